This is an optimization exercise on Yosys and OpenROAD, whose aim is a short achievable clock period and few clock cycles, not a production implementation.
Where RTL was checked, it was by simulation tests only, not by an equivalence proof against the original.
Runs are listed by start time; runs that overlapped did not see each other's results, and the first one shown may already differ from the original design.
The series may have gaps, and a smaller design here may also do less where the tests do not look.
No functional check of the RTL was part of run 3.
Power is estimated from default activity; no workload was simulated.

==> flow/design.v <==
package apb_seq_pkg;
    localparam int addr_w     = 16;
    localparam int data_w     = 32;
    localparam int prog_depth = 32;
    localparam int pc_w       = 5;
    localparam int op_w       = 3;
    localparam int cmd_w      = op_w + addr_w + data_w;
    localparam logic [op_w-1:0] op_write  = 3'd0;
    localparam logic [op_w-1:0] op_read   = 3'd1;
    localparam logic [op_w-1:0] op_branch = 3'd2;
    localparam logic [op_w-1:0] op_goto   = 3'd3;
    localparam int st_w = 3;
    localparam logic [st_w-1:0] st_idle      = 3'd0;
    localparam logic [st_w-1:0] st_decode    = 3'd1;
    localparam logic [st_w-1:0] st_wait_xfer = 3'd2;
    localparam logic [st_w-1:0] st_finished  = 3'd3;
    localparam logic [st_w-1:0] st_failed    = 3'd4;
    localparam int op_lsb     = addr_w + data_w;
    localparam int addr_lsb   = data_w;
    localparam int target_lsb = addr_w + data_w - pc_w;
endpackage
`timescale 1ns/1ps
import apb_seq_pkg::*;
module cmd_store (
    input  logic            clk,
    input  logic            load_en,
    input  logic [pc_w-1:0] load_addr,
    input  logic [cmd_w-1:0] load_word,
    input  logic [pc_w-1:0] pc,
    output logic [cmd_w-1:0] fetch_word
);
    logic [cmd_w-1:0] mem [prog_depth];
    always_ff @(posedge clk) begin
        if (load_en) begin
            mem[load_addr] <= load_word;
        end
    end
    assign fetch_word = mem[pc];
endmodule
`timescale 1ns/1ps
import apb_seq_pkg::*;
module apb_master (
    input  logic              clk,
    input  logic              rst_n,
    input  logic              issue,
    input  logic              xfer_write,
    input  logic [addr_w-1:0] xfer_addr,
    input  logic [data_w-1:0] xfer_wdata,
    output logic              xfer_done,
    output logic              xfer_err,
    output logic              xfer_rdata_nz,
    output logic [addr_w-1:0] paddr,
    output logic              psel,
    output logic              penable,
    output logic              pwrite,
    output logic [data_w-1:0] pwdata,
    input  logic              pready,
    input  logic [data_w-1:0] prdata,
    input  logic              pslverr
);
    logic access_end;
    assign access_end = psel && penable && pready;
    always_ff @(posedge clk or negedge rst_n) begin
        if (!rst_n) begin
            psel    <= 1'b0;
            penable <= 1'b0;
            pwrite  <= 1'b0;
        end else begin
            if (issue) begin
                psel    <= 1'b1;
                penable <= 1'b0;
                pwrite  <= xfer_write;
            end else if (psel && !penable) begin
                penable <= 1'b1;
            end else if (access_end) begin
                psel    <= 1'b0;
                penable <= 1'b0;
            end
        end
    end
    always_ff @(posedge clk) begin
        if (issue) begin
            paddr  <= xfer_addr;
            pwdata <= xfer_wdata;
        end
    end
    assign xfer_done     = access_end;
    assign xfer_err      = pslverr;
    assign xfer_rdata_nz = |prdata;
endmodule
`timescale 1ns/1ps
import apb_seq_pkg::*;
module seq_control (
    input  logic              clk,
    input  logic              rst_n,
    input  logic              start,
    input  logic [pc_w:0]     prog_len,
    input  logic [cmd_w-1:0]  fetch_word,
    output logic [pc_w-1:0]   pc,
    output logic              issue,
    output logic              xfer_write,
    output logic [addr_w-1:0] xfer_addr,
    output logic [data_w-1:0] xfer_wdata,
    input  logic              xfer_done,
    input  logic              xfer_err,
    input  logic              xfer_rdata_nz,
    output logic              done,
    output logic              error
);
    logic [st_w-1:0] state;
    logic [pc_w:0]   pc_cnt;
    logic [pc_w:0]   pc_inc;
    logic            branch_flag;
    logic            rd_pending;
    logic            at_end;
    logic            is_access;
    assign pc     = pc_cnt[pc_w-1:0];
    assign pc_inc = pc_cnt + 1'b1;
    assign at_end = pc_cnt >= prog_len;
    assign is_access = (fetch_word[op_lsb +: op_w] == op_write) || (fetch_word[op_lsb +: op_w] == op_read);
    assign issue      = (state == st_decode) && !at_end && is_access;
    assign xfer_write = fetch_word[op_lsb +: op_w] == op_write;
    assign xfer_addr  = fetch_word[addr_lsb +: addr_w];
    assign xfer_wdata = fetch_word[data_w-1:0];
    assign done  = state == st_finished;
    assign error = state == st_failed;
    always_ff @(posedge clk or negedge rst_n) begin
        if (!rst_n) begin
            state       <= st_idle;
            pc_cnt      <= '0;
            branch_flag <= 1'b0;
            rd_pending  <= 1'b0;
        end else begin
            case (state)
                st_idle, st_finished, st_failed: begin
                    if (start) begin
                        state  <= st_decode;
                        pc_cnt <= '0;
                    end
                end
                st_decode: begin
                    if (at_end) begin
                        state <= st_finished;
                    end else begin
                        case (fetch_word[op_lsb +: op_w])
                            op_write, op_read: begin
                                rd_pending <= fetch_word[op_lsb +: op_w] == op_read;
                                state      <= st_wait_xfer;
                            end
                            op_goto: begin
                                pc_cnt <= {1'b0, fetch_word[target_lsb +: pc_w]};
                            end
                            op_branch: begin
                                if (branch_flag) begin
                                    pc_cnt <= {1'b0, fetch_word[target_lsb +: pc_w]};
                                end else begin
                                    pc_cnt <= pc_inc;
                                end
                            end
                            default: begin
                                state <= st_failed;
                            end
                        endcase
                    end
                end
                st_wait_xfer: begin
                    if (xfer_done) begin
                        if (xfer_err) begin
                            state <= st_failed;
                        end else begin
                            if (rd_pending) begin
                                branch_flag <= xfer_rdata_nz;
                            end
                            pc_cnt <= pc_inc;
                            state  <= st_decode;
                        end
                    end
                end
                default: begin
                    state <= st_idle;
                end
            endcase
        end
    end
endmodule
`timescale 1ns/1ps
import apb_seq_pkg::*;
module apb_seq_top (
    input  logic              clk,
    input  logic              rst_n,
    input  logic              load_en,
    input  logic [pc_w-1:0]   load_addr,
    input  logic [cmd_w-1:0]  load_word,
    input  logic [pc_w:0]     prog_len,
    input  logic              start,
    output logic              done,
    output logic              error,
    output logic [addr_w-1:0] paddr,
    output logic              psel,
    output logic              penable,
    output logic              pwrite,
    output logic [data_w-1:0] pwdata,
    input  logic              pready,
    input  logic [data_w-1:0] prdata,
    input  logic              pslverr
);
    logic [pc_w-1:0]   pc;
    logic [cmd_w-1:0]  fetch_word;
    logic              issue;
    logic              xfer_write;
    logic [addr_w-1:0] xfer_addr;
    logic [data_w-1:0] xfer_wdata;
    logic              xfer_done;
    logic              xfer_err;
    logic              xfer_rdata_nz;
    cmd_store u_store (
        .clk        (clk),
        .load_en    (load_en),
        .load_addr  (load_addr),
        .load_word  (load_word),
        .pc         (pc),
        .fetch_word (fetch_word)
    );
    seq_control u_ctrl (
        .clk           (clk),
        .rst_n         (rst_n),
        .start         (start),
        .prog_len      (prog_len),
        .fetch_word    (fetch_word),
        .pc            (pc),
        .issue         (issue),
        .xfer_write    (xfer_write),
        .xfer_addr     (xfer_addr),
        .xfer_wdata    (xfer_wdata),
        .xfer_done     (xfer_done),
        .xfer_err      (xfer_err),
        .xfer_rdata_nz (xfer_rdata_nz),
        .done          (done),
        .error         (error)
    );
    apb_master u_apb (
        .clk           (clk),
        .rst_n         (rst_n),
        .issue         (issue),
        .xfer_write    (xfer_write),
        .xfer_addr     (xfer_addr),
        .xfer_wdata    (xfer_wdata),
        .xfer_done     (xfer_done),
        .xfer_err      (xfer_err),
        .xfer_rdata_nz (xfer_rdata_nz),
        .paddr         (paddr),
        .psel          (psel),
        .penable       (penable),
        .pwrite        (pwrite),
        .pwdata        (pwdata),
        .pready        (pready),
        .prdata        (prdata),
        .pslverr       (pslverr)
    );
endmodule
==> flow/run.sh <==
#!/bin/bash
# synth_recipe.tcl (not shown) runs the flow's synth.tcl, then flattens the netlist and writes it again
# the make line also repeats each setting of config.mk as NAME=value (left out here)
make -C /OpenROAD-flow-scripts/flow DESIGN_CONFIG=/design/flow/config.mk WORK_HOME=/design/flow/orfs CLKGATE_MAP_FILE= SYNTH_SCRIPT=/design/flow/synth_recipe.tcl finish
==> flow/config.mk <==
export PLATFORM = sky130hd
export DESIGN_NAME = apb_seq_top
export DESIGN_NICKNAME = apb_seq_top
export VERILOG_FILES = /design/flow/design.v
export SDC_FILE = /design/flow/constraint.sdc
export NUM_CORES = 4
export LEC_CHECK = 0
export CAP_MARGIN = 20
export CORE_MARGIN = 2
export CORE_UTILIZATION = 40
export SLEW_MARGIN = 20
==> flow/constraint.sdc <==
create_clock -name core_clock -period 4.0 [get_ports {clk}]
set_input_delay 0.8000 -clock core_clock [delete_from_list [all_inputs] [get_ports {clk}]]
set_output_delay 0.8000 -clock core_clock [all_outputs]
set_load 0.01 [all_outputs]
==> summary.txt, run 1 <==
status=complete, no violations; CTS H-tree depth=4; deepest clock path buffer count=3; max frequency=303 MHz; Initial Util=40.2%; Post-synth top cells=edfxtp_1 (1680), mux2i_1 (383), o221ai_1 (216); CP startpoint kind=register; Num CTS Buffers=172; die span in x=408 µm; gpl congestion=0.725; most repeated library cell on the critical path=buf_12; clock slew at reported path FFs=0.06 ns; Layout Skew=0.0291 ns; TritonCTS clock tree=done; fin nets=3626; pwr dens=602 nW/µm²; Total GRT Usage=19.0%; global-route wire length before repair=233000 µm; slew of the pin with the lowest slew margin=1.06 ns; setup_tns=0 ns; Post-DP Area=70500 µm²; final instance area=75800 µm²; Critical Path End Type=register; RSZ-0062 raised after global routing=false; CTS resizes=0; slowest CP cell=dfrtp_4; initial antenna violation count=4; hpwl dp=80400 µm; WL final=159000 µm; Max-Cap Viols=0; Seq/Total Area, Yosys=77.8%; clock share of power=33.8%; Clock Sinks=1694; Synth cell types=64; Internal Pwr Total=33.0 mW; maximum VDD drop=480 µV; die height=408 µm; die area=166000 µm²; crit share post-route=82.6%; Buf/Inv on CP=2; Crit Path Max Fanout=103; total gr overflow=0; post-layout min period=3.30 ns; Top FF cell, synth=edfxtp_1; total core area=162000 µm²; Leak=23.4 nW; Pwr Total=45.7 mW; Syn Area/Cell=20.0 µm²; Hold Worst Slack=0.424 ns; Slew Limit Fails=0; Fin. Hold Viols=0; Slew HR=29.1%; # IOs=153; synth warn=3; hold_buf cts=0; Vias=32900; Post CTS Setup Buffer Count=0; row cnt=148; Iter 0 DRT Violations=3118; Sequential Power Share=45.2%; Syn Std Cell Area=65300 µm²; vias per cell=5.64; cell taking the most area after synthesis=edfxtp_1; critical path class=register to register; first-pass iteration count of the detailed router=8; Crit path max-delay family=buffers and inverters; Synth top area share=77.3%; clk latency of the worst-skew pair=0.80 ns; number of global-route vias before repair=33500; Routed Antenna Nets=0; Avg WL per Cell=27.3 µm; critical path required time=4.51 ns; top post-synthesis cells by area=edfxtp_1 (77%), mux4_2 (7.2%), mux2i_1 (5.9%); synthesis-to-layout area growth=16.2%; Port Buffer Count=152; Syn Nets=3374; Post-Synthesis Cells=3267; Setup-failing EPs final=0; DRC errors left=0; longest individual stage delay on the worst path=0.84 ns; root buffer cell=clkbuf_16; logic gate share of total power=21.0%; #FFs+latches synth=1694; layout cell share with drive strength beyond 1=17.1%; NetSw=12.6 mW; CP arrival=3.81 ns; ys async rst share=0.826%; largest net degree at the start of global routing=104; ant diodes=0; Hold Path Class=primary input to async pin; most common cell in the netlist=edfxtp_1; CP cell instances=buf_12, buf_12, mux4_2, o221ai_1, o21ai_0; Post-synth EDFFs=1680; Switching Fraction=27.7%
routing by layer:
metal | track usage [%] | vias to the layer above | part of all wire (%)
met1 | 27.1 | 17600 | 44
li1 | - | 14200 | -
met5 | 0 | - | 0.015
met4 | 4.46 | 4 | 1.7
met2 | 30.6 | 984 | 49
met3 | 3.06 | 206 | 5.5
placed cells by master (no fill, tap or decap), types with 6 or more instances in the layout:
cell type        Yosys  layout
clkbuf_16            0     176
clkdlybuf4s50_1      0     135
mux4_2             210     210
dfrtp_1             14       9
o21ai_0             52      52
edfxtp_1          1680    1680
buf_4               18      50
clkinv_2             0      29
nor4_1               8       8
nor2_4               0      33
bufinv_16            0      11
o22ai_1             44      44
inv_1               10       9
mux4_1               8       8
a21oi_1             57      57
nand2_1            172     171
buf_2               70      17
nand4_1              6       6
nor2_1              99      66
o221ai_1           216     216
buf_12               0      61
ha_1                 7       7
a22oi_1             10      10
mux2i_1            383     383
nor3_1               6       6
inv_6                0       7
nor2b_1              9       9
a221oi_1             8       8
clkbuf_1            82      44
nand3_1             13      13
clkinv_1             1      33
power groups by stage:
| stage | combinational (mW) | clock, mW | sequential [mW] |
|---|---|---|---|
| finish | 9.59 | 15.5 | 20.6 |
| floorplan | 6.89 | 0 | 20.6 |
| CTS | 9.71 | 15.8 | 20.7 |
| global route | 10.4 | 16.5 | 20.7 |
| global placement | 9.62 | 0 | 21.0 |
| detailed placement | 9.69 | 0 | 21.0 |
per-stage QoR:
stage / instances / utilization, % / worst slack (ns)
2_1_floorplan: 3267 / - / -0.0583
3_3_place_gp: 5519 / 43.4 / 0.745
3_5_place_dp: 5519 / 43.4 / 0.709
4_1_cts: 5830 / 46.7 / 0.702
5_1_grt: 5831 / 46.7 / 0.601
6_report: 5831 / 46.7 / 0.695
kinds of logic after synthesis:
kind of cell	Yosys count	share of synthesized area, %
buf+inv	197	1.44
xor+xnor	2	0.0268
flops	1694	77.8
fa+ha+maj	7	0.134
mux	604	13.5
compound gates	424	4.85
simple gates	339	2.23
path summary, 6_finish.rpt:
| path | start | to | slack (ns) | depth (start not counted) |
|---|---|---|---|---|
| worst max register to register | u_ctrl.pc_cnt[0] | u_apb.pwdata[24] | 0.70 | 5 |
| min in group core_clock | load_word[30] | u_store.mem[14][30] | 0.52 | 1 |
| worst min-delay path | rst_n | u_ctrl.branch_flag | 0.42 | 1 |
| max in group asynchronous | rst_n | u_ctrl.pc_cnt[3] | 3.06 | 1 |
| worst min register to register | u_apb.pwrite | u_apb.pwrite | 0.53 | 1 |
| worst max-delay path | u_ctrl.pc_cnt[0] | u_apb.pwdata[24] | 0.70 | 5 |
registers in the layout, indices dropped and copies added (netlist names), 3 cells and up:
name / cells
u_store.mem: 1632
u_ctrl.state: 3
u_apb.paddr: 16
u_apb.pwdata: 32
u_ctrl.pc_cnt: 6
layout make-up:
class / instances / area [µm²]
Fill cell: 13500 / 86600
Sequential cell: 1694 / 50800
Multi-Input combinational cell: 1376 / 13800
Clock buffer: 220 / 4570
Timing Repair Buffer: 264 / 3040
Tap cell: 2175 / 2720
Clock inverter: 91 / 835
Inverter: 11 / 47.5
Testbench counts, summed over its fixed seeds: cycles 109,497.
==> inputs of run 2 (changes only) <==
==> flow/design.v (replaced) <==
package apb_seq_pkg;
    localparam int addr_w     = 16;
    localparam int data_w     = 32;
    localparam int prog_depth = 32;
    localparam int pc_w       = 5;
    localparam int op_w       = 3;
    localparam int cmd_w      = op_w + addr_w + data_w;
    localparam logic [op_w-1:0] op_write  = 3'd0;
    localparam logic [op_w-1:0] op_read   = 3'd1;
    localparam logic [op_w-1:0] op_branch = 3'd2;
    localparam logic [op_w-1:0] op_goto   = 3'd3;
    localparam int st_w = 3;
    localparam logic [st_w-1:0] st_idle      = 3'd0;
    localparam logic [st_w-1:0] st_decode    = 3'd1;
    localparam logic [st_w-1:0] st_wait_xfer = 3'd2;
    localparam logic [st_w-1:0] st_finished  = 3'd3;
    localparam logic [st_w-1:0] st_failed    = 3'd4;
    localparam int op_lsb     = addr_w + data_w;
    localparam int addr_lsb   = data_w;
    localparam int target_lsb = addr_w + data_w - pc_w;
endpackage
`timescale 1ns/1ps
import apb_seq_pkg::*;
module cmd_store (
    input  logic             clk,
    input  logic             load_en,
    input  logic [pc_w-1:0]  load_addr,
    input  logic [cmd_w-1:0] load_word,
    input  logic [pc_w-1:0]  rd_addr0,
    input  logic [pc_w-1:0]  rd_addr1,
    output logic [cmd_w-1:0] rd_word0,
    output logic [cmd_w-1:0] rd_word1,
    output logic [cmd_w-1:0] word_first
);
    logic [cmd_w-1:0] mem [prog_depth];
    always_ff @(posedge clk) begin
        if (load_en) begin
            mem[load_addr] <= load_word;
        end
    end
    assign rd_word0   = mem[rd_addr0];
    assign rd_word1   = mem[rd_addr1];
    assign word_first = mem[0];
endmodule
`timescale 1ns/1ps
import apb_seq_pkg::*;
module apb_master (
    input  logic              clk,
    input  logic              rst_n,
    input  logic              start_ok,
    input  logic              first_xfer,
    input  logic [cmd_w-1:0]  word_first,
    input  logic              forked,
    input  logic              cur,
    input  logic [1:0]        nb_valid,
    input  logic [1:0]        nb_kind0,
    input  logic [1:0]        nb_kind1,
    input  logic [addr_w-1:0] nb_addr0,
    input  logic [addr_w-1:0] nb_addr1,
    input  logic [data_w-1:0] nb_data0,
    input  logic [data_w-1:0] nb_data1,
    output logic              take,
    output logic              resolve,
    output logic              nc,
    output logic              running,
    output logic              flag,
    output logic              rd_busy,
    output logic              rd_last,
    output logic              done,
    output logic              error,
    output logic [addr_w-1:0] paddr,
    output logic              psel,
    output logic              penable,
    output logic              pwrite,
    output logic [data_w-1:0] pwdata,
    input  logic              pready,
    input  logic [data_w-1:0] prdata,
    input  logic              pslverr
);
    logic       complete;
    logic       nvalid;
    logic [1:0] nkind;
    logic       load_req;
    assign complete = psel && penable && pready;
    assign nc       = forked ? |prdata : cur;
    assign nvalid   = nb_valid[nc];
    assign nkind    = nc ? nb_kind1 : nb_kind0;
    assign take     = running && ((complete && !pslverr) || !psel) && nvalid;
    assign resolve  = complete && forked;
    assign rd_busy  = psel && !pwrite;
    assign rd_last  = complete && !pwrite;
    always_ff @(posedge clk or negedge rst_n) begin
        if (!rst_n) begin
            psel    <= 1'b0;
            penable <= 1'b0;
            done    <= 1'b0;
            error   <= 1'b0;
            running <= 1'b0;
            flag    <= 1'b0;
        end else if (start_ok) begin
            done    <= 1'b0;
            error   <= 1'b0;
            running <= 1'b1;
            psel    <= first_xfer;
            penable <= 1'b0;
        end else if (running) begin
            if (psel && !penable) begin
                penable <= 1'b1;
            end else if (complete && pslverr) begin
                error   <= 1'b1;
                running <= 1'b0;
                psel    <= 1'b0;
                penable <= 1'b0;
            end else if (complete || !psel) begin
                if (complete && !pwrite) begin
                    flag <= |prdata;
                end
                penable <= 1'b0;
                psel    <= nvalid && !nkind[1];
                if (nvalid && nkind[1]) begin
                    running <= 1'b0;
                    done    <= !nkind[0];
                    error   <= nkind[0];
                end
            end
        end
    end
    assign load_req = start_ok || !psel || complete;
    always_ff @(posedge clk) begin
        if (load_req) begin
            if (start_ok) begin
                paddr  <= word_first[addr_lsb +: addr_w];
                pwdata <= word_first[data_w-1:0];
                pwrite <= word_first[op_lsb +: op_w] == op_write;
            end else begin
                paddr  <= nc ? nb_addr1 : nb_addr0;
                pwdata <= nc ? nb_data1 : nb_data0;
                pwrite <= (nc ? nb_kind1 : nb_kind0) == 2'd0;
            end
        end
    end
endmodule
`timescale 1ns/1ps
import apb_seq_pkg::*;
module seq_control (
    input  logic              clk,
    input  logic              rst_n,
    input  logic              start_ok,
    input  logic              first_xfer,
    input  logic [pc_w:0]     prog_len,
    input  logic              running,
    input  logic              flag,
    input  logic              rd_busy,
    input  logic              rd_last,
    input  logic [cmd_w-1:0]  rd_word0,
    input  logic [cmd_w-1:0]  rd_word1,
    output logic [pc_w-1:0]   rd_addr0,
    output logic [pc_w-1:0]   rd_addr1,
    input  logic              take,
    input  logic              resolve,
    input  logic              nc,
    output logic              cur,
    output logic              forked,
    output logic [1:0]        nb_valid,
    output logic [1:0]        nb_kind0,
    output logic [1:0]        nb_kind1,
    output logic [addr_w-1:0] nb_addr0,
    output logic [addr_w-1:0] nb_addr1,
    output logic [data_w-1:0] nb_data0,
    output logic [data_w-1:0] nb_data1
);
    localparam logic [1:0] k_write = 2'd0;
    localparam logic [1:0] k_read  = 2'd1;
    localparam logic [1:0] k_done  = 2'd2;
    localparam logic [1:0] k_err   = 2'd3;
    logic [pc_w:0] plen;
    logic [pc_w:0] ptr [2];
    logic [pc_w:0] ptr_nx [2];
    logic [1:0]    prod;
    logic [1:0]    prod_kind [2];
    logic          fork_go;
    logic [pc_w:0] fork_fall;
    logic [pc_w:0] fork_tgt;
    logic          flag_known;
    assign rd_addr0 = ptr[0][pc_w-1:0];
    assign rd_addr1 = ptr[1][pc_w-1:0];
    logic [1:0]       cur_kind;
    logic [1:0]       fgo;
    logic [pc_w:0]    ffall [2];
    logic [pc_w:0]    ftgt [2];
    assign cur_kind   = cur ? nb_kind1 : nb_kind0;
    assign flag_known = !(nb_valid[cur] && cur_kind == k_read) && !rd_busy;
    fetch_path #(.taken(1'b0)) u_path0 (
        .act        (running && (forked || !cur)),
        .forked     (forked),
        .flag       (flag),
        .flag_known (flag_known),
        .rd_last    (rd_last),
        .plen       (plen),
        .ptr        (ptr[0]),
        .full       (nb_valid[0]),
        .full_rd    (nb_kind0 == k_read),
        .word       (rd_word0),
        .ptr_nx     (ptr_nx[0]),
        .prod       (prod[0]),
        .prod_kind  (prod_kind[0]),
        .fork_go    (fgo[0]),
        .fork_fall  (ffall[0]),
        .fork_tgt   (ftgt[0])
    );
    fetch_path #(.taken(1'b1)) u_path1 (
        .act        (running && (forked || cur)),
        .forked     (forked),
        .flag       (flag),
        .flag_known (flag_known),
        .rd_last    (rd_last),
        .plen       (plen),
        .ptr        (ptr[1]),
        .full       (nb_valid[1]),
        .full_rd    (nb_kind1 == k_read),
        .word       (rd_word1),
        .ptr_nx     (ptr_nx[1]),
        .prod       (prod[1]),
        .prod_kind  (prod_kind[1]),
        .fork_go    (fgo[1]),
        .fork_fall  (ffall[1]),
        .fork_tgt   (ftgt[1])
    );
    assign fork_go   = |fgo;
    assign fork_fall = cur ? ffall[1] : ffall[0];
    assign fork_tgt  = cur ? ftgt[1] : ftgt[0];
    always_ff @(posedge clk or negedge rst_n) begin
        if (!rst_n) begin
            ptr[0]   <= '0;
            ptr[1]   <= '0;
            cur      <= 1'b0;
            forked   <= 1'b0;
            nb_valid <= 2'b00;
            plen     <= '0;
        end else if (start_ok) begin
            plen     <= prog_len;
            ptr[0]   <= first_xfer ? 6'd1 : 6'd0;
            ptr[1]   <= first_xfer ? 6'd1 : 6'd0;
            forked   <= 1'b0;
            nb_valid <= 2'b00;
        end else begin
            if (fork_go) begin
                ptr[0] <= fork_fall;
                ptr[1] <= fork_tgt;
                forked <= 1'b1;
            end else begin
                ptr[0] <= ptr_nx[0];
                ptr[1] <= ptr_nx[1];
            end
            for (int f = 0; f < 2; f++) begin
                if (prod[f]) nb_valid[f] <= 1'b1;
                else if (take && nc == (f == 1)) nb_valid[f] <= 1'b0;
            end
            if (resolve) begin
                forked <= 1'b0;
                cur    <= nc;
                nb_valid[!nc] <= 1'b0;
            end
        end
    end
    always_ff @(posedge clk) begin
        if (prod[0]) begin
            nb_kind0 <= prod_kind[0];
            nb_addr0 <= rd_word0[addr_lsb +: addr_w];
            nb_data0 <= rd_word0[data_w-1:0];
        end
        if (prod[1]) begin
            nb_kind1 <= prod_kind[1];
            nb_addr1 <= rd_word1[addr_lsb +: addr_w];
            nb_data1 <= rd_word1[data_w-1:0];
        end
    end
endmodule
module fetch_path #(
    parameter logic taken = 1'b0
) (
    input  logic             act,
    input  logic             forked,
    input  logic             flag,
    input  logic             flag_known,
    input  logic             rd_last,
    input  logic [pc_w:0]    plen,
    input  logic [pc_w:0]    ptr,
    input  logic             full,
    input  logic             full_rd,
    input  logic [cmd_w-1:0] word,
    output logic [pc_w:0]    ptr_nx,
    output logic             prod,
    output logic [1:0]       prod_kind,
    output logic             fork_go,
    output logic [pc_w:0]    fork_fall,
    output logic [pc_w:0]    fork_tgt
);
    logic [op_w-1:0] op;
    logic [pc_w:0]   tgt;
    logic [pc_w:0]   inc;
    assign op  = word[op_lsb +: op_w];
    assign tgt = {1'b0, word[target_lsb +: pc_w]};
    assign inc = ptr + 1'b1;
    assign fork_fall = inc;
    assign fork_tgt  = tgt;
    always_comb begin
        ptr_nx    = ptr;
        prod      = 1'b0;
        prod_kind = 2'd3;
        fork_go   = 1'b0;
        if (act) begin
            if (ptr >= plen) begin
                prod      = !full;
                prod_kind = 2'd2;
            end else if (op == op_write || op == op_read) begin
                prod      = !full;
                prod_kind = (op == op_read) ? 2'd1 : 2'd0;
                if (!full) ptr_nx = inc;
            end else if (op == op_goto) begin
                ptr_nx = tgt;
            end else if (op == op_branch) begin
                if (forked) begin
                    if (!(full && full_rd)) ptr_nx = taken ? tgt : inc;
                end else if (flag_known) begin
                    ptr_nx = flag ? tgt : inc;
                end else if (!full && !rd_last) begin
                    fork_go = 1'b1;
                end
            end else begin
                prod      = !full;
                prod_kind = 2'd3;
            end
        end
    end
endmodule
`timescale 1ns/1ps
import apb_seq_pkg::*;
module apb_seq_top (
    input  logic              clk,
    input  logic              rst_n,
    input  logic              load_en,
    input  logic [pc_w-1:0]   load_addr,
    input  logic [cmd_w-1:0]  load_word,
    input  logic [pc_w:0]     prog_len,
    input  logic              start,
    output logic              done,
    output logic              error,
    output logic [addr_w-1:0] paddr,
    output logic              psel,
    output logic              penable,
    output logic              pwrite,
    output logic [data_w-1:0] pwdata,
    input  logic              pready,
    input  logic [data_w-1:0] prdata,
    input  logic              pslverr
);
    logic [pc_w-1:0]   rd_addr0, rd_addr1;
    logic [cmd_w-1:0]  rd_word0, rd_word1, word_first;
    logic              start_ok, first_xfer;
    logic              running, flag, rd_busy, rd_last;
    logic              take, resolve, nc, cur, forked;
    logic [1:0]        nb_valid, nb_kind0, nb_kind1;
    logic [addr_w-1:0] nb_addr0, nb_addr1;
    logic [data_w-1:0] nb_data0, nb_data1;
    logic [op_w-1:0]   op_first;
    assign start_ok   = start && !running;
    assign op_first   = word_first[op_lsb +: op_w];
    assign first_xfer = (prog_len != '0) && (op_first == op_write || op_first == op_read);
    cmd_store u_store (
        .clk        (clk),
        .load_en    (load_en),
        .load_addr  (load_addr),
        .load_word  (load_word),
        .rd_addr0   (rd_addr0),
        .rd_addr1   (rd_addr1),
        .rd_word0   (rd_word0),
        .rd_word1   (rd_word1),
        .word_first (word_first)
    );
    seq_control u_ctrl (
        .clk        (clk),
        .rst_n      (rst_n),
        .start_ok   (start_ok),
        .first_xfer (first_xfer),
        .prog_len   (prog_len),
        .running    (running),
        .flag       (flag),
        .rd_busy    (rd_busy),
        .rd_last    (rd_last),
        .rd_word0   (rd_word0),
        .rd_word1   (rd_word1),
        .rd_addr0   (rd_addr0),
        .rd_addr1   (rd_addr1),
        .take       (take),
        .resolve    (resolve),
        .nc         (nc),
        .cur        (cur),
        .forked     (forked),
        .nb_valid   (nb_valid),
        .nb_kind0   (nb_kind0),
        .nb_kind1   (nb_kind1),
        .nb_addr0   (nb_addr0),
        .nb_addr1   (nb_addr1),
        .nb_data0   (nb_data0),
        .nb_data1   (nb_data1)
    );
    apb_master u_apb (
        .clk        (clk),
        .rst_n      (rst_n),
        .start_ok   (start_ok),
        .first_xfer (first_xfer),
        .word_first (word_first),
        .forked     (forked),
        .cur        (cur),
        .nb_valid   (nb_valid),
        .nb_kind0   (nb_kind0),
        .nb_kind1   (nb_kind1),
        .nb_addr0   (nb_addr0),
        .nb_addr1   (nb_addr1),
        .nb_data0   (nb_data0),
        .nb_data1   (nb_data1),
        .take       (take),
        .resolve    (resolve),
        .nc         (nc),
        .running    (running),
        .flag       (flag),
        .rd_busy    (rd_busy),
        .rd_last    (rd_last),
        .done       (done),
        .error      (error),
        .paddr      (paddr),
        .psel       (psel),
        .penable    (penable),
        .pwrite     (pwrite),
        .pwdata     (pwdata),
        .pready     (pready),
        .prdata     (prdata),
        .pslverr    (pslverr)
    );
endmodule
==> summary.txt, run 2 <==
status=complete, no violations; clk latency of the worst-skew pair=0.85 ns; CTS H-tree depth=4; Crit path max-delay family=simple AND/OR/NAND/NOR gates; deepest clock path buffer count=3; Clock Sinks=1809; largest net degree at the start of global routing=117; cells on worst reg2reg path=10; FF-to-FF Start=u_ctrl.ptr[0][1]; max frequency=269 MHz; Layout Skew=0.0359 ns; Initial Util=40.2%; synth warn=11; WL final=250000 µm; most common cell in the netlist=edfxtp_1; Post CTS Setup Buffer Count=0; # IOs=153; die span in x=461 µm; Vias=48400; TritonCTS clock tree=done; Top FF cell, synth=edfxtp_1; reg-to-reg endpoint=u_ctrl.ptr[1][2]; die area=212000 µm²; Post-synth EDFFs=1781; Max-Cap Viols=0; Syn Std Cell Area=83400 µm²; Setup-failing EPs final=0; setup_tns=0 ns; R2R Setup Slk=0.28 ns; WP depth=10; Port Buffer Count=152; Hold Path Class=primary input to register; vias per cell=6.23; Leak=30.3 nW; Avg WL per Cell=32.3 µm; crit share post-route=92.9%; longest individual stage delay on the worst path=0.72 ns; Synth top area share=64.1%; CP arrival=4.44 ns; Iter 0 DRT Violations=5529; synthesis-to-layout area growth=14.3%; Slew HR=21.0%; Syn Nets=4752; Fin. Hold Viols=0; Final Util=46.0%; most common cell after layout, fill and taps aside=edfxtp_1; Crit Path Max Fanout=25; Biggest register=u_store.mem; number of global-route vias before repair=48800; total core area=207000 µm²; row cnt=167; die height=461 µm; Post-Synthesis Cells=4638; post-layout min period=3.72 ns; Slew Limit Fails=0; first-pass iteration count of the detailed router=8; initial antenna violation count=16; slowest CP cell=dfrtp_4; maximum VDD drop=697 µV; fin nets=4924; pwr dens=704 nW/µm²; Seq/Total Area, Yosys=65.0%; global-route wire length before repair=356000 µm; ys async rst share=1.55%; CTS resizes=0; root buffer cell=clkbuf_16; #FFs+latches synth=1809; commonest non-fill, non-tap cells in the layout=edfxtp_1 (1781), mux4_2 (685), mux2i_1 (427); critical path required time=4.72 ns; RSZ-0062 raised after global routing=false; Routed Antenna Nets=0; Total GRT Usage=23.5%; clock slew at reported path FFs=0.06 ns; max FFs per register=1632; hold_buf cts=0; hpwl dp=134000 µm; Syn Area/Cell=18.0 µm²; Post-synth top cells=edfxtp_1 (1781), mux4_2 (685), mux2i_1 (427); crit path launch=u_ctrl.ptr[0][1]; Critical Path End Type=register; top post-synthesis cells by area=edfxtp_1 (64%), mux4_2 (18%), mux2i_1 (5.1%); cell taking the most area after synthesis=edfxtp_1; Synth cell types=62; gpl congestion=0.838; Buf/Inv on CP=1; DRC errors left=0; # fillers=17500; CP startpoint kind=register; Worst setup endpoint=u_ctrl.ptr[1][2]; slew of the pin with the lowest slew margin=1.18 ns; total gr overflow=0; Num CTS Buffers=192; critical path class=register to register; CP cell instances=buf_4, mux2i_1, a22oi_1, nand2_1, o21ai_1, nor2_1, nand4_1, a221oi_1, a2111oi_0, mux2_2; layout cell share with drive strength beyond 1=25.9%
run 2: area by class of cell:
cell class	count	area, µm²	share of cell area, %
clock inverters	110	963	1.01
multi-input cells	2473	28000	29.4
well taps	2788	3490	3.66
diodes	6	15.0	0.0157
repair buffers	315	3570	3.75
clock buffers	241	5010	5.26
inverters	19	73.8	0.0774
flip-flops and latches	1809	54200	56.9
run 2: report_power, final:
group          switching, mW  internal [mW]
logic                   14.7           11.8
clock network           7.54           9.60
registers              0.896           22.6
total                   23.1           44.0
run 2: worst min-delay path by stage:
stage	slack (ns)	from	endpoint	cells after the start
3_3_place_gp	0.52	u_ctrl.plen[0]	u_ctrl.plen[0]	2
6_report	0.46	load_word[37]	u_store.mem[3][37]	1
4_1_cts	0.48	rst_n	u_ctrl.plen[1]	1
5_1_grt	0.47	load_word[37]	u_store.mem[3][37]	1
3_5_place_dp	0.51	u_ctrl.plen[0]	u_ctrl.plen[0]	2
2_1_floorplan	0.47	u_apb.flag	u_apb.flag	2
run 2: metal layers:
metal  vias to the layer above  part of all wire (%)  track usage [%]
met4                         6                   3.1             7.71
met1                     25900                    40             31.7
li1                      19800                     -                -
met2                      2235                    49             39.0
met5                         -                 0.016                0
met3                       401                   7.1             3.53
run 2: cells by family after synthesis:
logic type | after synthesis | synth area share, %
xor+xnor | 7 | 0.0735
simple gates | 589 | 2.95
compound gates | 650 | 4.94
buf+inv | 356 | 1.88
mux | 1213 | 25.0
fa+ha+maj | 14 | 0.210
flops | 1809 | 65.0
run 2: through the flow:
stage          hold slack [ns]  power, mW  worst slack, ns  instances  cell area (µm²)
2_1_floorplan            0.470       41.9          -0.0578       4638            83500
3_3_place_gp             0.520       50.2            0.472       7404            89500
3_5_place_dp             0.513       50.4            0.441       7404            89500
4_1_cts                  0.476       67.5            0.406       7755            95400
5_1_grt                  0.467       69.9            0.144       7758            95300
6_report                 0.461       67.1            0.283       7761            95300
Testbench counts for the RTL of run 2, summed over its fixed seeds: cycles 86,476.
==> inputs of run 3 (changes only) <==
==> flow/design.v (replaced) <==
package apb_seq_pkg;
    localparam int addr_w     = 16;
    localparam int data_w     = 32;
    localparam int prog_depth = 32;
    localparam int pc_w       = 5;
    localparam int op_w       = 3;
    localparam int cmd_w      = op_w + addr_w + data_w;
    localparam logic [op_w-1:0] op_write  = 3'd0;
    localparam logic [op_w-1:0] op_read   = 3'd1;
    localparam logic [op_w-1:0] op_branch = 3'd2;
    localparam logic [op_w-1:0] op_goto   = 3'd3;
    localparam int st_w = 3;
    localparam logic [st_w-1:0] st_idle      = 3'd0;
    localparam logic [st_w-1:0] st_decode    = 3'd1;
    localparam logic [st_w-1:0] st_wait_xfer = 3'd2;
    localparam logic [st_w-1:0] st_finished  = 3'd3;
    localparam logic [st_w-1:0] st_failed    = 3'd4;
    localparam int op_lsb     = addr_w + data_w;
    localparam int addr_lsb   = data_w;
    localparam int target_lsb = addr_w + data_w - pc_w;
endpackage
`timescale 1ns/1ps
import apb_seq_pkg::*;
module cmd_store (
    input  logic                  clk,
    input  logic                  load_en,
    input  logic [pc_w-1:0]       load_addr,
    input  logic [cmd_w-1:0]      load_word,
    input  logic [prog_depth-1:0] sel0,
    input  logic [prog_depth-1:0] sel1,
    input  logic [prog_depth-1:0] sel_s,
    output logic [cmd_w-1:0]      rd_start,
    output logic [cmd_w-1:0]      word_first_nx,
    output logic [cmd_w-1:0]      rd_word0,
    output logic [cmd_w-1:0]      rd_word1,
    output logic [cmd_w-1:0]      word_first
);
    logic [cmd_w-1:0] mem [prog_depth];
    always_ff @(posedge clk) begin
        if (load_en) begin
            mem[load_addr] <= load_word;
        end
    end
    always_comb begin
        rd_word0 = '0;
        rd_word1 = '0;
        rd_start = '0;
        for (int i = 0; i < prog_depth; i++) begin
            rd_word0 = rd_word0 | (mem[i] & {cmd_w{sel0[i]}});
            rd_word1 = rd_word1 | (mem[i] & {cmd_w{sel1[i]}});
            rd_start = rd_start | (mem[i] & {cmd_w{sel_s[i]}});
        end
    end
    assign word_first = mem[0];
    assign word_first_nx = (load_en && load_addr == '0) ? load_word : mem[0];
endmodule
`timescale 1ns/1ps
import apb_seq_pkg::*;
module apb_master (
    input  logic              clk,
    input  logic              rst_n,
    input  logic              start_ok,
    input  logic              first_xfer,
    input  logic [cmd_w-1:0]  word_first,
    input  logic              forked,
    input  logic              sel_by_data,
    input  logic              dep_buf,
    output logic              rd_nz,
    input  logic              cur,
    input  logic [1:0]        nb_valid,
    input  logic [1:0]        nb_kind0,
    input  logic [1:0]        nb_kind1,
    input  logic [addr_w-1:0] nb_addr0,
    input  logic [addr_w-1:0] nb_addr1,
    input  logic [data_w-1:0] nb_data0,
    input  logic [data_w-1:0] nb_data1,
    output logic              take,
    output logic              resolve,
    output logic              nc,
    output logic              running,
    output logic              flag,
    output logic              flag_nx,
    output logic              rd_busy,
    output logic              rd_last,
    output logic              done,
    output logic              error,
    output logic [addr_w-1:0] paddr,
    output logic              psel,
    output logic              penable,
    output logic              pwrite,
    output logic [data_w-1:0] pwdata,
    input  logic              pready,
    input  logic [data_w-1:0] prdata,
    input  logic              pslverr
);
    logic       complete;
    logic       nvalid;
    logic [1:0] nkind;
    logic       load_req;
    assign complete = psel && penable && pready;
    assign rd_nz    = |prdata;
    assign nc       = cur ^ (sel_by_data && rd_nz);
    assign nvalid   = nb_valid[nc];
    assign nkind    = nc ? nb_kind1 : nb_kind0;
    assign take     = running && ((complete && !pslverr) || !psel) && nvalid;
    assign resolve  = complete && forked && !dep_buf;
    assign rd_busy  = psel && !pwrite;
    assign rd_last  = complete && !pwrite;
    assign flag_nx  = (!start_ok && running && complete && !pslverr && !pwrite) ? rd_nz : flag;
    always_ff @(posedge clk or negedge rst_n) begin
        if (!rst_n) begin
            flag <= 1'b0;
        end else begin
            flag <= flag_nx;
        end
    end
    always_ff @(posedge clk or negedge rst_n) begin
        if (!rst_n) begin
            psel    <= 1'b0;
            penable <= 1'b0;
            done    <= 1'b0;
            error   <= 1'b0;
            running <= 1'b0;
        end else if (start_ok) begin
            done    <= 1'b0;
            error   <= 1'b0;
            running <= 1'b1;
            psel    <= first_xfer;
            penable <= 1'b0;
        end else if (running) begin
            if (psel && !penable) begin
                penable <= 1'b1;
            end else if (complete && pslverr) begin
                error   <= 1'b1;
                running <= 1'b0;
                psel    <= 1'b0;
                penable <= 1'b0;
            end else if (complete || !psel) begin
                penable <= 1'b0;
                psel    <= nvalid && !nkind[1];
                if (nvalid && nkind[1]) begin
                    running <= 1'b0;
                    done    <= !nkind[0];
                    error   <= nkind[0];
                end
            end
        end
    end
    assign load_req = start_ok || !psel || complete;
    always_ff @(posedge clk or negedge rst_n) begin
        if (!rst_n) begin
            paddr  <= '0;
            pwdata <= '0;
            pwrite <= 1'b0;
        end else if (load_req) begin
            if (start_ok) begin
                paddr  <= word_first[addr_lsb +: addr_w];
                pwdata <= word_first[data_w-1:0];
                pwrite <= word_first[op_lsb +: op_w] == op_write;
            end else begin
                paddr  <= nc ? nb_addr1 : nb_addr0;
                pwdata <= nc ? nb_data1 : nb_data0;
                pwrite <= (nc ? nb_kind1 : nb_kind0) == 2'd0;
            end
        end
    end
endmodule
`timescale 1ns/1ps
import apb_seq_pkg::*;
module seq_control (
    input  logic                  clk,
    input  logic                  rst_n,
    input  logic                  start_ok,
    input  logic [pc_w:0]         prog_len,
    input  logic [cmd_w-1:0]      word_first_nx,
    input  logic                  flag_nx,
    input  logic [cmd_w-1:0]      rd_start,
    output logic [prog_depth-1:0] sel_s,
    input  logic                  running,
    input  logic                  flag,
    input  logic                  rd_busy,
    input  logic                  rd_last,
    input  logic [cmd_w-1:0]      rd_word0,
    input  logic [cmd_w-1:0]      rd_word1,
    output logic [prog_depth-1:0] sel0,
    output logic [prog_depth-1:0] sel1,
    input  logic                  take,
    input  logic                  resolve,
    input  logic                  nc,
    input  logic                  rd_nz,
    output logic                  sel_by_data,
    output logic                  dep_buf,
    output logic                  cur,
    output logic                  forked,
    output logic [1:0]            nb_valid,
    output logic [1:0]            nb_kind0,
    output logic [1:0]            nb_kind1,
    output logic [addr_w-1:0]     nb_addr0,
    output logic [addr_w-1:0]     nb_addr1,
    output logic [data_w-1:0]     nb_data0,
    output logic [data_w-1:0]     nb_data1
);
    localparam logic [1:0] k_read = 2'd1;
    logic [1:0]        b_valid;
    logic [1:0]        b_kind0, b_kind1;
    logic [addr_w-1:0] b_addr0, b_addr1;
    logic [data_w-1:0] b_data0, b_data1;
    logic [prog_depth-1:0] in_range;
    logic [prog_depth-1:0] in_range_nx;
    logic [prog_depth-1:0] init_sel;
    logic [prog_depth-1:0] init_sel_nx;
    logic                  init_end;
    logic [op_w-1:0]       op_first;
    logic [1:0]            prod;
    logic [1:0]            prod_kind0, prod_kind1;
    logic [cmd_w-1:0]      prod_word0, prod_word1;
    logic [1:0]            fgo;
    logic [prog_depth-1:0] ftgt0, ftgt1;
    logic                  flag_known;
    logic [1:0]            cur_kind;
    logic                  fork_ok;
    logic                  pre;
    logic                  cur_new;
    logic [1:0]            own_rd;
    always_comb begin
        for (int i = 0; i < prog_depth; i++) begin
            in_range_nx[i] = prog_len > i;
        end
    end
    assign op_first = word_first_nx[op_lsb +: op_w];
    always_comb begin
        if (op_first == op_goto || (op_first == op_branch && flag_nx)) begin
            init_sel_nx = 32'd1 << word_first_nx[target_lsb +: pc_w];
        end else if (op_first[op_w-1]) begin
            init_sel_nx = 32'd1;
        end else begin
            init_sel_nx = 32'd2;
        end
    end
    always_ff @(posedge clk) begin
        init_sel <= init_sel_nx;
    end
    assign sel_s = init_sel;
    assign init_end = !(|(init_sel & in_range_nx));
    assign cur_kind   = cur ? b_kind1 : b_kind0;
    assign flag_known = !(b_valid[cur] && cur_kind == k_read) && !rd_busy;
    assign fork_ok    = !(rd_last && !(b_valid[cur] && cur_kind == k_read));
    assign sel_by_data = forked && !dep_buf && !pre;
    assign cur_new    = cur ^ rd_nz;
    assign own_rd[0]  = b_valid[0] && b_kind0 == k_read && !(!cur && (dep_buf || pre));
    assign own_rd[1]  = b_valid[1] && b_kind1 == k_read && !(cur && (dep_buf || pre));
    fetch_path u_path0 (
        .clk        (clk),
        .rst_n      (rst_n),
        .start_ok   (start_ok),
        .init_sel   (init_sel),
        .init_end   (init_end),
        .in_range   (in_range),
        .act        (running && (forked || !cur)),
        .forked     (forked),
        .is_fall    (!cur),
        .flag       (flag),
        .flag_known (flag_known),
        .fork_ok    (fork_ok),
        .full       (b_valid[0]),
        .own_rd     (own_rd[0]),
        .rd_word    (rd_word0),
        .rd_start   (rd_start),
        .sel        (sel0),
        .fork_in    (fgo[1]),
        .fork_tgt_in(ftgt1),
        .fork_out   (fgo[0]),
        .fork_tgt   (ftgt0),
        .prod       (prod[0]),
        .prod_kind  (prod_kind0),
        .prod_word  (prod_word0)
    );
    fetch_path u_path1 (
        .clk        (clk),
        .rst_n      (rst_n),
        .start_ok   (start_ok),
        .init_sel   (init_sel),
        .init_end   (init_end),
        .in_range   (in_range),
        .act        (running && (forked || cur)),
        .forked     (forked),
        .is_fall    (cur),
        .flag       (flag),
        .flag_known (flag_known),
        .fork_ok    (fork_ok),
        .full       (b_valid[1]),
        .own_rd     (own_rd[1]),
        .rd_word    (rd_word1),
        .rd_start   (rd_start),
        .sel        (sel1),
        .fork_in    (fgo[0]),
        .fork_tgt_in(ftgt0),
        .fork_out   (fgo[1]),
        .fork_tgt   (ftgt1),
        .prod       (prod[1]),
        .prod_kind  (prod_kind1),
        .prod_word  (prod_word1)
    );
    assign nb_valid = b_valid | prod;
    assign nb_kind0 = b_valid[0] ? b_kind0 : prod_kind0;
    assign nb_kind1 = b_valid[1] ? b_kind1 : prod_kind1;
    assign nb_addr0 = b_valid[0] ? b_addr0 : prod_word0[addr_lsb +: addr_w];
    assign nb_addr1 = b_valid[1] ? b_addr1 : prod_word1[addr_lsb +: addr_w];
    assign nb_data0 = b_valid[0] ? b_data0 : prod_word0[data_w-1:0];
    assign nb_data1 = b_valid[1] ? b_data1 : prod_word1[data_w-1:0];
    always_ff @(posedge clk or negedge rst_n) begin
        if (!rst_n) begin
            cur      <= 1'b0;
            forked   <= 1'b0;
            dep_buf  <= 1'b0;
            pre      <= 1'b0;
            b_valid <= 2'b00;
            in_range <= '0;
        end else if (start_ok) begin
            in_range <= in_range_nx;
            forked   <= 1'b0;
            dep_buf  <= 1'b0;
            pre      <= 1'b0;
            b_valid <= 2'b00;
        end else begin
            if (|fgo) begin
                forked  <= 1'b1;
                dep_buf <= b_valid[cur] && cur_kind == k_read && !take;
                pre     <= b_valid[cur] && cur_kind != k_read && !take;
            end else if (take) begin
                dep_buf <= 1'b0;
            end
            if (take && !nc) b_valid[0] <= 1'b0;
            else if (prod[0]) b_valid[0] <= 1'b1;
            if (take && nc) b_valid[1] <= 1'b0;
            else if (prod[1]) b_valid[1] <= 1'b1;
            if (resolve) begin
                forked <= 1'b0;
                pre    <= 1'b0;
                cur    <= cur_new;
                if (cur_new) b_valid[0] <= 1'b0;
                else         b_valid[1] <= 1'b0;
            end
        end
    end
    always_ff @(posedge clk) begin
        if (prod[0]) begin
            b_kind0 <= prod_kind0;
            b_addr0 <= prod_word0[addr_lsb +: addr_w];
            b_data0 <= prod_word0[data_w-1:0];
        end
        if (prod[1]) begin
            b_kind1 <= prod_kind1;
            b_addr1 <= prod_word1[addr_lsb +: addr_w];
            b_data1 <= prod_word1[data_w-1:0];
        end
    end
endmodule
module fetch_path (
    input  logic                  clk,
    input  logic                  rst_n,
    input  logic                  start_ok,
    input  logic [prog_depth-1:0] init_sel,
    input  logic                  init_end,
    input  logic [prog_depth-1:0] in_range,
    input  logic                  act,
    input  logic                  forked,
    input  logic                  is_fall,
    input  logic                  flag,
    input  logic                  flag_known,
    input  logic                  fork_ok,
    input  logic                  full,
    input  logic                  own_rd,
    input  logic [cmd_w-1:0]      rd_word,
    input  logic [cmd_w-1:0]      rd_start,
    output logic [prog_depth-1:0] sel,
    input  logic                  fork_in,
    input  logic [prog_depth-1:0] fork_tgt_in,
    output logic                  fork_out,
    output logic [prog_depth-1:0] fork_tgt,
    output logic                  prod,
    output logic [1:0]            prod_kind,
    output logic [cmd_w-1:0]      prod_word
);
    logic [prog_depth-1:0] ptr;
    logic                  ptr_end;
    logic [cmd_w-1:0]      w;
    logic                  w_ok;
    logic                  w_end;
    logic [op_w-1:0]       op;
    logic                  load;
    logic                  redirect;
    assign sel       = ptr;
    assign op        = w[op_lsb +: op_w];
    assign fork_tgt  = 32'd1 << w[target_lsb +: pc_w];
    assign prod_word = w;
    always_comb begin
        load      = 1'b0;
        redirect  = 1'b0;
        prod      = 1'b0;
        prod_kind = 2'd3;
        fork_out  = 1'b0;
        if (act) begin
            if (!w_ok) begin
                load = 1'b1;
            end else if (w_end) begin
                prod      = !full;
                prod_kind = 2'd2;
            end else if (op == op_write || op == op_read) begin
                prod      = !full;
                prod_kind = (op == op_read) ? 2'd1 : 2'd0;
                load      = !full;
            end else if (op == op_goto) begin
                redirect = 1'b1;
            end else if (op == op_branch) begin
                if (forked) begin
                    if (!own_rd) begin
                        load     = is_fall;
                        redirect = !is_fall;
                    end
                end else if (flag_known) begin
                    load     = !flag;
                    redirect = flag;
                end else if (fork_ok) begin
                    fork_out = 1'b1;
                    load     = 1'b1;
                end
            end else begin
                prod      = !full;
                prod_kind = 2'd3;
            end
        end
    end
    always_ff @(posedge clk or negedge rst_n) begin
        if (!rst_n) begin
            w_ok    <= 1'b0;
            w_end   <= 1'b0;
            ptr     <= '0;
            ptr_end <= 1'b0;
        end else if (start_ok) begin
            w_ok    <= 1'b1;
            w_end   <= init_end;
            ptr     <= {init_sel[prog_depth-2:0], 1'b0};
            ptr_end <= init_sel[prog_depth-1];
        end else if (fork_in) begin
            w_ok    <= 1'b0;
            ptr     <= fork_tgt_in;
            ptr_end <= 1'b0;
        end else if (redirect) begin
            w_ok    <= 1'b0;
            ptr     <= fork_tgt;
            ptr_end <= 1'b0;
        end else if (load) begin
            w_ok    <= 1'b1;
            w_end   <= ptr_end || !(|(ptr & in_range));
            ptr     <= {ptr[prog_depth-2:0], 1'b0};
            ptr_end <= ptr_end || ptr[prog_depth-1];
        end
    end
    always_ff @(posedge clk) begin
        if (start_ok) begin
            w <= rd_start;
        end else if (load && !fork_in) begin
            w <= rd_word;
        end
    end
endmodule
`timescale 1ns/1ps
import apb_seq_pkg::*;
module apb_seq_top (
    input  logic              clk,
    input  logic              rst_n,
    input  logic              load_en,
    input  logic [pc_w-1:0]   load_addr,
    input  logic [cmd_w-1:0]  load_word,
    input  logic [pc_w:0]     prog_len,
    input  logic              start,
    output logic              done,
    output logic              error,
    output logic [addr_w-1:0] paddr,
    output logic              psel,
    output logic              penable,
    output logic              pwrite,
    output logic [data_w-1:0] pwdata,
    input  logic              pready,
    input  logic [data_w-1:0] prdata,
    input  logic              pslverr
);
    logic [prog_depth-1:0] sel0, sel1;
    logic [cmd_w-1:0]  rd_word0, rd_word1, word_first, word_first_nx, rd_start;
    logic [prog_depth-1:0] sel_s;
    logic              flag_nx;
    logic              start_ok, first_xfer;
    logic              running, flag, rd_busy, rd_last;
    logic              take, resolve, nc, cur, forked, rd_nz, sel_by_data, dep_buf;
    logic [1:0]        nb_valid, nb_kind0, nb_kind1;
    logic [addr_w-1:0] nb_addr0, nb_addr1;
    logic [data_w-1:0] nb_data0, nb_data1;
    logic [op_w-1:0]   op_first;
    assign start_ok   = start && !running;
    assign op_first   = word_first[op_lsb +: op_w];
    assign first_xfer = (prog_len != '0) && (op_first == op_write || op_first == op_read);
    cmd_store u_store (
        .clk        (clk),
        .load_en    (load_en),
        .load_addr  (load_addr),
        .load_word  (load_word),
        .sel0       (sel0),
        .sel1       (sel1),
        .rd_word0   (rd_word0),
        .rd_word1   (rd_word1),
        .word_first (word_first),
        .sel_s      (sel_s),
        .rd_start   (rd_start),
        .word_first_nx(word_first_nx)
    );
    seq_control u_ctrl (
        .clk        (clk),
        .rst_n      (rst_n),
        .start_ok   (start_ok),
        .prog_len   (prog_len),
        .word_first_nx(word_first_nx),
        .flag_nx    (flag_nx),
        .rd_start   (rd_start),
        .sel_s      (sel_s),
        .running    (running),
        .flag       (flag),
        .rd_busy    (rd_busy),
        .rd_last    (rd_last),
        .rd_word0   (rd_word0),
        .rd_word1   (rd_word1),
        .sel0       (sel0),
        .sel1       (sel1),
        .take       (take),
        .resolve    (resolve),
        .nc         (nc),
        .rd_nz      (rd_nz),
        .sel_by_data(sel_by_data),
        .dep_buf    (dep_buf),
        .cur        (cur),
        .forked     (forked),
        .nb_valid   (nb_valid),
        .nb_kind0   (nb_kind0),
        .nb_kind1   (nb_kind1),
        .nb_addr0   (nb_addr0),
        .nb_addr1   (nb_addr1),
        .nb_data0   (nb_data0),
        .nb_data1   (nb_data1)
    );
    apb_master u_apb (
        .clk        (clk),
        .rst_n      (rst_n),
        .start_ok   (start_ok),
        .first_xfer (first_xfer),
        .word_first (word_first),
        .forked     (forked),
        .cur        (cur),
        .nb_valid   (nb_valid),
        .nb_kind0   (nb_kind0),
        .nb_kind1   (nb_kind1),
        .nb_addr0   (nb_addr0),
        .nb_addr1   (nb_addr1),
        .nb_data0   (nb_data0),
        .nb_data1   (nb_data1),
        .take       (take),
        .resolve    (resolve),
        .nc         (nc),
        .rd_nz      (rd_nz),
        .sel_by_data(sel_by_data),
        .dep_buf    (dep_buf),
        .running    (running),
        .flag       (flag),
        .flag_nx    (flag_nx),
        .rd_busy    (rd_busy),
        .rd_last    (rd_last),
        .done       (done),
        .error      (error),
        .paddr      (paddr),
        .psel       (psel),
        .penable    (penable),
        .pwrite     (pwrite),
        .pwdata     (pwdata),
        .pready     (pready),
        .prdata     (prdata),
        .pslverr    (pslverr)
    );
endmodule
--- a/flow/config.mk
+++ b/flow/config.mk
@@ -7,5 +7,7 @@
 export LEC_CHECK = 0
 export CAP_MARGIN = 20
 export CORE_MARGIN = 2
-export CORE_UTILIZATION = 40
+export CORE_UTILIZATION = 65
+export SETUP_SLACK_MARGIN = 2.0
 export SLEW_MARGIN = 20
+export TNS_END_PERCENT = 100
==> summary.txt, run 3 <==
cell taking the most area after synthesis=edfxtp_1; number of global-route vias before repair=113000; largest net degree at the start of global routing=95; Post-Synthesis Cells=7226; hpwl dp=302000 µm; CTS H-tree depth=4; Total GRT Usage=103%; die height=383 µm; Fail Step=global routing; Clock Sinks=2029; deepest clock path buffer count=3; top post-synthesis cells by area=edfxtp_1 (59%), a22oi_1 (15%), dfrtp_1 (4.4%); Port Buffer Count=152; Synth top area share=59.0%; Err=[ERROR GRT-0116] Global routing finished with congestion. Check the congestion regions in the DRC Viewer.; row cnt=139; Post-synth top cells=a22oi_1 (1877), edfxtp_1 (1834), clkbuf_1 (620); root buffer cell=clkbuf_16; Top FF cell, synth=edfxtp_1; Synth cell types=67; Syn Area/Cell=12.9 µm²; Seq/Total Area, Yosys=64.0%; # IOs=153; Syn Std Cell Area=93400 µm²; most common cell in the netlist=a22oi_1; #FFs+latches synth=2029; synth warn=4; Syn Nets=7326; Initial Util=65.3%; Post-synth EDFFs=1834; Num CTS Buffers=197; ys async rst share=8.03%; die span in x=383 µm; global-route wire length before repair=1040000 µm; gpl congestion=1.12; status=aborted with a tool error; total gr overflow=8386
==> run 3: cell types whose count changed after synthesis, sizes merged, moves of 162 or more <==
cell    delta
a22o     +162
mux2i    -372
a22oi   +1829
nand3    +298
nand4    +308
nand2    -220
clkbuf   +463
mux4     -685
==> run 3: power by group through the flow <==
| stage | Clock [mW] | Sequential, mW | Combinational (mW) |
|---|---|---|---|
| after floorplan | 0 | 26.0 | 13.8 |
| after global placement | 0 | 34.2 | 21.7 |
| after detailed placement | 0 | 34.3 | 22.0 |
| after CTS | 19.7 | 28.1 | 44.3 |
==> run 3: per-layer routing <==
metal / global-route usage (%) / overflow
met3: 97.4 / 1229
met1: 99.7 / 1324
met5: 91.2 / 179
met2: 111 / 4002
met4: 105 / 1652
==> run 3: cell families after synthesis <==
kind of cell    synth area share, %
flops                          64.0
buf+inv                        2.97
simple gates                   7.03
mux                            1.19
xor+xnor                     0.0281
compound gates                 24.7
fa+ha+maj                    0.0321
==> run 3: worst max-delay path by stage <==
stage                                  from                      to  slack (ns)  cells after the start
after detailed placement       load_addr[3]     u_ctrl.init_sel[13]        0.41                      7
after floorplan                      pready     u_ctrl.u_path1.w[0]        1.05                      7
after CTS                 u_ctrl.b_kind0[1]  u_ctrl.u_path1.ptr[20]        1.51                      9
after global placement            prdata[6]        u_apb.pwdata[15]        0.54                     10
==> run 3: per-stage QoR <==
| stage | worst slack, ns | power (mW) | cells | instance area, µm² |
|---|---|---|---|---|
| after global placement | 0.537 | 56.0 | 8939 | 99400 |
| after detailed placement | 0.408 | 56.3 | 8939 | 99400 |
| after floorplan | 1.05 | 39.7 | 7226 | 93800 |
| after CTS | 1.51 | 92.0 | 10100 | 121000 |
==> run 3: what timing repair did <==
item | in CTS
pin swaps | 387
setup buffers | 755
gates resized for setup | 1320
cloned | 80
endpoints found under the setup margin | 1826
hold buffers | 0
==> inputs of run 4 (changes only) <==
==> flow/design.v (replaced) <==
package apb_seq_pkg;
    localparam int addr_w     = 16;
    localparam int data_w     = 32;
    localparam int prog_depth = 32;
    localparam int pc_w       = 5;
    localparam int op_w       = 3;
    localparam int cmd_w      = op_w + addr_w + data_w;
    localparam logic [op_w-1:0] op_write  = 3'd0;
    localparam logic [op_w-1:0] op_read   = 3'd1;
    localparam logic [op_w-1:0] op_branch = 3'd2;
    localparam logic [op_w-1:0] op_goto   = 3'd3;
    localparam int st_w = 3;
    localparam logic [st_w-1:0] st_idle      = 3'd0;
    localparam logic [st_w-1:0] st_decode    = 3'd1;
    localparam logic [st_w-1:0] st_wait_xfer = 3'd2;
    localparam logic [st_w-1:0] st_finished  = 3'd3;
    localparam logic [st_w-1:0] st_failed    = 3'd4;
    localparam int op_lsb     = addr_w + data_w;
    localparam int addr_lsb   = data_w;
    localparam int target_lsb = addr_w + data_w - pc_w;
endpackage
`timescale 1ns/1ps
import apb_seq_pkg::*;
module cmd_store (
    input  logic                  clk,
    input  logic                  load_en,
    input  logic [pc_w-1:0]       load_addr,
    input  logic [cmd_w-1:0]      load_word,
    input  logic [prog_depth-1:0] sel0,
    input  logic [prog_depth-1:0] sel1,
    output logic [cmd_w-1:0]      word_first_nx,
    input  logic [prog_depth-1:0] sel_t_nx,
    input  logic [prog_depth-1:0] sel_n_nx,
    output logic [op_w-1:0]       op_t_nx,
    output logic [op_w-1:0]       op_n_nx,
    output logic [cmd_w-1:0]      rd_word0,
    output logic [cmd_w-1:0]      rd_word1,
    output logic [cmd_w-1:0]      word_first
);
    logic [cmd_w-1:0] mem [prog_depth];
    always_ff @(posedge clk) begin
        if (load_en) begin
            mem[load_addr] <= load_word;
        end
    end
    always_comb begin
        rd_word0 = '0;
        rd_word1 = '0;
        for (int i = 0; i < prog_depth; i++) begin
            rd_word0 = rd_word0 | (mem[i] & {cmd_w{sel0[i]}});
            rd_word1 = rd_word1 | (mem[i] & {cmd_w{sel1[i]}});
        end
    end
    assign word_first = mem[0];
    assign word_first_nx = (load_en && load_addr == '0) ? load_word : mem[0];
    always_comb begin
        op_t_nx = '0;
        op_n_nx = '0;
        for (int i = 0; i < prog_depth; i++) begin
            if (load_en && load_addr == i) begin
                op_t_nx = op_t_nx | (load_word[op_lsb +: op_w] & {op_w{sel_t_nx[i]}});
                op_n_nx = op_n_nx | (load_word[op_lsb +: op_w] & {op_w{sel_n_nx[i]}});
            end else begin
                op_t_nx = op_t_nx | (mem[i][op_lsb +: op_w] & {op_w{sel_t_nx[i]}});
                op_n_nx = op_n_nx | (mem[i][op_lsb +: op_w] & {op_w{sel_n_nx[i]}});
            end
        end
    end
endmodule
`timescale 1ns/1ps
import apb_seq_pkg::*;
module apb_master (
    input  logic              clk,
    input  logic              rst_n,
    input  logic              start_ok,
    input  logic              st_issue,
    input  logic [cmd_w-1:0]  st_word,
    input  logic              st_wr,
    input  logic              forked,
    input  logic              sel_by_data,
    input  logic              dep_buf,
    input  logic              nc_base,
    output logic              rd_nz,
    input  logic              cur,
    input  logic [1:0]        nb_valid,
    input  logic [1:0]        nb_kind0,
    input  logic [1:0]        nb_kind1,
    input  logic [addr_w-1:0] nb_addr0,
    input  logic [addr_w-1:0] nb_addr1,
    input  logic [data_w-1:0] nb_data0,
    input  logic [data_w-1:0] nb_data1,
    output logic              take,
    output logic              resolve,
    output logic              nc,
    output logic              running,
    output logic              flag,
    output logic              flag_nx,
    output logic              err_end,
    output logic              psel_nx,
    output logic              pwrite_nx,
    output logic              running_nx,
    output logic              rd_busy,
    output logic              rd_last,
    output logic              done,
    output logic              error,
    output logic [addr_w-1:0] paddr,
    output logic              psel,
    output logic              penable,
    output logic              pwrite,
    output logic [data_w-1:0] pwdata,
    input  logic              pready,
    input  logic [data_w-1:0] prdata,
    input  logic              pslverr
);
    logic       complete;
    logic       nvalid;
    logic [1:0] nkind;
    logic       load_req;
    assign complete = psel && penable && pready;
    assign rd_nz    = |prdata;
    assign nc       = nc_base ^ (sel_by_data && rd_nz);
    assign nvalid   = nb_valid[nc];
    assign nkind    = nc ? nb_kind1 : nb_kind0;
    assign take     = running && ((complete && !pslverr) || !psel) && nvalid;
    assign resolve  = complete && forked && !dep_buf;
    assign rd_busy  = psel && !pwrite;
    assign rd_last  = complete && !pwrite;
    assign err_end  = complete && pslverr;
    assign flag_nx  = (!start_ok && running && complete && !pslverr && !pwrite) ? rd_nz : flag;
    always_ff @(posedge clk or negedge rst_n) begin
        if (!rst_n) begin
            flag <= 1'b0;
        end else begin
            flag <= flag_nx;
        end
    end
    logic psel_d, penable_d, done_d, error_d, running_d;
    always_comb begin
        psel_d    = psel;
        penable_d = penable;
        done_d    = done;
        error_d   = error;
        running_d = running;
        if (start_ok) begin
            done_d    = 1'b0;
            error_d   = 1'b0;
            running_d = 1'b1;
            psel_d    = st_issue;
            penable_d = 1'b0;
        end else if (running) begin
            if (psel && !penable) begin
                penable_d = 1'b1;
            end else if (complete && pslverr) begin
                error_d   = 1'b1;
                running_d = 1'b0;
                psel_d    = 1'b0;
                penable_d = 1'b0;
            end else if (complete || !psel) begin
                penable_d = 1'b0;
                psel_d    = nvalid && !nkind[1];
                if (nvalid && nkind[1]) begin
                    running_d = 1'b0;
                    done_d    = !nkind[0];
                    error_d   = nkind[0];
                end
            end
        end
    end
    assign psel_nx    = psel_d;
    assign running_nx = running_d;
    always_ff @(posedge clk or negedge rst_n) begin
        if (!rst_n) begin
            psel    <= 1'b0;
            penable <= 1'b0;
            done    <= 1'b0;
            error   <= 1'b0;
            running <= 1'b0;
        end else begin
            psel    <= psel_d;
            penable <= penable_d;
            done    <= done_d;
            error   <= error_d;
            running <= running_d;
        end
    end
    assign load_req  = start_ok || !psel || complete;
    assign pwrite_nx = !load_req ? pwrite :
                       start_ok  ? st_wr :
                                   nkind == 2'd0;
    always_ff @(posedge clk or negedge rst_n) begin
        if (!rst_n) begin
            paddr  <= '0;
            pwdata <= '0;
            pwrite <= 1'b0;
        end else begin
            pwrite <= pwrite_nx;
            if (load_req) begin
                if (start_ok) begin
                    paddr  <= st_word[addr_lsb +: addr_w];
                    pwdata <= st_word[data_w-1:0];
                end else begin
                    paddr  <= nc ? nb_addr1 : nb_addr0;
                    pwdata <= nc ? nb_data1 : nb_data0;
                end
            end
        end
    end
endmodule
`timescale 1ns/1ps
import apb_seq_pkg::*;
module seq_control (
    input  logic                  clk,
    input  logic                  rst_n,
    input  logic                  start_ok,
    input  logic [pc_w:0]         prog_len,
    input  logic [cmd_w-1:0]      word_first_nx,
    output logic [prog_depth-1:0] sel_t_nx,
    output logic [prog_depth-1:0] sel_n_nx,
    input  logic [op_w-1:0]       op_t_nx,
    input  logic [op_w-1:0]       op_n_nx,
    input  logic                  flag_nx,
    input  logic                  running,
    input  logic                  running_nx,
    input  logic                  err_end,
    input  logic                  flag,
    input  logic                  psel_nx,
    input  logic                  pwrite_nx,
    input  logic [cmd_w-1:0]      rd_word0,
    input  logic [cmd_w-1:0]      rd_word1,
    output logic [prog_depth-1:0] sel0,
    output logic [prog_depth-1:0] sel1,
    input  logic                  take,
    input  logic                  resolve,
    input  logic                  nc,
    input  logic                  rd_nz,
    output logic                  sel_by_data,
    output logic                  dep_buf,
    output logic                  nc_base,
    input  logic                  rd_last,
    output logic                  st_issue,
    output logic [cmd_w-1:0]      st_word,
    output logic                  st_wr,
    output logic                  cur,
    output logic                  forked,
    output logic [1:0]            nb_valid,
    output logic [1:0]            nb_kind0,
    output logic [1:0]            nb_kind1,
    output logic [addr_w-1:0]     nb_addr0,
    output logic [addr_w-1:0]     nb_addr1,
    output logic [data_w-1:0]     nb_data0,
    output logic [data_w-1:0]     nb_data1
);
    localparam logic [1:0] k_read = 2'd1;
    logic [1:0]        b_valid;
    logic [1:0]        b_kind0, b_kind1;
    logic [addr_w-1:0] b_addr0, b_addr1;
    logic [data_w-1:0] b_data0, b_data1;
    logic [prog_depth-1:0] in_range;
    logic [prog_depth-1:0] in_range_nx;
    logic [prog_depth-1:0] init_sel_nx;
    logic                  st_xfer;
    logic [pc_w-1:0]       st_idx;
    logic                  pend0, pend1;
    logic [op_w-1:0]       op_first;
    logic [1:0]            prod;
    logic [1:0]            prod_kind0, prod_kind1;
    logic [cmd_w-1:0]      prod_word0, prod_word1;
    logic [1:0]            fgo;
    logic [prog_depth-1:0] ftgt0, ftgt1;
    logic                  pre;
    logic                  late;
    logic                  cur_late;
    logic                  cur_new;
    always_comb begin
        for (int i = 0; i < prog_depth; i++) begin
            in_range_nx[i] = prog_len > i;
        end
    end
    assign op_first = word_first_nx[op_lsb +: op_w];
    logic [pc_w-1:0] idx_t_nx, idx_n_nx;
    always_comb begin
        idx_t_nx = '0;
        idx_n_nx = '0;
        if (op_first == op_goto) begin
            idx_t_nx = word_first_nx[target_lsb +: pc_w];
            idx_n_nx = word_first_nx[target_lsb +: pc_w];
        end else if (op_first == op_branch) begin
            idx_t_nx = word_first_nx[target_lsb +: pc_w];
            idx_n_nx = 5'd1;
        end
    end
    assign sel_t_nx    = 32'd1 << idx_t_nx;
    assign sel_n_nx    = 32'd1 << idx_n_nx;
    assign init_sel_nx = flag_nx ? sel_t_nx : sel_n_nx;
    logic                  fork_en_r;
    logic [1:0]            act_r;
    logic [1:0]            br_fall_r;
    logic [1:0]            br_take_r;
    logic                  cur_nx, forked_nx, dep_buf_nx, pre_nx, late_nx;
    logic [1:0]            b_valid_nx;
    logic [1:0]            b_kind0_nx, b_kind1_nx;
    logic                  unk_nx;
    logic [1:0]            own_rd_nx;
    logic [1:0]            cur_kind_nx;
    logic [1:0]            cur_kind;
    assign cur_kind    = cur ? b_kind1 : b_kind0;
    assign st_word     = rd_word0;
    assign st_issue    = st_xfer && (prog_len > {1'b0, st_idx});
    always_ff @(posedge clk) begin
        if (flag_nx) begin
            st_xfer <= op_t_nx == op_write || op_t_nx == op_read;
            st_wr   <= op_t_nx == op_write;
            st_idx  <= idx_t_nx;
        end else begin
            st_xfer <= op_n_nx == op_write || op_n_nx == op_read;
            st_wr   <= op_n_nx == op_write;
            st_idx  <= idx_n_nx;
        end
    end
    assign cur_new     = cur ^ rd_nz;
    assign cur_late    = cur ^ flag;
    logic [1:0] drop;
    assign drop[0] = (resolve && cur_new) || (late && cur_late);
    assign drop[1] = (resolve && !cur_new) || (late && !cur_late);
    always_comb begin
        cur_nx     = cur;
        forked_nx  = forked;
        dep_buf_nx = dep_buf;
        pre_nx     = pre;
        late_nx    = late;
        b_valid_nx = b_valid;
        if (start_ok) begin
            cur_nx     = 1'b0;
            forked_nx  = 1'b0;
            dep_buf_nx = 1'b0;
            pre_nx     = 1'b0;
            late_nx    = 1'b0;
            b_valid_nx = 2'b00;
        end else begin
            if (|fgo) begin
                forked_nx  = 1'b1;
                dep_buf_nx = b_valid[cur] && cur_kind == k_read && !take;
                pre_nx     = b_valid[cur] && cur_kind != k_read && !take;
                late_nx    = rd_last && !(b_valid[cur] && cur_kind == k_read);
            end else if (take) begin
                dep_buf_nx = 1'b0;
            end
            if (take && !nc) b_valid_nx[0] = 1'b0;
            else if (prod[0]) b_valid_nx[0] = 1'b1;
            if (take && nc) b_valid_nx[1] = 1'b0;
            else if (prod[1]) b_valid_nx[1] = 1'b1;
            if (late) begin
                forked_nx = 1'b0;
                pre_nx    = 1'b0;
                late_nx   = 1'b0;
                cur_nx    = cur_late;
                b_valid_nx[!cur_late] = 1'b0;
            end
            if (resolve) begin
                forked_nx = 1'b0;
                pre_nx    = 1'b0;
                cur_nx    = cur_new;
                b_valid_nx[!cur_new] = 1'b0;
            end
        end
    end
    assign b_kind0_nx  = prod[0] ? prod_kind0 : b_kind0;
    assign b_kind1_nx  = prod[1] ? prod_kind1 : b_kind1;
    assign cur_kind_nx = cur_nx ? b_kind1_nx : b_kind0_nx;
    assign unk_nx      = (b_valid_nx[cur_nx] && cur_kind_nx == k_read) || (psel_nx && !pwrite_nx);
    assign own_rd_nx[0] = b_valid_nx[0] && b_kind0_nx == k_read && !(!cur_nx && (dep_buf_nx || pre_nx));
    assign own_rd_nx[1] = b_valid_nx[1] && b_kind1_nx == k_read && !(cur_nx && (dep_buf_nx || pre_nx));
    always_ff @(posedge clk or negedge rst_n) begin
        if (!rst_n) begin
            cur          <= 1'b0;
            forked       <= 1'b0;
            dep_buf      <= 1'b0;
            pre          <= 1'b0;
            late         <= 1'b0;
            b_valid      <= 2'b00;
            in_range     <= '0;
            nc_base      <= 1'b0;
            sel_by_data  <= 1'b0;
            fork_en_r    <= 1'b0;
            act_r        <= 2'b00;
            br_fall_r    <= 2'b00;
            br_take_r    <= 2'b00;
        end else begin
            if (start_ok) in_range <= in_range_nx;
            cur          <= cur_nx;
            forked       <= forked_nx;
            dep_buf      <= dep_buf_nx;
            pre          <= pre_nx;
            late         <= late_nx;
            b_valid      <= b_valid_nx;
            nc_base      <= cur_nx ^ (late_nx && flag_nx);
            sel_by_data  <= forked_nx && !dep_buf_nx && !pre_nx && !late_nx;
            fork_en_r    <= !forked_nx && unk_nx;
            for (int f = 0; f < 2; f++) begin
                act_r[f]     <= running_nx && (forked_nx || cur_nx == f[0]);
                br_fall_r[f] <= forked_nx ? (!own_rd_nx[f] && cur_nx == f[0]) : (unk_nx || !flag_nx);
                br_take_r[f] <= forked_nx ? (!own_rd_nx[f] && cur_nx != f[0]) : (!unk_nx && flag_nx);
            end
        end
    end
    fetch_path u_path0 (
        .clk        (clk),
        .rst_n      (rst_n),
        .start_ok   (start_ok),
        .err_end    (err_end || drop[0]),
        .st_skip    (st_xfer),
        .init_sel   (init_sel_nx),
        .init_end   (1'b0),
        .alt_word   (rd_word1),
        .alt_ptr    (sel1),
        .alt_end    (pend1),
        .ptr_end_o  (pend0),
        .in_range_nx(in_range_nx),
        .in_range   (in_range),
        .act        (act_r[0]),
        .br_fall    (br_fall_r[0]),
        .br_take    (br_take_r[0]),
        .fork_en    (fork_en_r),
        .full       (b_valid[0]),
        .rd_word    (rd_word0),
        .sel        (sel0),
        .fork_in    (fgo[1]),
        .fork_tgt_in(ftgt1),
        .fork_out   (fgo[0]),
        .fork_tgt   (ftgt0),
        .prod       (prod[0]),
        .prod_kind  (prod_kind0),
        .prod_word  (prod_word0)
    );
    fetch_path u_path1 (
        .clk        (clk),
        .rst_n      (rst_n),
        .start_ok   (start_ok),
        .err_end    (err_end || drop[1]),
        .st_skip    (1'b0),
        .init_sel   ({init_sel_nx[prog_depth-2:0], 1'b0}),
        .init_end   (init_sel_nx[prog_depth-1]),
        .alt_word   (rd_word0),
        .alt_ptr    (sel0),
        .alt_end    (pend0),
        .ptr_end_o  (pend1),
        .in_range_nx(in_range_nx),
        .in_range   (in_range),
        .act        (act_r[1]),
        .br_fall    (br_fall_r[1]),
        .br_take    (br_take_r[1]),
        .fork_en    (fork_en_r),
        .full       (b_valid[1]),
        .rd_word    (rd_word1),
        .sel        (sel1),
        .fork_in    (fgo[0]),
        .fork_tgt_in(ftgt0),
        .fork_out   (fgo[1]),
        .fork_tgt   (ftgt1),
        .prod       (prod[1]),
        .prod_kind  (prod_kind1),
        .prod_word  (prod_word1)
    );
    assign nb_valid = b_valid | prod;
    assign nb_kind0 = b_valid[0] ? b_kind0 : prod_kind0;
    assign nb_kind1 = b_valid[1] ? b_kind1 : prod_kind1;
    assign nb_addr0 = b_valid[0] ? b_addr0 : prod_word0[addr_lsb +: addr_w];
    assign nb_addr1 = b_valid[1] ? b_addr1 : prod_word1[addr_lsb +: addr_w];
    assign nb_data0 = b_valid[0] ? b_data0 : prod_word0[data_w-1:0];
    assign nb_data1 = b_valid[1] ? b_data1 : prod_word1[data_w-1:0];
    always_ff @(posedge clk) begin
        if (prod[0]) begin
            b_kind0 <= prod_kind0;
            b_addr0 <= prod_word0[addr_lsb +: addr_w];
            b_data0 <= prod_word0[data_w-1:0];
        end
        if (prod[1]) begin
            b_kind1 <= prod_kind1;
            b_addr1 <= prod_word1[addr_lsb +: addr_w];
            b_data1 <= prod_word1[data_w-1:0];
        end
    end
endmodule
module fetch_path (
    input  logic                  clk,
    input  logic                  rst_n,
    input  logic                  start_ok,
    input  logic                  err_end,
    input  logic                  st_skip,
    input  logic [prog_depth-1:0] init_sel,
    input  logic                  init_end,
    input  logic [cmd_w-1:0]      alt_word,
    input  logic [prog_depth-1:0] alt_ptr,
    input  logic                  alt_end,
    output logic                  ptr_end_o,
    input  logic [prog_depth-1:0] in_range_nx,
    input  logic [prog_depth-1:0] in_range,
    input  logic                  act,
    input  logic                  br_fall,
    input  logic                  br_take,
    input  logic                  fork_en,
    input  logic                  full,
    input  logic [cmd_w-1:0]      rd_word,
    output logic [prog_depth-1:0] sel,
    input  logic                  fork_in,
    input  logic [prog_depth-1:0] fork_tgt_in,
    output logic                  fork_out,
    output logic [prog_depth-1:0] fork_tgt,
    output logic                  prod,
    output logic [1:0]            prod_kind,
    output logic [cmd_w-1:0]      prod_word
);
    logic [prog_depth-1:0] ptr;
    logic                  ptr_end;
    logic [cmd_w-1:0]      w;
    logic                  w_ok;
    logic                  c_end, c_wr, c_rd, c_goto, c_br, c_inv;
    logic                  load;
    logic                  redirect;
    logic                  track;
    logic                  xfer;
    logic [op_w-1:0]       op_rd;
    logic                  end_rd;
    logic                  end_st;
    logic                  end_alt;
    logic [op_w-1:0]       op_alt;
    assign sel       = ptr;
    assign fork_tgt  = 32'd1 << w[target_lsb +: pc_w];
    assign prod_word = w;
    assign xfer      = c_wr || c_rd;
    assign load      = act && (!w_ok || (xfer && !full) || (c_br && br_fall));
    assign redirect  = act && (c_goto || (c_br && br_take));
    assign prod      = act && !full && (c_end || xfer || c_inv);
    assign prod_kind = {c_end || c_inv, c_rd || c_inv};
    assign fork_out  = act && c_br && fork_en;
    assign track  = !act || c_end || c_inv;
    assign op_rd  = rd_word[op_lsb +: op_w];
    assign end_rd = ptr_end || !(|(ptr & in_range));
    assign end_st = ptr_end || !(|(ptr & in_range_nx));
    assign end_alt = alt_end || !(|(alt_ptr & in_range_nx));
    assign op_alt  = alt_word[op_lsb +: op_w];
    assign ptr_end_o = ptr_end;
    always_ff @(posedge clk or negedge rst_n) begin
        if (!rst_n) begin
            w_ok    <= 1'b0;
            c_end   <= 1'b0;
            c_wr    <= 1'b0;
            c_rd    <= 1'b0;
            c_goto  <= 1'b0;
            c_br    <= 1'b0;
            c_inv   <= 1'b0;
            ptr     <= '0;
            ptr_end <= 1'b0;
        end else if (start_ok) begin
            w_ok    <= 1'b1;
            if (st_skip) begin
                c_end   <= end_alt;
                c_wr    <= !end_alt && op_alt == op_write;
                c_rd    <= !end_alt && op_alt == op_read;
                c_goto  <= !end_alt && op_alt == op_goto;
                c_br    <= !end_alt && op_alt == op_branch;
                c_inv   <= !end_alt && op_alt[op_w-1];
                ptr     <= {alt_ptr[prog_depth-2:0], 1'b0};
                ptr_end <= alt_end || alt_ptr[prog_depth-1];
            end else begin
                c_end   <= end_st;
                c_wr    <= !end_st && op_rd == op_write;
                c_rd    <= !end_st && op_rd == op_read;
                c_goto  <= !end_st && op_rd == op_goto;
                c_br    <= !end_st && op_rd == op_branch;
                c_inv   <= !end_st && op_rd[op_w-1];
                ptr     <= {ptr[prog_depth-2:0], 1'b0};
                ptr_end <= ptr_end || ptr[prog_depth-1];
            end
        end else if (err_end) begin
            ptr     <= init_sel;
            ptr_end <= init_end;
        end else if (fork_in) begin
            w_ok    <= 1'b0;
            c_end   <= 1'b0;
            c_wr    <= 1'b0;
            c_rd    <= 1'b0;
            c_goto  <= 1'b0;
            c_br    <= 1'b0;
            c_inv   <= 1'b0;
            ptr     <= fork_tgt_in;
            ptr_end <= 1'b0;
        end else if (track) begin
            ptr     <= init_sel;
            ptr_end <= init_end;
        end else if (redirect) begin
            w_ok    <= 1'b0;
            c_end   <= 1'b0;
            c_wr    <= 1'b0;
            c_rd    <= 1'b0;
            c_goto  <= 1'b0;
            c_br    <= 1'b0;
            c_inv   <= 1'b0;
            ptr     <= fork_tgt;
            ptr_end <= 1'b0;
        end else if (load) begin
            w_ok    <= 1'b1;
            c_end   <= end_rd;
            c_wr    <= !end_rd && op_rd == op_write;
            c_rd    <= !end_rd && op_rd == op_read;
            c_goto  <= !end_rd && op_rd == op_goto;
            c_br    <= !end_rd && op_rd == op_branch;
            c_inv   <= !end_rd && op_rd[op_w-1];
            ptr     <= {ptr[prog_depth-2:0], 1'b0};
            ptr_end <= ptr_end || ptr[prog_depth-1];
        end
    end
    always_ff @(posedge clk) begin
        if (start_ok && st_skip) begin
            w <= alt_word;
        end else if (start_ok || (load && !fork_in)) begin
            w <= rd_word;
        end
    end
endmodule
`timescale 1ns/1ps
import apb_seq_pkg::*;
module apb_seq_top (
    input  logic              clk,
    input  logic              rst_n,
    input  logic              load_en,
    input  logic [pc_w-1:0]   load_addr,
    input  logic [cmd_w-1:0]  load_word,
    input  logic [pc_w:0]     prog_len,
    input  logic              start,
    output logic              done,
    output logic              error,
    output logic [addr_w-1:0] paddr,
    output logic              psel,
    output logic              penable,
    output logic              pwrite,
    output logic [data_w-1:0] pwdata,
    input  logic              pready,
    input  logic [data_w-1:0] prdata,
    input  logic              pslverr
);
    logic [prog_depth-1:0] sel0, sel1;
    logic [cmd_w-1:0]  rd_word0, rd_word1, word_first, word_first_nx;
    logic              flag_nx;
    logic              start_ok, st_issue;
    logic [cmd_w-1:0]  st_word;
    logic              st_wr;
    logic              running, flag, rd_busy, rd_last;
    logic              nc_base, err_end, psel_nx, pwrite_nx, running_nx;
    logic              take, resolve, nc, cur, forked, rd_nz, sel_by_data, dep_buf;
    logic [1:0]        nb_valid, nb_kind0, nb_kind1;
    logic [addr_w-1:0] nb_addr0, nb_addr1;
    logic [data_w-1:0] nb_data0, nb_data1;
    logic [prog_depth-1:0] sel_t_nx, sel_n_nx;
    logic [op_w-1:0]   op_t_nx, op_n_nx;
    assign start_ok   = start && !running;
    cmd_store u_store (
        .clk        (clk),
        .load_en    (load_en),
        .load_addr  (load_addr),
        .load_word  (load_word),
        .sel0       (sel0),
        .sel1       (sel1),
        .rd_word0   (rd_word0),
        .rd_word1   (rd_word1),
        .word_first (word_first),
        .word_first_nx(word_first_nx),
        .sel_t_nx   (sel_t_nx),
        .sel_n_nx   (sel_n_nx),
        .op_t_nx    (op_t_nx),
        .op_n_nx    (op_n_nx)
    );
    seq_control u_ctrl (
        .clk        (clk),
        .rst_n      (rst_n),
        .start_ok   (start_ok),
        .prog_len   (prog_len),
        .word_first_nx(word_first_nx),
        .sel_t_nx   (sel_t_nx),
        .sel_n_nx   (sel_n_nx),
        .op_t_nx    (op_t_nx),
        .op_n_nx    (op_n_nx),
        .flag_nx    (flag_nx),
        .running    (running),
        .running_nx (running_nx),
        .err_end     (err_end),
        .flag       (flag),
        .psel_nx    (psel_nx),
        .pwrite_nx  (pwrite_nx),
        .rd_last    (rd_last),
        .rd_word0   (rd_word0),
        .rd_word1   (rd_word1),
        .sel0       (sel0),
        .sel1       (sel1),
        .take       (take),
        .resolve    (resolve),
        .nc         (nc),
        .rd_nz      (rd_nz),
        .sel_by_data(sel_by_data),
        .dep_buf    (dep_buf),
        .nc_base   (nc_base),
        .st_issue   (st_issue),
        .st_word    (st_word),
        .st_wr      (st_wr),
        .cur        (cur),
        .forked     (forked),
        .nb_valid   (nb_valid),
        .nb_kind0   (nb_kind0),
        .nb_kind1   (nb_kind1),
        .nb_addr0   (nb_addr0),
        .nb_addr1   (nb_addr1),
        .nb_data0   (nb_data0),
        .nb_data1   (nb_data1)
    );
    apb_master u_apb (
        .clk        (clk),
        .rst_n      (rst_n),
        .start_ok   (start_ok),
        .st_issue   (st_issue),
        .st_word    (st_word),
        .st_wr      (st_wr),
        .forked     (forked),
        .cur        (cur),
        .nb_valid   (nb_valid),
        .nb_kind0   (nb_kind0),
        .nb_kind1   (nb_kind1),
        .nb_addr0   (nb_addr0),
        .nb_addr1   (nb_addr1),
        .nb_data0   (nb_data0),
        .nb_data1   (nb_data1),
        .take       (take),
        .resolve    (resolve),
        .nc         (nc),
        .rd_nz      (rd_nz),
        .sel_by_data(sel_by_data),
        .dep_buf    (dep_buf),
        .nc_base   (nc_base),
        .running    (running),
        .flag       (flag),
        .flag_nx    (flag_nx),
        .err_end     (err_end),
        .psel_nx    (psel_nx),
        .pwrite_nx  (pwrite_nx),
        .running_nx (running_nx),
        .rd_busy    (rd_busy),
        .rd_last    (rd_last),
        .done       (done),
        .error      (error),
        .paddr      (paddr),
        .psel       (psel),
        .penable    (penable),
        .pwrite     (pwrite),
        .pwdata     (pwdata),
        .pready     (pready),
        .prdata     (prdata),
        .pslverr    (pslverr)
    );
endmodule
--- a/flow/config.mk
+++ b/flow/config.mk
@@ -6,8 +6,10 @@
 export NUM_CORES = 4
 export LEC_CHECK = 0
 export CAP_MARGIN = 20
+export CELL_PAD_IN_SITES_DETAIL_PLACEMENT = 1
+export CELL_PAD_IN_SITES_GLOBAL_PLACEMENT = 2
 export CORE_MARGIN = 2
-export CORE_UTILIZATION = 65
+export CORE_UTILIZATION = 40
 export SETUP_SLACK_MARGIN = 2.0
 export SLEW_MARGIN = 20
 export TNS_END_PERCENT = 100
==> summary.txt, run 4 <==
status=complete, no violations; Routed Antenna Nets=0; Max-Cap Viols=0; synth warn=4; total gr overflow=0; clock slew at reported path FFs=0.07 ns; Crit Path Max Fanout=5; fin nets=8658; die height=482 µm; Crit path max-delay family=simple AND/OR/NAND/NOR gates; CTS H-tree depth=4; #FFs+latches synth=2018; synthesis-to-layout area growth=44.8%; RSZ-0062 raised after global routing=true; ys async rst share=9.07%; Layout Skew=0.0615 ns; slew of the pin with the lowest slew margin=1.21 ns; slowest CP cell=or4_4; multi-input logic area=35900 µm²; crit share post-route=71.8%; final worst slack=1.13 ns; layout cell share with drive strength beyond 1=39.7%; CP startpoint kind=register; Post-synth top cells=edfxtp_1 (1824), a22oi_1 (1283), clkbuf_1 (444); Leak=45.1 nW; Iter 0 DRT Violations=20600; max frequency=348 MHz; Synth top area share=59.9%; Biggest register=u_store.mem; number of global-route vias before repair=86700; Post-synth EDFFs=1824; Top FF cell, synth=edfxtp_1; Total GRT Usage=54.4%; Avg WL per Cell=56.9 µm; pwr dens=767 nW/µm²; Seq/Total Area, Yosys=65.1%; Largest regs=u_store.mem (1632), u_ctrl.u_path0.w (48), u_ctrl.u_path1.w (48); largest net degree at the start of global routing=97; register area=59900 µm²; # IOs=153; CP cell instances=buf_6, buf_4, a22oi_1, nand4_1, or4_4, and3b_1, a31oi_1, o211ai_1, o211a_1; Clock Sinks=2018; top post-synthesis cells by area=edfxtp_1 (60%), a22oi_1 (11%), dfrtp_1 (5.0%); Slew HR=19.1%; Post-Synthesis Cells=6982; Post-DP Area=101000 µm²; initial antenna violation count=79; Hold Path Class=primary input to register; Initial Util=40.2%; row cnt=175; Slew Limit Fails=0; Syn Nets=7087; TritonCTS clock tree=done; Setup-failing EPs final=0; die area=233000 µm²; vias per cell=8.09; die span in x=482 µm; critical path class=register to register; # fillers=21300; maximum VDD drop=553 µV; Critical Path End Type=register; gpl congestion=0.975; first-pass iteration count of the detailed router=8; CP arrival=3.68 ns; DRC errors left=0; Syn Area/Cell=13.1 µm²; post-layout min period=2.87 ns; WL final=674000 µm; Port Buffer Count=152; hpwl dp=327000 µm; clk latency of the worst-skew pair=0.94 ns; most common cell in the netlist=edfxtp_1; cell taking the most area after synthesis=edfxtp_1; Syn Std Cell Area=91500 µm²; dpl ws=-0.338 ns; max FFs per register=1632; Fin. Hold Viols=0; commonest non-fill, non-tap cells in the layout=edfxtp_1 (1824), a22oi_1 (1068), buf_4 (844); global-route wire length before repair=839000 µm; Num CTS Buffers=219; Buf/Inv on CP=2; most common cell after layout, fill and taps aside=edfxtp_1; total core area=227000 µm²; critical path required time=4.81 ns; Final Util=58.2%; Synth cell types=100; longest individual stage delay on the worst path=0.68 ns; deepest clock path buffer count=3; final instance area=133000 µm²; Vias=95800; root buffer cell=clkbuf_16
==> run 4: cell count changes after synthesis, moves of 70 or more <==
cell / before / now
a222oi_1: 153 / 2
or4_1: 5 / 100
a211oi_1: 7 / 130
mux2i_1: 55 / 125
nor4_1: 165 / 33
a22oi_1: 1877 / 1283
buf_1: 73 / 152
nand2_1: 201 / 294
nor2b_1: 4 / 76
nor2_1: 121 / 204
nand4_1: 315 / 245
a21boi_0: 100 / 5
clkbuf_1: 620 / 444
==> run 4: report_power, final <==
group	switching [mW]	total [mW]	internal (mW)
Combinational	33.4	53.6	20.2
Sequential	2.31	27.3	25.0
Clock	9.56	20.8	11.2
Total	45.3	102	56.4
==> run 4: cell families (layout without fill, tap and decap cells) <==
kind of cell,count (synthesis),count (layout),synth area share (%)
DFF,2018,2018,65.1
xor gates and xnor gates,4,4,0.0383
adders and majority gates,9,9,0.112
other,0,101,0
muxes,195,195,2.23
buffers and inverters,661,2418,2.76
and+or+nand+nor,1452,1454,8.45
AOI/OAI and AO/OA,2643,2644,21.3
==> run 4: path summary, 6_finish.rpt <==
path                                        start                     to  slack [ns]  cells past startpoint
hold reg to reg              u_ctrl.u_path1.w[42]     u_ctrl.b_addr1[10]        0.44                      0
hold / removal                      load_word[44]     u_store.mem[0][44]        0.25                      1
min in group asynchronous                   rst_n             u_apb.flag        0.48                      2
setup reg to reg           u_ctrl.u_path0.ptr[20]  u_ctrl.u_path0.c_goto        1.13                      9
setup / recovery           u_ctrl.u_path0.ptr[20]  u_ctrl.u_path0.c_goto        1.13                      9
max in group asynchronous                   rst_n        u_apb.pwdata[4]        2.46                      3
==> run 4: metal layers <==
metal | track usage (%) | vias up | wire length, µm | part of all wire (%)
met5 | 1.14 | - | 886 | 0.13
met4 | 43.9 | 40 | 74600 | 11
met3 | 25.7 | 3840 | 118000 | 17
met2 | 73.8 | 11500 | 261000 | 39
met1 | 65.6 | 47900 | 220000 | 33
li1 | - | 32600 | - | -
==> run 4: repair_timing <==
item | 4_1_cts | 5_1_grt
gates resized for setup | 2093 | 616
hold endpoints to repair | 55 | 0
hold buffers | 1 | 0
cloned | 83 | 39
endpoints found under the setup margin | 2089 | 841
pin swaps | 446 | 406
setup buffers | 790 | 237
==> run 4: cell type report <==
cell class | instances | area share (%)
sequential | 2018 | 45.2
tap | 3009 | 2.84
antenna | 101 | 0.191
timing repair inverter | 1 | 0.00472
clock buffer | 276 | 4.39
clock inverter | 134 | 0.936
timing repair buffer | 1965 | 19.2
multi-input combinational | 4306 | 27.1
inverter | 42 | 0.195
==> run 4: per-stage QoR <==
step | total power [mW] | setup TNS, ns | hold slack [ns] | std cells
detailed placement | 57.0 | -1.23 | 0.426 | 10200
global route | 100 | 0 | 0.253 | 11800
finish | 102 | 0 | 0.255 | 11900
floorplan | 39.6 | -0.0862 | 0.418 | 6982
CTS | 92.8 | 0 | 0.352 | 11500
global placement | 56.8 | -1.49 | 0.424 | 10200
Testbench counts for the RTL of run 4, summed over its fixed seeds: cycles 84,760.
==> inputs of run 5 (changes only) <==
--- a/flow/design.v
+++ b/flow/design.v
@@ -29,10 +29,9 @@
     input  logic [prog_depth-1:0] sel0,
     input  logic [prog_depth-1:0] sel1,
     output logic [cmd_w-1:0]      word_first_nx,
-    input  logic [prog_depth-1:0] sel_t_nx,
-    input  logic [prog_depth-1:0] sel_n_nx,
-    output logic [op_w-1:0]       op_t_nx,
-    output logic [op_w-1:0]       op_n_nx,
+    input  logic [prog_depth-1:0] tgt_sel_nx,
+    output logic [op_w-1:0]       op_tgt_nx,
+    output logic [op_w-1:0]       op1_nx,
     output logic [cmd_w-1:0]      rd_word0,
     output logic [cmd_w-1:0]      rd_word1,
     output logic [cmd_w-1:0]      word_first
@@ -54,18 +53,16 @@
     assign word_first = mem[0];
     assign word_first_nx = (load_en && load_addr == '0) ? load_word : mem[0];
     always_comb begin
-        op_t_nx = '0;
-        op_n_nx = '0;
+        op_tgt_nx = '0;
         for (int i = 0; i < prog_depth; i++) begin
             if (load_en && load_addr == i) begin
-                op_t_nx = op_t_nx | (load_word[op_lsb +: op_w] & {op_w{sel_t_nx[i]}});
-                op_n_nx = op_n_nx | (load_word[op_lsb +: op_w] & {op_w{sel_n_nx[i]}});
+                op_tgt_nx = op_tgt_nx | (load_word[op_lsb +: op_w] & {op_w{tgt_sel_nx[i]}});
             end else begin
-                op_t_nx = op_t_nx | (mem[i][op_lsb +: op_w] & {op_w{sel_t_nx[i]}});
-                op_n_nx = op_n_nx | (mem[i][op_lsb +: op_w] & {op_w{sel_n_nx[i]}});
+                op_tgt_nx = op_tgt_nx | (mem[i][op_lsb +: op_w] & {op_w{tgt_sel_nx[i]}});
             end
         end
     end
+    assign op1_nx = (load_en && load_addr == 5'd1) ? load_word[op_lsb +: op_w] : mem[1][op_lsb +: op_w];
 endmodule
 `timescale 1ns/1ps
 import apb_seq_pkg::*;
@@ -116,17 +113,17 @@
     logic       nvalid;
     logic [1:0] nkind;
     logic       load_req;
-    assign complete = psel && penable && pready;
+    assign complete = penable && pready;
     assign rd_nz    = |prdata;
     assign nc       = nc_base ^ (sel_by_data && rd_nz);
     assign nvalid   = nb_valid[nc];
     assign nkind    = nc ? nb_kind1 : nb_kind0;
-    assign take     = running && ((complete && !pslverr) || !psel) && nvalid;
+    assign take     = ((complete && !pslverr) || (!psel && running)) && nvalid;
     assign resolve  = complete && forked && !dep_buf;
     assign rd_busy  = psel && !pwrite;
     assign rd_last  = complete && !pwrite;
     assign err_end  = complete && pslverr;
-    assign flag_nx  = (!start_ok && running && complete && !pslverr && !pwrite) ? rd_nz : flag;
+    assign flag_nx  = (complete && !pslverr && !pwrite) ? rd_nz : flag;
     always_ff @(posedge clk or negedge rst_n) begin
         if (!rst_n) begin
             flag <= 1'b0;
@@ -214,10 +211,9 @@
     input  logic                  start_ok,
     input  logic [pc_w:0]         prog_len,
     input  logic [cmd_w-1:0]      word_first_nx,
-    output logic [prog_depth-1:0] sel_t_nx,
-    output logic [prog_depth-1:0] sel_n_nx,
-    input  logic [op_w-1:0]       op_t_nx,
-    input  logic [op_w-1:0]       op_n_nx,
+    output logic [prog_depth-1:0] tgt_sel_nx,
+    input  logic [op_w-1:0]       op_tgt_nx,
+    input  logic [op_w-1:0]       op1_nx,
     input  logic                  flag_nx,
     input  logic                  running,
     input  logic                  running_nx,
@@ -289,9 +285,14 @@
             idx_n_nx = 5'd1;
         end
     end
+    logic [prog_depth-1:0] sel_t_nx, sel_n_nx;
+    logic [op_w-1:0]       op_t_nx, op_n_nx;
     assign sel_t_nx    = 32'd1 << idx_t_nx;
     assign sel_n_nx    = 32'd1 << idx_n_nx;
     assign init_sel_nx = flag_nx ? sel_t_nx : sel_n_nx;
+    assign tgt_sel_nx  = 32'd1 << word_first_nx[target_lsb +: pc_w];
+    assign op_t_nx     = (op_first == op_goto || op_first == op_branch) ? op_tgt_nx : op_first;
+    assign op_n_nx     = (op_first == op_goto) ? op_tgt_nx : (op_first == op_branch) ? op1_nx : op_first;
     logic                  fork_en_r;
     logic [1:0]            act_r;
     logic [1:0]            br_fall_r;
@@ -651,8 +652,8 @@
     logic [1:0]        nb_valid, nb_kind0, nb_kind1;
     logic [addr_w-1:0] nb_addr0, nb_addr1;
     logic [data_w-1:0] nb_data0, nb_data1;
-    logic [prog_depth-1:0] sel_t_nx, sel_n_nx;
-    logic [op_w-1:0]   op_t_nx, op_n_nx;
+    logic [prog_depth-1:0] tgt_sel_nx;
+    logic [op_w-1:0]   op_tgt_nx, op1_nx;
     assign start_ok   = start && !running;
     cmd_store u_store (
         .clk        (clk),
@@ -665,10 +666,9 @@
         .rd_word1   (rd_word1),
         .word_first (word_first),
         .word_first_nx(word_first_nx),
-        .sel_t_nx   (sel_t_nx),
-        .sel_n_nx   (sel_n_nx),
-        .op_t_nx    (op_t_nx),
-        .op_n_nx    (op_n_nx)
+        .tgt_sel_nx (tgt_sel_nx),
+        .op_tgt_nx  (op_tgt_nx),
+        .op1_nx     (op1_nx)
     );
     seq_control u_ctrl (
         .clk        (clk),
@@ -676,10 +676,9 @@
         .start_ok   (start_ok),
         .prog_len   (prog_len),
         .word_first_nx(word_first_nx),
-        .sel_t_nx   (sel_t_nx),
-        .sel_n_nx   (sel_n_nx),
-        .op_t_nx    (op_t_nx),
-        .op_n_nx    (op_n_nx),
+        .tgt_sel_nx (tgt_sel_nx),
+        .op_tgt_nx  (op_tgt_nx),
+        .op1_nx     (op1_nx),
         .flag_nx    (flag_nx),
         .running    (running),
         .running_nx (running_nx),
==> summary.txt, run 5 <==
Avg WL per Cell=56.7 µm; Critical Path End Type=register; Routed Antenna Nets=0; final worst slack=1.15 ns; Post-synth EDFFs=1824; Syn Area/Cell=13.3 µm²; Setup-failing EPs final=0; # IOs=153; Syn Nets=6886; Iter 0 DRT Violations=20200; most common cell after layout, fill and taps aside=edfxtp_1; root buffer cell=clkbuf_16; DR top layer=met5; critical path required time=4.83 ns; #FFs+latches synth=2018; synthesis-to-layout area growth=45.5%; Port Buffer Count=152; reg-to-reg endpoint=u_apb.paddr[2]; Final Util=58.4%; metal3 WL=112000 µm; deepest clock path buffer count=3; synth warn=4; Slew Limit Fails=0; max frequency=351 MHz; CP startpoint kind=register; Synth top area share=60.8%; first-pass iteration count of the detailed router=10; status=complete, no violations; slew of the pin with the lowest slew margin=1.22 ns; vias per cell=7.99; Finished Layout Cells=11600; row cnt=174; total gr overflow=0; DRC errors left=0; cells on worst reg2reg path=11; die height=479 µm; Slew HR=18.7%; RSZ-0062 raised after global routing=true; Clock Sinks=2018; Placed Instances=9979; hold_sp=load_word[47]; Hold Worst Slack=0.250 ns; pwr dens=815 nW/µm²; maximum VDD drop=752 µV; slowest CP cell=or4_4; crit share post-route=71.2%; fin nets=8428; R2R Setup Slk=1.15 ns; initial antenna violation count=73; TritonCTS clock tree=done; clk latency of the worst-skew pair=0.96 ns; largest net degree at the start of global routing=65; Crit Path Max Fanout=5; Fin. Hold Viols=0; Post-Synthesis Cells=6781; hpwl dp=326000 µm; cell taking the most area after synthesis=edfxtp_1; WL final=656000 µm; crit path launch=u_ctrl.u_path0.ptr[17]; critical path class=register to register; CTS H-tree depth=4; CP arrival=3.67 ns; layout cell share with drive strength beyond 1=40.1%; die span in x=479 µm; most repeated library cell on the critical path=buf_12; FF-to-FF Start=u_ctrl.u_path0.ptr[17]; Worst Hold Depth=1; max FFs per register=1632; commonest non-fill, non-tap cells in the layout=edfxtp_1 (1824), a22oi_1 (1073), buf_4 (814); number of global-route vias before repair=85800; Top FF cell, synth=edfxtp_1; gpl congestion=0.974; Layout Skew=0.0880 ns; most common cell in the netlist=edfxtp_1; Post-synth top cells=edfxtp_1 (1824), a22oi_1 (1276), clkbuf_1 (426); CP cell instances=buf_12, buf_12, buf_8, buf_12, a22o_1, a221oi_2, nand3_1, or4_4, a21oi_4, buf_8, o21ai_1; met1 wire length=214000 µm; die area=229000 µm²; met2 wire len=254000 µm; Syn Std Cell Area=90100 µm²; longest individual stage delay on the worst path=0.57 ns; ys async rst share=9.07%; Num CTS Buffers=215; total core area=224000 µm²; Biggest register=u_store.mem; clock slew at reported path FFs=0.07 ns; Vias=92400; Hold Path Sink=u_store.mem[0][47]; Max-Cap Viols=0; Leak=44.9 nW; Hold Path Class=primary input to register; Synth cell types=89; global-route wire length before repair=836000 µm; Initial Util=40.1%; dpl ws=-0.511 ns; Seq/Total Area, Yosys=66.1%; Largest regs=u_store.mem (1632), u_ctrl.u_path0.w (48), u_ctrl.u_path1.w (48); post-layout min period=2.85 ns; top post-synthesis cells by area=edfxtp_1 (61%), a22oi_1 (11%), dfrtp_1 (5.1%); Total GRT Usage=55.0%
==> run 5: changes by cell type in the layout (fill, tap and decap cells not counted), moves of 18 or more <==
cell,previous run,this run
nand3_1,262,237
buf_16,151,169
dfrtp_1,83,102
nand2_1,271,237
a211oi_1,99,74
buf_4,844,814
dfrtp_2,33,14
clkbuf_16,253,228
buf_8,59,77
a31oi_1,40,22
buf_6,383,353
nor2_1,155,119
diode_2,101,72
==> run 5: cell families after synthesis <==
family	count (synthesis)	synth area share [%]
mux	200	2.35
compound gates	2578	20.9
flops	2018	66.1
fa+ha+maj	5	0.0694
xor+xnor	6	0.0583
simple gates	1330	7.83
buf+inv	644	2.70
==> run 5: area by class of cell <==
type / instances / area (µm²)
Fill cell: 21000 / 93400
Sequential cell: 2018 / 59800
Inverter: 39 / 214
Tap cell: 2992 / 3740
Antenna cell: 72 / 180
Multi-Input combinational cell: 4123 / 34800
Clock inverter: 133 / 1590
Clock buffer: 272 / 5750
Timing Repair Buffer: 1926 / 25000
==> run 5: what timing repair did <==
item	4_1_cts	5_1_grt
pin swaps	513	415
setup endpoints to repair	2086	1004
gates cloned	108	13
gates resized for setup	2054	588
endpoints found under the hold margin	55	0
setup buffers	837	160
hold buffers	1	0
==> run 5: metal layers <==
metal / track usage, % / vias to the layer above
li1: - / 31600
met5: 1.28 / -
met1: 64.2 / 46300
met4: 47.3 / 54
met3: 28.0 / 3827
met2: 74.0 / 10700
==> run 5: worst max-delay path by stage <==
stage	depth (start not counted)	to
CTS	10	u_ctrl.st_xfer
global route	9	u_ctrl.st_wr
detailed placement	12	u_ctrl.u_path1.ptr[21]
global placement	10	u_ctrl.u_path0.ptr[10]
finish	11	u_apb.paddr[2]
floorplan	10	u_ctrl.st_xfer
==> run 5: worst max-delay path: cells and delay by family, from the launching register on <==
family / cells / cell delay, ns
buffers and inverters: 5 / 0.76
AOI/OAI and AO/OA: 4 / 0.72
and+or+nand+nor: 2 / 0.69
DFF: 1 / 0.56
==> run 5: stage by stage <==
step / TNS [ns] / instance area (µm²) / total power [mW]
floorplan: 0 / 90900 / 41.1
global placement: -5.74 / 100000 / 60.5
detailed placement: -6.31 / 100000 / 60.7
CTS: 0 / 127000 / 98.8
global route: 0 / 131000 / 106
finish: 0 / 131000 / 107
==> run 5: report_power, final <==
part | leakage (nW) | internal [mW] | total, mW | switching [mW]
clock | 3.57 | 11.9 | 21.5 | 9.54
sequential | 18.6 | 25.3 | 27.3 | 2.05
combinational | 22.7 | 22.6 | 58.1 | 35.5
total | 44.9 | 59.7 | 107 | 47.1
Testbench counts for the RTL of run 5, summed over its fixed seeds: cycles 84,760.
==> inputs of run 6 (changes only) <==
--- a/flow/config.mk
+++ b/flow/config.mk
@@ -7,9 +7,10 @@
 export LEC_CHECK = 0
 export CAP_MARGIN = 20
 export CELL_PAD_IN_SITES_DETAIL_PLACEMENT = 1
-export CELL_PAD_IN_SITES_GLOBAL_PLACEMENT = 2
+export CELL_PAD_IN_SITES_GLOBAL_PLACEMENT = 1
 export CORE_MARGIN = 2
 export CORE_UTILIZATION = 40
+export MIN_ROUTING_LAYER = met2
 export SETUP_SLACK_MARGIN = 2.0
 export SLEW_MARGIN = 20
 export TNS_END_PERCENT = 100
==> summary.txt, run 6 <==
die height=479 µm; hpwl dp=321000 µm; Synth cell types=89; Placed Instances=9996; Seq/Total Area, Yosys=66.1%; Total GRT Usage=90.6%; Initial Util=40.1%; Post-synth EDFFs=1824; Syn Area/Cell=13.3 µm²; cell taking the most area after synthesis=edfxtp_1; Post-DP Area=100000 µm²; Port Buffer Count=152; row cnt=174; most common cell in the netlist=edfxtp_1; Syn Std Cell Area=90100 µm²; largest net degree at the start of global routing=97; Clock Sinks=2018; Post-synth top cells=edfxtp_1 (1824), a22oi_1 (1276), clkbuf_1 (426); synth warn=4; Syn Nets=6886; Err=[ERROR GRT-0116] Global routing finished with congestion. Check the congestion regions in the DRC Viewer.; ys async rst share=9.07%; status=aborted with a tool error; number of global-route vias before repair=136000; Synth top area share=60.8%; Fail Step=global routing; Top FF cell, synth=edfxtp_1; global-route wire length before repair=984000 µm; dpl ws=-0.451 ns; top post-synthesis cells by area=edfxtp_1 (61%), a22oi_1 (11%), dfrtp_1 (5.1%); gpl congestion=1.08; root buffer cell=clkbuf_16; Num CTS Buffers=218; die span in x=479 µm; CTS H-tree depth=4; total gr overflow=2861; deepest clock path buffer count=3; # IOs=153; Post-Synthesis Cells=6781; #FFs+latches synth=2018
run 6: cell counts after synthesis:
No cell type changed its count.
run 6: worst max-delay path by stage:
stage / from / to / slack (ns) / depth (start not counted)
2_1_floorplan: load_addr[3] / u_ctrl.st_xfer / 0.01 / 10
3_3_place_gp: prog_len[5] / u_ctrl.u_path1.c_goto / -0.39 / 12
3_5_place_dp: prog_len[5] / u_ctrl.u_path1.c_end / -0.45 / 12
4_1_cts: u_store.mem[0][47] / u_ctrl.st_wr / 1.07 / 10
run 6: repair_timing:
item                                   4_1_cts
setup buffers                              791
setup endpoints to repair                 2075
endpoints found under the hold margin       69
hold buffers                                 1
gates resized for setup                   2026
pin swaps                                  549
gates cloned                                95
run 6: through the flow:
step                utilization (%)  hold WS, ns
floorplan                         -        0.418
global placement               44.7        0.422
detailed placement             44.7        0.428
CTS                            56.0        0.269
run 6: logic make-up after synthesis:
kind of cell	after synthesis	share of synthesized area [%]
AND/OR/NAND/NOR	1330	7.83
multiplexers	200	2.35
flip-flops	2018	66.1
adder cells (fa/ha/maj)	5	0.0694
buffers and inverters	644	2.70
XOR/XNOR	6	0.0583
AO/OA/AOI/OAI	2578	20.9
run 6: power groups by stage:
stage / Clock, mW / Sequential (mW) / Combinational [mW]
after floorplan: 0 / 26.3 / 14.8
after global placement: 0 / 30.3 / 29.8
after detailed placement: 0 / 30.4 / 30.0
after CTS: 21.3 / 27.2 / 49.8
run 6: metal layers:
metal  overflow  track usage (%)
met5        324             86.8
met4        265             76.7
met3       1805             97.4
met2        467             92.1
met1          -                -
==> inputs of run 7 (changes only) <==
==> flow/design.v: back to that of run 2 <==
==> flow/config.mk (replaced) <==
export PLATFORM = sky130hd
export DESIGN_NAME = apb_seq_top
export DESIGN_NICKNAME = apb_seq_top
export VERILOG_FILES = /design/flow/design.v
export SDC_FILE = /design/flow/constraint.sdc
export NUM_CORES = 4
export LEC_CHECK = 0
export CAP_MARGIN = 20
export CORE_MARGIN = 2
export CORE_UTILIZATION = 40
export SETUP_SLACK_MARGIN = 2.0
export SLEW_MARGIN = 20
export TNS_END_PERCENT = 100
==> summary.txt, run 7 <==
Post-DP Area=89400 µm²; commonest non-fill, non-tap cells in the layout=edfxtp_1 (1781), mux4_2 (685), mux2i_1 (402); Placed Instances=7393; initial antenna violation count=18; slowest CP cell=dfrtp_4; Syn Area/Cell=18.0 µm²; total gr overflow=0; Syn Std Cell Area=83400 µm²; global-route wire length before repair=416000 µm; hpwl dp=130000 µm; Hold Path Class=primary input to register; Setup-failing EPs final=0; root buffer cell=clkbuf_16; cell taking the most area after synthesis=edfxtp_1; Critical Path End Type=register; Biggest register=u_store.mem; Max-Cap Viols=0; max FFs per register=1632; Avg WL per Cell=38.0 µm; most common cell after layout, fill and taps aside=edfxtp_1; CP arrival=3.89 ns; final worst slack=0.857 ns; Clock Sinks=1809; Crit Path Max Fanout=8; TritonCTS clock tree=done; Post-synth EDFFs=1781; deepest clock path buffer count=3; Fin. Hold Viols=0; Buf/Inv on CP=3; dpl ws=0.417 ns; ys async rst share=1.55%; layout cell share with drive strength beyond 1=40.2%; Total GRT Usage=28.3%; status=complete, no violations; Iter 0 DRT Violations=7925; Vias=54200; Leak=35.3 nW; met2 wire len=145000 µm; Layout Skew=0.0272 ns; CTS H-tree depth=4; setup_tns=0 ns; Pwr Total=82.8 mW; row cnt=167; DR top layer=met5; die height=461 µm; Port Buffer Count=152; metal3 WL=34500 µm; #FFs+latches synth=1809; number of global-route vias before repair=52300; Synth cell types=62; Routed Antenna Nets=0; maximum VDD drop=593 µV; Slew Limit Fails=0; CP cell instances=buf_12, buf_4, mux2i_1, a22oi_1, nand3_2, and4_4, nand4_1, nor3_2, buf_4, o32a_1, or2_1, a22o_1; first-pass iteration count of the detailed router=5; post-layout min period=3.14 ns; DRC errors left=0; RSZ-0062 raised after global routing=true; synthesis-to-layout area growth=27.3%; CP startpoint kind=register; met1 wire length=116000 µm; # IOs=153; most common cell in the netlist=edfxtp_1; total core area=207000 µm²; Post-synth top cells=edfxtp_1 (1781), mux4_2 (685), mux2i_1 (427); max frequency=318 MHz; Num CTS Buffers=192; Finished Layout Cells=8222; Post-Synthesis Cells=4638; pwr dens=779 nW/µm²; Crit path max-delay family=simple AND/OR/NAND/NOR gates; WL final=312000 µm; Seq/Total Area, Yosys=65.0%; critical path class=register to register; gpl congestion=0.877; most repeated library cell on the critical path=buf_4; vias per cell=6.60; crit share post-route=78.6%; clk latency of the worst-skew pair=0.86 ns; Top FF cell, synth=edfxtp_1; fin nets=5382; slew of the pin with the lowest slew margin=1.13 ns; longest individual stage delay on the worst path=0.57 ns; synth warn=11; largest net degree at the start of global routing=96; top post-synthesis cells by area=edfxtp_1 (64%), mux4_2 (18%), mux2i_1 (5.1%); Syn Nets=4752; die span in x=461 µm; die area=212000 µm²; Initial Util=40.2%; clock slew at reported path FFs=0.06 ns; Synth top area share=64.1%; critical path required time=4.75 ns; Slew HR=24.7%; final instance area=106000 µm²
[run 7: routing by layer]
layer / up-vias / GRT usage (%)
met3: 812 / 5.98
met4: 20 / 13.0
li1: 20900 / -
met2: 3828 / 44.6
met1: 28700 / 37.7
met5: - / 0
[run 7: stage by stage]
stage                     hold slack, ns  util [%]
final                              0.397      51.2
after global routing               0.437      51.2
after CTS                          0.356      49.9
after detailed placement           0.528      43.1
after global placement             0.521      43.1
after floorplan                    0.470         -
[run 7: layout make-up]
cell class,instances,area (µm²)
diodes,6,15.0
clock buffers,230,5010
clock inverters,124,1140
fillers,16400,101000
inverters,19,82.6
multi-input cells,2476,29800
flip-flops and latches,1809,54200
well taps,2788,3490
repair buffers,770,12500
[run 7: cells by family after synthesis]
logic type | synth area share [%]
AND/OR/NAND/NOR | 2.95
buffers and inverters | 1.88
flip-flops | 65.0
XOR/XNOR | 0.0735
multiplexers | 25.0
AO/OA/AOI/OAI | 4.94
adder cells (fa/ha/maj) | 0.210
[run 7: worst paths after layout]
| path | from | endpoint | slack (ns) | cells past startpoint |
|---|---|---|---|---|
| min reg2reg | u_store.mem[0][0] | u_apb.pwdata[0] | 0.58 | 2 |
| max reg2reg | u_ctrl.ptr[1][1] | u_ctrl.ptr[0][0] | 0.86 | 12 |
| min | prdata[10] | u_apb.flag | 0.40 | 5 |
| max | u_ctrl.ptr[1][1] | u_ctrl.ptr[0][0] | 0.86 | 12 |
| max in group asynchronous | rst_n | u_ctrl.forked | 2.77 | 2 |
| min in group asynchronous | rst_n | u_ctrl.plen[3] | 0.47 | 1 |
[run 7: where the power goes]
part           total [mW]  internal (mW)  switching, mW
Combinational        41.6           20.4           21.2
Sequential           23.4           22.6          0.840
Clock                17.7           10.1           7.66
Total                82.8           53.1           29.7
[run 7: what timing repair did]
action,in CTS,in global routing
gates resized for setup,868,400
endpoints found under the hold margin,0,0
endpoints found under the setup margin,964,416
hold buffers,0,0
cloned,145,38
pin swaps,99,148
setup buffers,204,81
[run 7: tightest hold or removal path, delay by kind of cell]
| kind | cells | cell delay (ns) |
|---|---|---|
| AOI/OAI and AO/OA | 1 | 0.16 |
| and+or+nand+nor | 3 | 0.17 |
| buffers and inverters | 1 | 0.08 |
Testbench counts for the RTL of run 7, summed over its fixed seeds: cycles 86,476.

==> afterwards: timing with drivers on the ports <==
Ports are ideal in the flow. The routed layouts listed here were re-timed in OpenROAD.
Step 1 assumes that a clkbuf_16 drives the clock port and a buf_2 every other input.
Step 2 times the ports against the registers' clock, not the clock port: input delays grow and output delays shrink by t, the midpoint of the rising clock arrivals with the driver on.
Three values: ideal, step 1, step 2; two values: the first two.
run | t, ns | slack for setup (ns) | worst data-port slew with drivers (ns)
run 1 | 0.862 | 0.695 / 0.695 / 0.695 | 0.14
run 2 | 0.920 | 0.283 / 0.283 / 0.283 | 0.18
run 4 | 1.013 | 1.129 / 1.129 / 0.276 | 0.37
run 5 | 1.025 | 1.151 / 1.151 / 0.260 | 0.44
run 7 | 0.935 | 0.857 / 0.857 / 0.388 | 0.23
After both steps setup and hold are still met in every run listed. The setup slack of run 5, which loses most, moves by 0.000 ns with the drivers and by -0.891 ns with both steps.
